Background: an optimization exercise with open tools, aiming at small area. Do not read the settings as production practice. At most, simulation tests tie the RTL to the original design; equivalence was not proved. The runs stand in the order in which they began. Some may have run side by side, so a run need not build on the results above it, and the first need not be the original design. Not every run is shown, and edits may drop behaviour that the tests do not exercise. No functional check of the RTL was part of run 1. Power is estimated from default activity; no workload was simulated.

<file path="flow/config.mk">
export PLATFORM = sky130hd
export DESIGN_NAME = regfile_bypass
export DESIGN_NICKNAME = regfile_bypass
export VERILOG_FILES = /design/flow/design.v
export SDC_FILE = /design/flow/constraint.sdc
export NUM_CORES = 4
export LEC_CHECK = 0
export CAP_MARGIN = 20
export CORE_MARGIN = 2
export CORE_UTILIZATION = 15
export PLACE_DENSITY = 0.25
export SLEW_MARGIN = 20
</file>
<file path="flow/constraint.sdc">
create_clock -name core_clock -period 10.0 [get_ports {clk_i}]
set_input_delay 2.0000 -clock core_clock [delete_from_list [all_inputs] [get_ports {clk_i}]]
set_output_delay 2.0000 -clock core_clock [all_outputs]
set_load 0.01 [all_outputs]
</file>
<file path="flow/design.v">
module regfile_bypass #(
  parameter int DATA_W   = 32,
  parameter int ADDR_W   = 5,
  parameter int NUM_RD   = 4,
  parameter int ZERO_REG = 1
) (
  input  logic                       clk_i,
  input  logic                       rst_n_i,
  input  logic [NUM_RD*ADDR_W-1:0]   rd_addr_i,
  output logic [NUM_RD*DATA_W-1:0]   rd_data_o,
  output logic [NUM_RD-1:0]          rd_busy_o,
  input  logic                       wa_en_i,
  input  logic [ADDR_W-1:0]          wa_addr_i,
  input  logic [DATA_W-1:0]          wa_data_i,
  input  logic                       wb_en_i,
  input  logic [ADDR_W-1:0]          wb_addr_i,
  input  logic [DATA_W-1:0]          wb_data_i,
  input  logic                       rsv_en_i,
  input  logic [ADDR_W-1:0]          rsv_addr_i,
  output logic                       conflict_o
);
  localparam int DEPTH = 1 << ADDR_W;
  logic [DATA_W-1:0] mem_q [DEPTH];
  logic [DEPTH-1:0]  busy_q;
  logic              conflict_q;
  logic wa_ok;
  logic wb_ok;
  logic rsv_ok;
  function automatic logic is_zero(input logic [ADDR_W-1:0] a);
    is_zero = (ZERO_REG != 0) && (a == '0);
  endfunction
  always_comb begin
    wa_ok  = wa_en_i  && !is_zero(wa_addr_i);
    wb_ok  = wb_en_i  && !is_zero(wb_addr_i);
    rsv_ok = rsv_en_i && !is_zero(rsv_addr_i);
  end
  for (genvar i = 0; i < DEPTH; i++) begin : g_reg
    logic wa_hit;
    logic wb_hit;
    logic rsv_hit;
    assign wa_hit  = wa_ok  && (wa_addr_i  == ADDR_W'(i));
    assign wb_hit  = wb_ok  && (wb_addr_i  == ADDR_W'(i));
    assign rsv_hit = rsv_ok && (rsv_addr_i == ADDR_W'(i));
    always_ff @(posedge clk_i or negedge rst_n_i) begin
      if (!rst_n_i) begin
        mem_q[i]  <= '0;
        busy_q[i] <= 1'b0;
      end else begin
        if (wb_hit) begin
          mem_q[i] <= wb_data_i;
        end else if (wa_hit) begin
          mem_q[i] <= wa_data_i;
        end
        if (rsv_hit) begin
          busy_q[i] <= 1'b1;
        end else if (wa_hit || wb_hit) begin
          busy_q[i] <= 1'b0;
        end
      end
    end
  end
  always_ff @(posedge clk_i or negedge rst_n_i) begin
    if (!rst_n_i) begin
      conflict_q <= 1'b0;
    end else begin
      conflict_q <= wa_ok && wb_ok && (wa_addr_i == wb_addr_i);
    end
  end
  assign conflict_o = conflict_q;
  for (genvar k = 0; k < NUM_RD; k++) begin : g_rd
    logic [ADDR_W-1:0] ra;
    logic [DATA_W-1:0] data;
    logic              busy;
    logic              wa_m;
    logic              wb_m;
    logic              rsv_m;
    assign ra    = rd_addr_i[k*ADDR_W +: ADDR_W];
    assign wa_m  = wa_ok  && (wa_addr_i  == ra);
    assign wb_m  = wb_ok  && (wb_addr_i  == ra);
    assign rsv_m = rsv_ok && (rsv_addr_i == ra);
    always_comb begin
      data = mem_q[ra];
      busy = busy_q[ra];
      if (wb_m) begin
        data = wb_data_i;
      end else if (wa_m) begin
        data = wa_data_i;
      end
      if ((wa_m || wb_m) && !rsv_m) begin
        busy = 1'b0;
      end
      if (!rst_n_i || is_zero(ra)) begin
        data = '0;
        busy = 1'b0;
      end
    end
    assign rd_data_o[k*DATA_W +: DATA_W] = data;
    assign rd_busy_o[k]                  = busy;
  end
endmodule
</file>
<file path="flow/run.sh">
#!/bin/bash
# synth_recipe.tcl (not shown) runs the flow's synth.tcl, then flattens the netlist and writes it again
# the make line also repeats each setting of config.mk as NAME=value (left out here)
make -C /OpenROAD-flow-scripts/flow DESIGN_CONFIG=/design/flow/config.mk WORK_HOME=/design/flow/orfs CLKGATE_MAP_FILE= SYNTH_SCRIPT=/design/flow/synth_recipe.tcl finish
</file>
==> Implementation_results.wiki, run 1 <==
{| class="wikitable"
! Metric !! Value
|-
| Setup repair after global routing missed its margin || no
|-
| Maximum number of pins on one net before global-route repair || 141
|-
| Cell total after placement || between 15,000 and 20,000
|-
| Synth Area per Inst || 8.46 sq um
|-
| Mapped Area || between 0.07 and 0.08 sq mm
|-
| Leakage power || ~37 nW
|-
| Post-Route Skew || 0 ps
|-
| Cell with the most instances on the worst path || sky130_fd_sc_hd__buf_4
|-
| Number of design rule violations left after detail routing || 0
|-
| Count of port buffers added during placement || roughly 240
|-
| Final HPWL from detailed placement || between 600,000 and 700,000 um
|-
| Clock-pin transition on the worst setup and hold timing paths || 60 ps
|-
| Number of cells produced by synthesis || between 9,000 and 10,000
|-
| Category of cells accounting for the largest share of critical-path delay || buffers and inverters
|-
| Maximum fanout count along the critical path || 22
|-
| Main synth FF type || sky130_fd_sc_hd__dfrtp_1
|-
| Endpoint class of the critical path || primary output
|-
| Area of placed instances || 0.0921 sq mm
|-
| Transition time at the pin with the least slew margin || 1350 ps
|-
| Depth of the CTS H-tree || 4
|-
| Nature of the critical path startpoint || input pin
|-
| Post-CTS setup repair buffer count || 0
|-
| Drt total wl || about 1,000,000 um
|-
| Part of the cycle the worst path needs || 95.4%
|-
| Total routing usage reported by global routing || 36.0%
|-
| Flip-flop and latch count after synthesis || 1,056
|-
| Floorplan die height || roughly 720 um
|-
| Floorplan row count || about 260
|-
| Final Cell Area || 0.0982 sq mm
|-
| Proportion of layout cells with a drive suffix above 1 || 14.8%
|-
| Number of clock sinks || 1,056
|-
| Number of primary I/O pins || ~240
|-
| Distinct cell type count of the synthesized netlist || 81
|-
| # nets final || about 9,200
|-
| Synthesis-to-layout area growth || 26.5%
|-
| Reg-to-reg setup timing slack || approximately 9000 ps
|-
| Path type of the worst setup path || in -> out
|-
| Critical-path cell list || clkdlybuf4s50_1 > or2_1 > o41a_4 > nand4_4 > nand2_4 > buf_4 > a2111oi_0 > buf_4 > a2111oi_0 > buf_4 > clkdlybuf4s50_1
|-
| GRT Residual Overflow || 0
|-
| Synthesis Warnings || 2
|-
| Final number of max-transition violations || 0
|-
| Maximum capacitance violations || 0
|-
| CTS Buffer Depth || 4
|-
| Status || finished clean
|-
| Placer congestion estimate || 1.01
|-
| Worst slack at placement || 580 ps
|-
| Final hold violation count || 0
|-
| Vias in the first global route || slightly above 90,000
|-
| Cell with the most instances after synthesis || sky130_fd_sc_hd__dfrtp_1
|-
| Worst-case vdd ir drop || 0.000118 V
|-
| Min-Delay Path Class || reg -> reg
|-
| Final setup violation count || 0
|-
| Total of cells resized after clock tree synthesis || 0
|-
| Insertion delay to the later sink of the worst-skew pair || between 900 and 1000 ps
|-
| Vias after detailed routing || 101,000
|-
| WP data required || about 8000 ps
|-
| CTS tree || built
|-
| Die area || 0.524 sq mm
|-
| Cell chosen for the clock root || sky130_fd_sc_hd__clkbuf_16
|-
| Total Power Consumption || between 15 and 20 mW
|-
| Top cells by count, synth || 1,056 x sky130_fd_sc_hd__dfrtp_1, 1,019 x sky130_fd_sc_hd__nor2_1, 955 x sky130_fd_sc_hd__mux2i_1, 923 x sky130_fd_sc_hd__a21oi_1, 888 x sky130_fd_sc_hd__a22oi_1
|-
| Number of antenna violations at the first check in global routing || 177
|-
| Largest area contributor in the synthesized netlist || sky130_fd_sc_hd__dfrtp_1
|-
| Top post-synthesis cells by area || sky130_fd_sc_hd__dfrtp_1 34%, sky130_fd_sc_hd__mux2i_1 12%, sky130_fd_sc_hd__a22oi_1 8.6%
|-
| Final Instance Count excl. Fillers || 16,300
|-
| Count of antenna-violating nets left after detailed routing || 0
|-
| Number of enable-type register cells in the synthesized netlist || 0
|-
| Initial cell density of the core || 15.0%
|-
| DRT iter0 DRCs || roughly 17,000
|-
| Post-layout util || 19.0%
|-
| Power per unit of standard cell area || about 200 mW/mm^2
|-
| Filler instances || 57,000
|-
| Inserted Clock Buffers || approximately 160
|-
| Die X-Extent || roughly 720 um
|-
| Core outline area || slightly above 0.5 sq mm
|-
| Maximum operating frequency || 0.105 GHz
|-
| Hold-fix buffer count after cts || 0
|-
| Cell at the slowest stage of the critical path || sky130_fd_sc_hd__clkdlybuf4s50_1
|-
| CP Buf/Inv Count || 5
|-
| Detailed-router iteration count before antenna repair || 7
|-
| Post-detailed-route wirelength per cell || around 60 um
|-
| Asr flop ratio synth || between 90% and 100%
|-
| First-pass GRT wire length || ~1,200,000 um
|-
| Stage delay of the slowest cell on the critical path || 870 ps
|-
| Arrival time reported for the critical path endpoint || 7540 ps
|-
| Final-layout worst hold slack || 375 ps
|-
| Fin Setup TNS || 0 ps
|-
| Vias/cell || 6.21
|-
| Slack of the critical path || 459 ps
|-
| Slew Limit Headroom || 10.3%
|-
| Shortest clock period the worst path allows after layout || 9540 ps
|-
| Top-area cell type share of the netlist area || 34.0%
|-
| Sequential share of the synthesized area || 34.0%
|}
==> per-layer routing <==
| layer | track usage [%] | share of wire [%] |
|---|---|---|
| met4 | 25.9 | 8.3 |
| met5 | 0 | 0.039 |
| met1 | 44.6 | 41 |
| met3 | 10.7 | 9.0 |
| met2 | 52.8 | 42 |
==> where the power goes <==
group,total [mW],internal [mW],switching (mW)
logic,4.30,1.56,2.74
registers,8.92,5.36,3.56
clock network,6.44,3.75,2.69
total,19.7,10.7,8.99
==> area by class of cell <==
type                            count  area, sq um  share of cell area, %
Multi-Input combinational cell   6922        48000                   48.9
Sequential cell                  1056        26400                   26.9
Timing Repair Buffer              962         8970                   9.13
Clock inverter                     62          916                  0.932
Clock buffer                      236         4770                   4.85
Antenna cell                      140          350                  0.357
Tap cell                         6916         8650                   8.81
Inverter                           39          146                  0.149
==> worst reg2reg max path: stages, from the launching register on <==
cell	delay [ps]
sky130_fd_sc_hd__dfrtp_1	840
sky130_fd_sc_hd__mux2i_1	160
sky130_fd_sc_hd__a21oi_1	170
==> state kept, by name (all words and copies together) (netlist names) <==
signal / cells
busy_q: 32
conflict_q: 1
mem_q: 1023
==> placed cells by master (no fill, tap or decap), types with 38 or more instances in the layout <==
cell and count:
sky130_fd_sc_hd__a221oi_1 467, sky130_fd_sc_hd__nor3_1 74, sky130_fd_sc_hd__clkdlybuf4s50_1 192, sky130_fd_sc_hd__a22o_1 464
sky130_fd_sc_hd__and3_1 45, sky130_fd_sc_hd__diode_2 140, sky130_fd_sc_hd__clkbuf_16 165, sky130_fd_sc_hd__nor2_4 154
sky130_fd_sc_hd__buf_4 628, sky130_fd_sc_hd__dfrtp_1 1056, sky130_fd_sc_hd__nor2_1 880, sky130_fd_sc_hd__buf_12 94
sky130_fd_sc_hd__mux4_2 42, sky130_fd_sc_hd__a21oi_1 923, sky130_fd_sc_hd__a2111oi_0 38, sky130_fd_sc_hd__nor4_1 57
sky130_fd_sc_hd__o22ai_1 120, sky130_fd_sc_hd__nand2_1 460, sky130_fd_sc_hd__o21ai_0 422, sky130_fd_sc_hd__a22oi_1 888
sky130_fd_sc_hd__nand3_1 146, sky130_fd_sc_hd__nand4_1 289, sky130_fd_sc_hd__mux2i_1 955
==> final timing paths <==
path / from / cells after the start / endpoint
setup reg to reg: mem_q[12][12] / 2 / mem_q[12][12]
max in group asynchronous: rst_n_i / 6 / mem_q[29][5]
hold / removal: mem_q[0][0] / 0 / mem_q[0][0]
min in group asynchronous: rst_n_i / 1 / mem_q[17][29]
hold reg to reg: mem_q[0][0] / 0 / mem_q[0][0]
setup / recovery: wb_addr_i[0] / 11 / rd_data_o[125]
==> cell families (layout without fill, tap and decap cells) <==
| kind of cell | Yosys count | in the layout | synth area share, % |
|---|---|---|---|
| compound gates | 3524 | 3524 | 31.3 |
| simple gates | 2318 | 2318 | 13.7 |
| buf+inv | 1199 | 1299 | 6.41 |
| flops | 1056 | 1056 | 34.0 |
| mux | 1015 | 1015 | 13.8 |
| xor+xnor | 65 | 65 | 0.733 |
| other cells | 0 | 140 | 0 |
==> run 2: changes to the inputs <==
==> flow/design.v (replaced) <==
module regfile_bypass_wsel #(
  parameter int W = 32
) (
  input  logic         sel_b_i,
  input  logic [W-1:0] b_i,
  input  logic         sel_a_i,
  input  logic [W-1:0] a_i,
  input  logic         hold_i,
  input  logic [W-1:0] q_i,
  output logic [W-1:0] d_o
);
  assign d_o = ({W{sel_b_i}} & b_i) | ({W{sel_a_i}} & a_i) | ({W{hold_i}} & q_i);
endmodule
module regfile_bypass_aoi222 #(
  parameter int W = 32
) (
  input  logic         s0_i,
  input  logic [W-1:0] d0_i,
  input  logic         s1_i,
  input  logic [W-1:0] d1_i,
  input  logic         s2_i,
  input  logic [W-1:0] d2_i,
  output logic [W-1:0] y_o
);
  assign y_o = ~(({W{s0_i}} & d0_i) | ({W{s1_i}} & d1_i) | ({W{s2_i}} & d2_i));
endmodule
module regfile_bypass_nand #(
  parameter int W = 32,
  parameter int N = 4
) (
  input  logic [N*W-1:0] a_i,
  output logic [W-1:0]   y_o
);
  always_comb begin
    y_o = '1;
    for (int n = 0; n < N; n++) y_o = y_o & a_i[n*W +: W];
    y_o = ~y_o;
  end
endmodule
module regfile_bypass_or #(
  parameter int W = 32,
  parameter int N = 3
) (
  input  logic [N*W-1:0] a_i,
  output logic [W-1:0]   y_o
);
  always_comb begin
    y_o = '0;
    for (int n = 0; n < N; n++) y_o = y_o | a_i[n*W +: W];
  end
endmodule
module regfile_bypass_rsel #(
  parameter int W = 32,
  parameter int N = 33
) (
  input  logic [N-1:0]   sel_i,
  input  logic [N*W-1:0] src_i,
  output logic [W-1:0]   d_o
);
  localparam int NG  = (N + 2) / 3;         
  localparam int NN  = (NG + 3) / 4;        
  localparam int NP  = NG * 3;
  logic [NP-1:0]   sel;
  logic [NP*W-1:0] src;
  logic [NG*W-1:0] g;
  logic [NN*W-1:0] h;
  assign sel = NP'(sel_i);
  assign src = (NP*W)'(src_i);
  for (genvar j = 0; j < NG; j++) begin : g_aoi
    regfile_bypass_aoi222 #(.W(W)) u_aoi (
      .s0_i(sel[3*j]),   .d0_i(src[(3*j)*W +: W]),
      .s1_i(sel[3*j+1]), .d1_i(src[(3*j+1)*W +: W]),
      .s2_i(sel[3*j+2]), .d2_i(src[(3*j+2)*W +: W]),
      .y_o (g[j*W +: W])
    );
  end
  for (genvar m = 0; m < NN; m++) begin : g_nand
    localparam int LO = 4 * m;
    localparam int CNT = (NG - LO < 4) ? (NG - LO) : 4;
    regfile_bypass_nand #(.W(W), .N(CNT)) u_nand (
      .a_i(g[LO*W +: CNT*W]),
      .y_o(h[m*W +: W])
    );
  end
  regfile_bypass_or #(.W(W), .N(NN)) u_or (
    .a_i(h),
    .y_o(d_o)
  );
endmodule
module regfile_bypass #(
  parameter int DATA_W   = 32,
  parameter int ADDR_W   = 5,
  parameter int NUM_RD   = 4,
  parameter int ZERO_REG = 1
) (
  input  logic                       clk_i,
  input  logic                       rst_n_i,
  input  logic [NUM_RD*ADDR_W-1:0]   rd_addr_i,
  output logic [NUM_RD*DATA_W-1:0]   rd_data_o,
  output logic [NUM_RD-1:0]          rd_busy_o,
  input  logic                       wa_en_i,
  input  logic [ADDR_W-1:0]          wa_addr_i,
  input  logic [DATA_W-1:0]          wa_data_i,
  input  logic                       wb_en_i,
  input  logic [ADDR_W-1:0]          wb_addr_i,
  input  logic [DATA_W-1:0]          wb_data_i,
  input  logic                       rsv_en_i,
  input  logic [ADDR_W-1:0]          rsv_addr_i,
  output logic                       conflict_o
);
  localparam int DEPTH = 1 << ADDR_W;
  localparam int FIRST = (ZERO_REG != 0) ? 1 : 0;
  localparam int NREG  = DEPTH - FIRST;       
  localparam int NSRC  = NREG + 2;            
  logic [DATA_W-1:0] mem_q [DEPTH];
  logic [DEPTH-1:0]  valid_q;
  logic [DEPTH-1:0]  busy_q;
  logic              conflict_q;
  logic wa_ok;
  logic wb_ok;
  logic rsv_ok;
  function automatic logic is_zero(input logic [ADDR_W-1:0] a);
    is_zero = (ZERO_REG != 0) && (a == '0);
  endfunction
  assign wa_ok  = wa_en_i  && !is_zero(wa_addr_i);
  assign wb_ok  = wb_en_i  && !is_zero(wb_addr_i);
  assign rsv_ok = rsv_en_i && !is_zero(rsv_addr_i);
  for (genvar i = 0; i < DEPTH; i++) begin : g_reg
    if (i < FIRST) begin : g_zero
      assign mem_q[i]   = '0;
      assign valid_q[i] = 1'b0;
      assign busy_q[i]  = 1'b0;
    end else begin : g_real
      logic              wa_hit;
      logic              wb_hit;
      logic              rsv_hit;
      logic              wa_sel;
      logic              hold;
      logic [DATA_W-1:0] data_d;
      logic [DATA_W-1:0] data_q;
      logic              valid_r;
      logic              busy_r;
      assign wa_hit  = wa_ok  && (wa_addr_i  == ADDR_W'(i));
      assign wb_hit  = wb_ok  && (wb_addr_i  == ADDR_W'(i));
      assign rsv_hit = rsv_ok && (rsv_addr_i == ADDR_W'(i));
      assign wa_sel  = wa_hit && !wb_hit;
      assign hold    = !(wa_hit || wb_hit);
      regfile_bypass_wsel #(.W(DATA_W)) u_wsel (
        .sel_b_i(wb_hit), .b_i(wb_data_i),
        .sel_a_i(wa_sel), .a_i(wa_data_i),
        .hold_i (hold),   .q_i(data_q),
        .d_o    (data_d)
      );
      always_ff @(posedge clk_i) begin
        data_q <= data_d;
      end
      always_ff @(posedge clk_i or negedge rst_n_i) begin
        if (!rst_n_i) begin
          valid_r <= 1'b0;
          busy_r  <= 1'b0;
        end else begin
          valid_r <= valid_r || !hold;
          busy_r  <= rsv_hit || (busy_r && hold);
        end
      end
      assign mem_q[i]   = data_q;
      assign valid_q[i] = valid_r;
      assign busy_q[i]  = busy_r;
    end
  end
  always_ff @(posedge clk_i or negedge rst_n_i) begin
    if (!rst_n_i) begin
      conflict_q <= 1'b0;
    end else begin
      conflict_q <= wa_ok && wb_ok && (wa_addr_i == wb_addr_i);
    end
  end
  assign conflict_o = conflict_q;
  for (genvar k = 0; k < NUM_RD; k++) begin : g_rd
    logic [ADDR_W-1:0] ra;
    logic              wa_m;
    logic              wb_m;
    logic              rsv_m;
    logic              sel_r;
    logic [NSRC-1:0]   sel;
    logic [NSRC*DATA_W-1:0] src;
    logic              busy;
    assign ra    = rd_addr_i[k*ADDR_W +: ADDR_W];
    assign wa_m  = wa_ok  && (wa_addr_i  == ra);
    assign wb_m  = wb_ok  && (wb_addr_i  == ra);
    assign rsv_m = rsv_ok && (rsv_addr_i == ra);
    assign sel_r = rst_n_i && !wa_m && !wb_m;
    always_comb begin
      busy = 1'b0;
      for (int i = FIRST; i < DEPTH; i++) begin
        sel[i-FIRST] = sel_r && (ra == ADDR_W'(i)) && valid_q[i];
        src[(i-FIRST)*DATA_W +: DATA_W] = mem_q[i];
        busy = busy | ((ra == ADDR_W'(i)) && busy_q[i]);
      end
      sel[NREG]   = rst_n_i && wa_m && !wb_m;
      src[NREG*DATA_W +: DATA_W] = wa_data_i;
      sel[NREG+1] = rst_n_i && wb_m;
      src[(NREG+1)*DATA_W +: DATA_W] = wb_data_i;
      busy = busy && rst_n_i && !((wa_m || wb_m) && !rsv_m);
    end
    regfile_bypass_rsel #(.W(DATA_W), .N(NSRC)) u_rsel (
      .sel_i(sel), .src_i(src), .d_o(rd_data_o[k*DATA_W +: DATA_W])
    );
    assign rd_busy_o[k] = busy;
  end
endmodule
--- a/flow/config.mk
+++ b/flow/config.mk
@@ -7,6 +7,7 @@
 export LEC_CHECK = 0
 export CAP_MARGIN = 20
 export CORE_MARGIN = 2
-export CORE_UTILIZATION = 15
-export PLACE_DENSITY = 0.25
+export CORE_UTILIZATION = 70
+export PLACE_DENSITY = 0.8
 export SLEW_MARGIN = 20
+export SYNTH_HIERARCHICAL = 1
==> run 2 against run 1 <==
  * The run now fails in global routing (5_1_grt)
  * Area after synthesis is 18% lower
  * Synthesized cell count is 29% lower
==> Implementation_results.wiki, run 2 <==
{| class="wikitable"
! Metric !! Value
|-
| Flip-flop and latch count after synthesis || 1,055
|-
| Floorplan row count || 110
|-
| Number of enable-type register cells in the synthesized netlist || 0
|-
| Sequential share of the synthesized area || 33.8%
|-
| Vias in the first global route || between 80,000 and 90,000
|-
| Stage where the run ended || global routing (5_1_grt)
|-
| Depth of the CTS H-tree || 3
|-
| GRT Residual Overflow || 270
|-
| Initial cell density of the core || 70.5%
|-
| Hold-fix buffer count after cts || 0
|-
| Inserted Clock Buffers || 110
|-
| Total of cells resized after clock tree synthesis || 0
|-
| Synthesis Warnings || 11
|-
| Final HPWL from detailed placement || 231,000 um
|-
| Main synth FF type || sky130_fd_sc_hd__dfxtp_1
|-
| Post-CTS setup repair buffer count || 0
|-
| Number of cells produced by synthesis || 6,538
|-
| Total routing usage reported by global routing || 89.5%
|-
| Mapped Area || 0.0634 sq mm
|-
| Placer congestion estimate || 1.18
|-
| Count of port buffers added during placement || 236
|-
| Top-area cell type share of the netlist area || 37.9%
|-
| Top post-synthesis cells by area || sky130_fd_sc_hd__a222oi_1 38%, sky130_fd_sc_hd__dfxtp_1 31%, sky130_fd_sc_hd__buf_6 6.5%
|-
| First-pass GRT wire length || 622,000 um
|-
| Floorplan die height || 305 um
|-
| CTS Buffer Depth || 3
|-
| Cell with the most instances after synthesis || sky130_fd_sc_hd__a222oi_1
|-
| Maximum number of pins on one net before global-route repair || 57
|-
| Status || stopped before the end
|-
| Asr flop ratio synth || 5.97%
|-
| Largest area contributor in the synthesized netlist || sky130_fd_sc_hd__a222oi_1
|-
| Die X-Extent || 305 um
|-
| Number of primary I/O pins || between 200 and 250
|-
| First error || [ERROR GRT-0116] Global routing finished with congestion. Check the congestion regions in the DRC Viewer.
|-
| Synth Area per Inst || 9.70 sq um
|-
| Cell chosen for the clock root || sky130_fd_sc_hd__clkbuf_16
|-
| Distinct cell type count of the synthesized netlist || 81
|-
| Number of clock sinks || 1,055
|-
| Top cells by count, synth || 2,400 x sky130_fd_sc_hd__a222oi_1, 1,001 x sky130_fd_sc_hd__inv_1, 992 x sky130_fd_sc_hd__dfxtp_1, 364 x sky130_fd_sc_hd__buf_6, 329 x sky130_fd_sc_hd__buf_2
|}
[run 2: cell count changes after synthesis, moves of 358 or more]
cell	previous run	this run
sky130_fd_sc_hd__dfrtp_1	1056	63
sky130_fd_sc_hd__a221oi_1	467	1
sky130_fd_sc_hd__a22o_1	464	18
sky130_fd_sc_hd__nor2_1	1019	106
sky130_fd_sc_hd__nand2_1	485	120
sky130_fd_sc_hd__a22oi_1	888	6
sky130_fd_sc_hd__buf_6	6	364
sky130_fd_sc_hd__a222oi_1	7	2400
sky130_fd_sc_hd__inv_1	37	1001
sky130_fd_sc_hd__mux2i_1	955	14
sky130_fd_sc_hd__dfxtp_1	0	992
sky130_fd_sc_hd__a21oi_1	923	40
sky130_fd_sc_hd__o21ai_0	428	15
sky130_fd_sc_hd__clkbuf_1	742	67
[run 2: worst max path at each step]
stage	slack, ps	startpoint	cells past startpoint	end
4_1_cts	920	wb_addr_i[2]	12	rd_data_o[76]
3_5_place_dp	960	wb_addr_i[2]	12	rd_data_o[76]
3_3_place_gp	1050	wb_addr_i[3]	12	rd_data_o[75]
2_1_floorplan	3380	wb_addr_i[2]	12	rd_data_o[32]
[run 2: cells by family after synthesis]
family,after synthesis,share of synthesized area (%)
AOI/OAI and AO/OA,2555,39.7
xor gates and xnor gates,65,0.898
muxes,20,0.363
and+or+nand+nor,1065,9.70
buffers and inverters,1778,15.5
DFF,1055,33.8
[run 2: through the flow]
| stage | util, % | instance area, sq um | std cells | setup slack, ps | total power [mW] |
|---|---|---|---|---|---|
| CTS | 76.9 | 69200 | 7721 | 915 | 13.4 |
| detailed placement | 72.7 | 65300 | 7520 | 960 | 9.00 |
| global placement | 72.7 | 65300 | 7519 | 1050 | 8.82 |
| floorplan | - | 63400 | 6538 | 3380 | 7.75 |
[run 2: per-layer routing]
layer / track usage, % / overflow
met5: 63.5 / 9
met4: 85.3 / 109
met3: 82.8 / 24
met2: 96.8 / 104
met1: 91.5 / 24
[run 2: power by group through the flow]
stage               Sequential [mW]  Combinational [mW]  Clock (mW)
floorplan                      6.32                1.43           0
global placement               6.70                2.12           0
detailed placement             6.75                2.25           0
CTS                            6.70                2.28        4.39
==> run 3: changes to the inputs <==
==> flow/flow/run.sh (new file) <==
#!/bin/bash
# Standard ORFS layout with a leaner clock tree (no dummy loads, larger
# sink clusters) and small port buffers. Each step's full log is under
# orfs/logs/; make's own output goes to flow.log.
set -uo pipefail
export CTS_ARGS="-sink_clustering_enable -repair_clock_nets -dont_use_dummy_load -buf_list sky130_fd_sc_hd__clkbuf_16 -sink_clustering_size 40 -sink_clustering_max_diameter 100"
export BUFFER_PORTS_ARGS="-buffer_cell sky130_fd_sc_hd__buf_2"
bash standard.sh > flow.log 2>&1
rc=$?
tail -40 flow.log
exit $rc
==> flow/standard.sh (new file) <==
#!/bin/bash
# synth_recipe.tcl (not shown) runs the flow's synth.tcl, then flattens the netlist and writes it again
# the make line also repeats each setting of config.mk as NAME=value (left out here)
make -C /OpenROAD-flow-scripts/flow DESIGN_CONFIG=/design/flow/config.mk WORK_HOME=/design/flow/orfs CLKGATE_MAP_FILE= SYNTH_SCRIPT=/design/flow/synth_recipe.tcl "${@:-finish}"
--- a/flow/config.mk
+++ b/flow/config.mk
@@ -6,8 +6,11 @@
 export NUM_CORES = 4
 export LEC_CHECK = 0
 export CAP_MARGIN = 20
+export CELL_PAD_IN_SITES_DETAIL_PLACEMENT = 1
+export CELL_PAD_IN_SITES_GLOBAL_PLACEMENT = 1
 export CORE_MARGIN = 2
-export CORE_UTILIZATION = 70
-export PLACE_DENSITY = 0.8
+export CORE_UTILIZATION = 25
+export GPL_ROUTABILITY_DRIVEN = 1
+export PLACE_DENSITY = 0.3
 export SLEW_MARGIN = 20
 export SYNTH_HIERARCHICAL = 1
removed: flow/run.sh
==> run 3 against run 2 <==
  * Now clean on timing, DRC and antenna
  * Synthesized cell count stayed put
  * Area after synthesis stayed put
==> Implementation_results.wiki, run 3 <==
{| class="wikitable"
! Metric !! Value
|-
| Power per unit of standard cell area || roughly 180 mW/mm^2
|-
| Detailed-router iteration count before antenna repair || 19
|-
| Hold-fix buffer count after cts || 0
|-
| Vias in the first global route || 70,600
|-
| Sequential share of the synthesized area || approximately a third
|-
| Commonest cells after routing, fill and taps aside || 2,400 x sky130_fd_sc_hd__a222oi_1, 1,001 x sky130_fd_sc_hd__inv_1, 992 x sky130_fd_sc_hd__dfxtp_1, 376 x sky130_fd_sc_hd__buf_4, 263 x sky130_fd_sc_hd__nand4_1
|-
| Post-CTS setup repair buffer count || 0
|-
| Number of design rule violations left after detail routing || 0
|-
| Drt total wl || 561,000 um
|-
| Maximum number of pins on one net before global-route repair || 52
|-
| Post-Route Skew || 0 ps
|-
| Die area || 0.258 sq mm
|-
| Arrival time reported for the critical path endpoint || 7080 ps
|-
| Register name with the most flops || g.g_real.data_q
|-
| Maximum fanout count along the critical path || 28
|-
| Min-Delay Path Class || reg -> reg
|-
| Final HPWL from detailed placement || 359,000 um
|-
| Maximum operating frequency || between 0.1 and 0.15 GHz
|-
| Path type of the worst setup path || in -> out
|-
| Final setup violation count || 0
|-
| Leakage power || 30.1 nW
|-
| Vias after detailed routing || 77,100
|-
| Transition time at the pin with the least slew margin || between 1000 and 1500 ps
|-
| Slew Limit Headroom || 12.1%
|-
| Floorplan die height || 508 um
|-
| Number of antenna violations at the first check in global routing || 86
|-
| Post-synthesis share of cell area spent on full adders, half adders and majority gates || 0%
|-
| Synthesized-area fraction occupied by and/or/nand/nor cells || 9.70%
|-
| Total of cells resized after clock tree synthesis || 0
|-
| Most Crowded Layer GR || met2
|-
| Nature of the critical path startpoint || input pin
|-
| Part of the cycle the worst path needs || 90.8%
|-
| WP data required || ~8000 ps
|-
| Flip-flop and latch count after synthesis || 1,055
|-
| Top post-synthesis cells by area || sky130_fd_sc_hd__a222oi_1 38%, sky130_fd_sc_hd__dfxtp_1 31%, sky130_fd_sc_hd__buf_6 6.5%
|-
| Top cells by count, synth || 2,400 x sky130_fd_sc_hd__a222oi_1, 1,001 x sky130_fd_sc_hd__inv_1, 992 x sky130_fd_sc_hd__dfxtp_1, 364 x sky130_fd_sc_hd__buf_6, 329 x sky130_fd_sc_hd__buf_2
|-
| Shortest clock period the worst path allows after layout || 9080 ps
|-
| Largest area contributor in the synthesized netlist || sky130_fd_sc_hd__a222oi_1
|-
| Count of antenna-violating nets left after detailed routing || 0
|-
| Number of clock sinks || between 1,000 and 1,500
|-
| Xor/xnor share of the synthesized area || less than 1%
|-
| Mapped Area || 0.0634 sq mm
|-
| Post-layout util || 27.6%
|-
| Flip-flop count of the largest register after layout || 992
|-
| Status || finished clean
|-
| Met2 track demand over resource || around three fifths
|-
| Most common cell after layout, fill and taps aside || sky130_fd_sc_hd__a222oi_1
|-
| Proportion of layout cells with a drive suffix above 1 || ~15%
|-
| Die X-Extent || 508 um
|-
| Fin Setup TNS || 0 ps
|-
| Cell with the most instances after synthesis || sky130_fd_sc_hd__a222oi_1
|-
| Maximum capacitance violations || 0
|-
| Clock-pin transition on the worst setup and hold timing paths || 70 ps
|-
| First-pass GRT wire length || 723,000 um
|-
| Asr flop ratio synth || 5.97%
|-
| Depth of the CTS H-tree || 3
|-
| Initial cell density of the core || 25.2%
|-
| Total routing usage reported by global routing || 41.3%
|-
| GRT Residual Overflow || 0
|-
| Final hold violation count || 0
|-
| Setup repair after global routing missed its margin || no
|-
| Distinct cell type count of the synthesized netlist || 81
|-
| Synthesis Warnings || 11
|-
| Core outline area || around 0.25 sq mm
|-
| Cell chosen for the clock root || sky130_fd_sc_hd__clkbuf_16
|-
| Registers with the most flip-flops || g.g_real.data_q x992, g.g_real.busy_r x31, g.g_real.valid_r x31
|-
| Multiplexer fraction of the synthesized cell area || 0.363%
|-
| Top-area cell type share of the netlist area || 37.9%
|-
| Post-detailed-route wirelength per cell || 56.3 um
|-
| Combinational family with the most area after synthesis || compound AO/OA/AOI/OAI gates
|-
| DRT iter0 DRCs || between 20,000 and 30,000
|-
| Inserted Clock Buffers || 77
|-
| Count of port buffers added during placement || 236
|-
| Placer congestion estimate || 0.933
|-
| Worst-case vdd ir drop || 0.000146 V
|-
| Met3 usage || around 12%
|-
| Endpoint class of the critical path || primary output
|-
| Main synth FF type || sky130_fd_sc_hd__dfxtp_1
|-
| Vias/cell || between 7 and 8
|-
| CTS Buffer Depth || 3
|-
| GR Util met1 || 53.0%
|-
| Synth Area per Inst || 9.70 sq um
|-
| Final number of max-transition violations || 0
|-
| Number of enable-type register cells in the synthesized netlist || 0
|-
| Insertion delay to the later sink of the worst-skew pair || 700 ps
|-
| Floorplan row count || 184
|-
| CTS tree || built
|-
| Number of primary I/O pins || 237
|-
| Number of cells produced by synthesis || around 6,500
|-
| Fraction of the mapped netlist area in compound gates || 39.7%
|-
| Synthesis-to-layout area growth || 9.61%
|-
| # nets final || 6,563
|}
==> run 3: area by class of cell <==
type	instances	area [sq um]
fillers	28700	182000
multi-input cells	3705	33600
flip-flops and latches	1055	21400
well taps	3348	4190
repair buffers	618	4150
inverters	1002	3760
clock buffers	77	1930
diodes	151	378
==> run 3: worst max-delay path, cell delays in order <==
cell and delay [ps]:
sky130_fd_sc_hd__buf_2 230, sky130_fd_sc_hd__or2_1 640, sky130_fd_sc_hd__o41a_1 290, sky130_fd_sc_hd__a41o_1 440
sky130_fd_sc_hd__nor2b_1 100, sky130_fd_sc_hd__buf_4 270, sky130_fd_sc_hd__and4_2 540, sky130_fd_sc_hd__buf_4 370
sky130_fd_sc_hd__a222oi_1 330, sky130_fd_sc_hd__nand4_1 810, sky130_fd_sc_hd__or3_1 790, sky130_fd_sc_hd__buf_2 200
==> run 3: path summary, 6_finish.rpt <==
check	from	endpoint	slack [ps]	cells after the start
setup / recovery	wb_addr_i[3]	rd_data_o[6]	920	12
hold / removal	g_reg[8].g_real.busy_r	g_reg[8].g_real.busy_r	520	1
setup reg to reg	g_reg[12].g_real.valid_r	g_reg[12].g_real.valid_r	9040	1
hold reg to reg	g_reg[8].g_real.busy_r	g_reg[8].g_real.busy_r	520	1
max in group asynchronous	rst_n_i	g_reg[14].g_real.valid_r	7550	2
min in group asynchronous	rst_n_i	g_reg[27].g_real.valid_r	1170	1
==> run 3: report_power, final <==
part	switching [mW]	internal, mW	leakage [nW]
registers	1.68	5.27	9.02
clock network	1.80	1.36	0.949
logic	1.60	0.928	20.1
==> run 3: cells by family (layout without fill, tap and decap cells) <==
group	Yosys count	after routing
AND/OR/NAND/NOR	1065	1065
multiplexers	20	20
buffers and inverters	1778	1697
flip-flops	1055	1055
AO/OA/AOI/OAI	2555	2555
XOR/XNOR	65	65
other	0	151
==> run 3: routing by layer <==
layer / routed length [um] / up-vias
li1: - / 29100
met1: 217000 / 40100
met2: 235000 / 6630
met3: 67400 / 1290
met4: 41700 / 26
met5: 190 / -
==> run 3: stage by stage <==
stage	setup slack, ps	hold WS [ps]	total power, mW	cells	area, sq um
CTS	1140	520	12.6	9805	69100
global placement	1160	501	9.30	9726	67100
global route	917	527	13.1	9933	69400
detailed placement	1150	499	9.40	9728	67200
finish	919	517	12.6	9956	69500
floorplan	3380	473	7.75	6538	63400
==> run 4: changes to the inputs <==
==> flow/run.sh (new file) <==
#!/bin/bash
# synth_recipe.tcl (not shown) runs the flow's synth.tcl, then flattens the netlist and writes it again
# the make line also repeats each setting of config.mk as NAME=value (left out here)
make -C /OpenROAD-flow-scripts/flow DESIGN_CONFIG=/design/flow/config.mk WORK_HOME=/design/flow/orfs CLKGATE_MAP_FILE= SYNTH_SCRIPT=/design/flow/synth_recipe.tcl finish
removed: flow/flow/run.sh
removed: flow/standard.sh
==> run 4 against run 3 <==
  * Still clean
  * Register-to-register slack worse by 90 ps
  * Worst hold slack better by 22 ps
  * Clock power grew 81%
  * First-iteration DRC count increased by 6.0%
  * Final cell count grew 2.0%
  * Power up 22%
  * Non-clock buffer count increased by 73
  * Critical endpoint unchanged
  * Largest cell class unchanged
==> Implementation_results.wiki, run 4 <==
{| class="wikitable"
! Metric !! Value
|-
| Status || finished clean
|-
| GRT Residual Overflow || 0
|-
| Worst-case vdd ir drop || 0.000183 V
|-
| Registers with the most flip-flops || g.g_real.data_q x992, g.g_real.busy_r x31, g.g_real.valid_r x31
|-
| Largest area contributor in the synthesized netlist || sky130_fd_sc_hd__a222oi_1
|-
| Top cells by count, synth || 2,400 x sky130_fd_sc_hd__a222oi_1, 1,001 x sky130_fd_sc_hd__inv_1, 992 x sky130_fd_sc_hd__dfxtp_1, 364 x sky130_fd_sc_hd__buf_6, 329 x sky130_fd_sc_hd__buf_2
|-
| Clock share of power || 37.4%
|-
| Total of cells resized after clock tree synthesis || 0
|-
| Transition time at the pin with the least slew margin || 1310 ps
|-
| Number of primary I/O pins || 237
|-
| Inserted Clock Buffers || approximately 150
|-
| Final Cell Area || between 0.07 and 0.08 sq mm
|-
| Number of design rule violations left after detail routing || 0
|-
| Core outline area || about 0.25 sq mm
|-
| Final number of max-transition violations || 0
|-
| Area of placed instances || about 0.07 sq mm
|-
| Switching share of power || 36.8%
|-
| Asr flop ratio synth || 5.97%
|-
| Flip-flop count of the largest register after layout || 992
|-
| Slew Limit Headroom || 12.2%
|-
| Arrival time reported for the critical path endpoint || 7460 ps
|-
| # nets final || around 6,700
|-
| R2R depth || 1
|-
| Nature of the critical path startpoint || input pin
|-
| Cell with the most instances after synthesis || sky130_fd_sc_hd__a222oi_1
|-
| Switching component of the power || 5.66 mW
|-
| Maximum number of pins on one net before global-route repair || 45
|-
| Part of the cycle the worst path needs || 94.6%
|-
| R2R Path Start || g_reg[12].g_real.valid_r
|-
| First-pass GRT wire length || 746,000 um
|-
| Vias after detailed routing || 79,800
|-
| Synth Area per Inst || about 9.7 sq um
|-
| Total routing usage reported by global routing || about 43%
|-
| Count of antenna-violating nets left after detailed routing || 0
|-
| Vias in the first global route || 74,000
|-
| Final setup violation count || 0
|-
| Total Power Consumption || 15.4 mW
|-
| Endpoint class of the critical path || primary output
|-
| Launch point of the critical path || wb_addr_i[4]
|-
| Shortest clock period the worst path allows after layout || 9460 ps
|-
| Clock-pin transition on the worst setup and hold timing paths || about 50 ps
|-
| Count of port buffers added during placement || 236
|-
| Synthesis-to-layout area growth || 17.6%
|-
| Setup repair after global routing missed its margin || no
|-
| Vias/cell || 7.85
|-
| Hold-fix buffer count after cts || 0
|-
| Top-area cell type share of the netlist area || 37.9%
|-
| CTS tree || built
|-
| WP data required || 8000 ps
|-
| Synthesis Warnings || 11
|-
| Detailed-router iteration count before antenna repair || 17
|-
| End point of the critical path || rd_data_o[6]
|-
| Maximum operating frequency || 0.106 GHz
|-
| Min-Delay Path Class || reg -> reg
|-
| Top post-synthesis cells by area || sky130_fd_sc_hd__a222oi_1 38%, sky130_fd_sc_hd__dfxtp_1 31%, sky130_fd_sc_hd__buf_6 6.5%
|-
| Flip-flop and latch count after synthesis || between 1,000 and 1,500
|-
| Post-detailed-route wirelength per cell || 57.0 um
|-
| Maximum fanout count along the critical path || 20
|-
| Most common cell after layout, fill and taps aside || sky130_fd_sc_hd__a222oi_1
|-
| Sequential share of the synthesized area || 33.8%
|-
| Path type of the worst setup path || in -> out
|-
| Insertion delay to the later sink of the worst-skew pair || ~810 ps
|-
| Leakage power || 31.8 nW
|-
| Distinct cell type count of the synthesized netlist || 81
|-
| Initial cell density of the core || 25.2%
|-
| Number of cells produced by synthesis || about 6,500
|-
| Cell chosen for the clock root || sky130_fd_sc_hd__clkbuf_16
|-
| Register name with the most flops || g.g_real.data_q
|-
| Post-Route Skew || 0 ps
|-
| Power per unit of standard cell area || 206 mW/mm^2
|-
| Main synth FF type || sky130_fd_sc_hd__dfxtp_1
|-
| Placer congestion estimate || between 0.9 and 1
|-
| Reg-to-reg setup timing slack || 8950 ps
|-
| Post-CTS setup repair buffer count || 0
|-
| Fin Setup TNS || 0 ps
|-
| R2R Path End || g_reg[12].g_real.valid_r
|-
| CTS Buffer Depth || 3
|-
| Post-layout util || approximately 30%
|-
| Final hold violation count || 0
|-
| Number of antenna violations at the first check in global routing || 91
|-
| Number of clock sinks || 1,055
|-
| Commonest cells after routing, fill and taps aside || 2,400 x sky130_fd_sc_hd__a222oi_1, 1,001 x sky130_fd_sc_hd__inv_1, 992 x sky130_fd_sc_hd__dfxtp_1, 409 x sky130_fd_sc_hd__buf_4, 263 x sky130_fd_sc_hd__nand4_1
|-
| Final HPWL from detailed placement || 363,000 um
|-
| Die area || 0.258 sq mm
|-
| Floorplan row count || 184
|-
| Total internal power || 9.73 mW
|-
| Maximum capacitance violations || 0
|-
| Mapped Area || roughly 0.063 sq mm
|-
| DRT iter0 DRCs || 26,700
|-
| Sequential share of power || 45.6%
|-
| Die X-Extent || ~500 um
|-
| Power share of the combinational group || 17.0%
|-
| Depth of the CTS H-tree || 4
|-
| Floorplan die height || 508 um
|-
| Proportion of layout cells with a drive suffix above 1 || ~15%
|-
| Number of enable-type register cells in the synthesized netlist || 0
|-
| Drt total wl || 579,000 um
|}
## run 4: cell counts after synthesis
No cell type changed its count.
## run 4: cells by family after synthesis
kind of cell / Yosys count / share of synthesized area (%)
flops: 1055 / 33.8
simple gates: 1065 / 9.70
compound gates: 2555 / 39.7
mux: 20 / 0.363
xor+xnor: 65 / 0.898
buf+inv: 1778 / 15.5
## run 4: routing by layer
metal  wire length (um)  share of wire (%)  track usage [%]
met5                450              0.078            0.593
met4              48400                8.4             30.8
met3              76400                 13             14.4
met2             236000                 41             60.8
met1             217000                 38             53.4
## run 4: worst min-delay path by stage
stage                           start                endpoint  depth (start not counted)
2_1_floorplan  g_reg[8].g_real.busy_r  g_reg[8].g_real.busy_r                          1
3_3_place_gp   g_reg[8].g_real.busy_r  g_reg[8].g_real.busy_r                          1
3_5_place_dp   g_reg[8].g_real.busy_r  g_reg[8].g_real.busy_r                          1
4_1_cts        g_reg[8].g_real.busy_r  g_reg[8].g_real.busy_r                          1
5_1_grt        g_reg[8].g_real.busy_r  g_reg[8].g_real.busy_r                          1
6_report       g_reg[8].g_real.busy_r  g_reg[8].g_real.busy_r                          1
## run 4: per-stage QoR
stage	hold WS, ps	std cells	setup WS, ps
CTS	533	10100	708
finish	539	10200	543
global route	572	10100	542
global placement	506	9796	686
floorplan	473	6538	3380
detailed placement	517	9801	708
## run 4: final cells by class
cell class                      count  area, sq um
Inverter                         1002         3760
Multi-Input combinational cell   3705        33600
Tap cell                         3348         4190
Clock buffer                      208         4310
Sequential cell                  1055        21400
Fill cell                       28300       177000
Timing Repair Buffer              691         6200
Clock inverter                     52          769
Antenna cell                       98          245
## run 4: worst max-delay path, stage by stage
cell and delay, ps:
sky130_fd_sc_hd__clkdlybuf4s50_1 740, sky130_fd_sc_hd__o41a_1 590, sky130_fd_sc_hd__a41o_1 220, sky130_fd_sc_hd__buf_4 170, sky130_fd_sc_hd__nor2b_1 170, sky130_fd_sc_hd__buf_4 280
sky130_fd_sc_hd__and4_2 940, sky130_fd_sc_hd__buf_4 430, sky130_fd_sc_hd__a222oi_1 110, sky130_fd_sc_hd__nand4_1 560, sky130_fd_sc_hd__buf_4 230, sky130_fd_sc_hd__or3_1 330
sky130_fd_sc_hd__clkdlybuf4s50_1 620
## run 4: power by group through the flow
stage	logic [mW]	registers [mW]	clock network, mW
2_1_floorplan	1.43	6.32	0
3_3_place_gp	2.47	6.98	0
3_5_place_dp	2.55	6.98	0
4_1_cts	2.55	6.91	5.82
5_1_grt	2.79	7.13	5.96
6_report	2.62	7.02	5.75
==> run 5: changes to the inputs <==
--- a/flow/design.v
+++ b/flow/design.v
@@ -182,30 +182,36 @@
     logic              wb_m;
     logic              rsv_m;
     logic              sel_r;
+    logic              busy_en;
+    logic [NREG-1:0]   dec;
     logic [NSRC-1:0]   sel;
     logic [NSRC*DATA_W-1:0] src;
-    logic              busy;
+    logic [NREG-1:0]   busy_src;
+    logic              busy_any;
     assign ra    = rd_addr_i[k*ADDR_W +: ADDR_W];
     assign wa_m  = wa_ok  && (wa_addr_i  == ra);
     assign wb_m  = wb_ok  && (wb_addr_i  == ra);
     assign rsv_m = rsv_ok && (rsv_addr_i == ra);
     assign sel_r = rst_n_i && !wa_m && !wb_m;
+    assign busy_en = rst_n_i && !((wa_m || wb_m) && !rsv_m);
     always_comb begin
-      busy = 1'b0;
       for (int i = FIRST; i < DEPTH; i++) begin
-        sel[i-FIRST] = sel_r && (ra == ADDR_W'(i)) && valid_q[i];
+        dec[i-FIRST] = (ra == ADDR_W'(i));
+        sel[i-FIRST] = sel_r && dec[i-FIRST] && valid_q[i];
         src[(i-FIRST)*DATA_W +: DATA_W] = mem_q[i];
-        busy = busy | ((ra == ADDR_W'(i)) && busy_q[i]);
+        busy_src[i-FIRST] = busy_q[i];
       end
       sel[NREG]   = rst_n_i && wa_m && !wb_m;
       src[NREG*DATA_W +: DATA_W] = wa_data_i;
       sel[NREG+1] = rst_n_i && wb_m;
       src[(NREG+1)*DATA_W +: DATA_W] = wb_data_i;
-      busy = busy && rst_n_i && !((wa_m || wb_m) && !rsv_m);
     end
     regfile_bypass_rsel #(.W(DATA_W), .N(NSRC)) u_rsel (
       .sel_i(sel), .src_i(src), .d_o(rd_data_o[k*DATA_W +: DATA_W])
     );
-    assign rd_busy_o[k] = busy;
-  end
-endmodule
+    regfile_bypass_rsel #(.W(1), .N(NREG)) u_bsel (
+      .sel_i(dec), .src_i(busy_src), .d_o(busy_any)
+    );
+    assign rd_busy_o[k] = busy_any && busy_en;
+  end
+endmodule
==> flow/flow/run.sh (new file) <==
#!/bin/bash
# Standard ORFS layout with a leaner clock tree (no dummy loads, larger
# sink clusters) and small port buffers. Each step's full log is under
# orfs/logs/; make's own output goes to flow.log.
set -uo pipefail
export CTS_ARGS="-sink_clustering_enable -repair_clock_nets -dont_use_dummy_load -buf_list sky130_fd_sc_hd__clkbuf_16 -sink_clustering_size 20 -sink_clustering_max_diameter 100"
export BUFFER_PORTS_ARGS="-buffer_cell sky130_fd_sc_hd__buf_2"
bash standard.sh > flow.log 2>&1
rc=$?
tail -40 flow.log
exit $rc
==> flow/standard.sh (new file) <==
#!/bin/bash
# synth_recipe.tcl (not shown) runs the flow's synth.tcl, then flattens the netlist and writes it again
# the make line also repeats each setting of config.mk as NAME=value (left out here)
make -C /OpenROAD-flow-scripts/flow DESIGN_CONFIG=/design/flow/config.mk WORK_HOME=/design/flow/orfs CLKGATE_MAP_FILE= SYNTH_SCRIPT=/design/flow/synth_recipe.tcl "${@:-finish}"
==> flow/config.mk (replaced) <==
export PLATFORM = sky130hd
export DESIGN_NAME = regfile_bypass
export DESIGN_NICKNAME = regfile_bypass
export VERILOG_FILES = /design/flow/design.v
export SDC_FILE = /design/flow/constraint.sdc
export NUM_CORES = 4
export LEC_CHECK = 0
export CAP_MARGIN = 5
export CELL_PAD_IN_SITES_DETAIL_PLACEMENT = 1
export CELL_PAD_IN_SITES_GLOBAL_PLACEMENT = 1
export CORE_MARGIN = 2
export CORE_UTILIZATION = 30
export GPL_ROUTABILITY_DRIVEN = 1
export PLACE_DENSITY = 0.38
export SLEW_MARGIN = 5
export SYNTH_HIERARCHICAL = 1
removed: flow/run.sh
==> run 5 against run 4 <==
  * Now fails the layout checks on capacitance limit, slew limit
  * Die area down 17%
  * Non-clock buffer count down 207
  * Worst hold slack worse by 16 ps
  * Routed wire length down 7.4%
  * Via count fell by 0.92%
  * Utilization increased by 2.5 points
  * Register-to-register slack better by 160 ps
==> Implementation_results.wiki, run 5 <==
{| class="wikitable"
! Metric !! Value
|-
| Synthesis Warnings || 14
|-
| Post-Route Skew || 0 ps
|-
| Shortest clock period the worst path allows after layout || 9150 ps
|-
| Register name with the most flops || g.g_real.data_q
|-
| Flip-flop count of the largest register after layout || approximately 1,000
|-
| Placer congestion estimate || slightly below 1
|-
| Part of the cycle the worst path needs || 91.5%
|-
| WP data required || 8000 ps
|-
| Post-CTS setup repair buffer count || 0
|-
| Cell with the most instances after synthesis || sky130_fd_sc_hd__a222oi_1
|-
| Final hold violation count || 0
|-
| GRT Residual Overflow || 0
|-
| Total Power Consumption || 12.4 mW
|-
| Initial cell density of the core || between 30% and 40%
|-
| Endpoint class of the critical path || primary output
|-
| DRT iter0 DRCs || 28,400
|-
| Post-detailed-route wirelength per cell || 58.4 um
|-
| Arrival time reported for the critical path endpoint || 7150 ps
|-
| Detailed-router iteration count before antenna repair || 22
|-
| Maximum number of pins on one net before global-route repair || 37
|-
| Vias after detailed routing || between 70,000 and 80,000
|-
| Depth of the CTS H-tree || 3
|-
| Distinct cell type count of the synthesized netlist || 46
|-
| Top cells by count, synth || 2,444 x sky130_fd_sc_hd__a222oi_1, 993 x sky130_fd_sc_hd__inv_1, 992 x sky130_fd_sc_hd__dfxtp_1, 358 x sky130_fd_sc_hd__buf_6, 327 x sky130_fd_sc_hd__buf_2
|-
| Main synth FF type || sky130_fd_sc_hd__dfxtp_1
|-
| Flip-flop and latch count after synthesis || 1,055
|-
| Maximum fanout count along the critical path || 25
|-
| CTS tree || built
|-
| Largest area contributor in the synthesized netlist || sky130_fd_sc_hd__a222oi_1
|-
| Insertion delay to the later sink of the worst-skew pair || 730 ps
|-
| Commonest cells after routing, fill and taps aside || 2,444 x sky130_fd_sc_hd__a222oi_1, 993 x sky130_fd_sc_hd__inv_1, 992 x sky130_fd_sc_hd__dfxtp_1, 271 x sky130_fd_sc_hd__nand4_1, 242 x sky130_fd_sc_hd__buf_4
|-
| Filler instances || around 24,000
|-
| Number of enable-type register cells in the synthesized netlist || 0
|-
| Registers with the most flip-flops || g.g_real.data_q x992, g.g_real.busy_r x31, g.g_real.valid_r x31
|-
| Top-area cell type share of the netlist area || 38.8%
|-
| Worst-case vdd ir drop || 0.000132 V
|-
| Number of primary I/O pins || 237
|-
| Total area of sequential cells || 0.0214 sq mm
|-
| Count of port buffers added during placement || approximately 240
|-
| Floorplan row count || 168
|-
| CTS Buffer Depth || 3
|-
| Number of design rule violations left after detail routing || 0
|-
| Synthesis-to-layout area growth || 6.46%
|-
| First-pass GRT wire length || between 600,000 and 700,000 um
|-
| Multi-input logic area || 0.0332 sq mm
|-
| Min-Delay Path Class || reg -> reg
|-
| Most common cell after layout, fill and taps aside || sky130_fd_sc_hd__a222oi_1
|-
| Layout check failures || capacitance limit, slew limit
|-
| Sequential share of the synthesized area || 34.0%
|-
| Mapped Area || 0.0630 sq mm
|-
| Total of cells resized after clock tree synthesis || 0
|-
| Asr flop ratio synth || 5.97%
|-
| Vias in the first global route || approximately 73,000
|-
| Inserted Clock Buffers || around 80
|-
| Number of cells produced by synthesis || 6,513
|-
| Leakage power || between 20 and 30 nW
|-
| Cell chosen for the clock root || sky130_fd_sc_hd__clkbuf_16
|-
| Path type of the worst setup path || in -> out
|-
| Die area || 0.214 sq mm
|-
| Number of clock sinks || around 1,100
|-
| Vias/cell || about 8.6
|-
| Maximum operating frequency || roughly 0.11 GHz
|-
| Count of antenna-violating nets left after detailed routing || 0
|-
| Nature of the critical path startpoint || input pin
|-
| Total routing usage reported by global routing || 47.6%
|-
| Maximum capacitance violations || 2
|-
| Top post-synthesis cells by area || sky130_fd_sc_hd__a222oi_1 39%, sky130_fd_sc_hd__dfxtp_1 32%, sky130_fd_sc_hd__buf_6 6.4%
|-
| Drt total wl || 536,000 um
|-
| Final number of max-transition violations || between 60 and 70
|-
| Core outline area || roughly 0.21 sq mm
|-
| Transition time at the pin with the least slew margin || roughly 1600 ps
|-
| Final setup violation count || 0
|-
| Hold-fix buffer count after cts || 0
|-
| Clock-pin transition on the worst setup and hold timing paths || 60 ps
|-
| Proportion of layout cells with a drive suffix above 1 || 12.8%
|-
| Status || complete, but fails checks
|-
| # nets final || about 6,400
|-
| Number of antenna violations at the first check in global routing || just under 80
|-
| Die X-Extent || between 400 and 500 um
|-
| Synth Area per Inst || 9.67 sq um
|-
| Floorplan die height || about 460 um
|-
| Slew Limit Headroom || -4.83%
|-
| Setup repair after global routing missed its margin || no
|-
| Final HPWL from detailed placement || about 320,000 um
|-
| Power per unit of standard cell area || 185 mW/mm^2
|-
| Fin Setup TNS || 0 ps
|}
run 5: final cells by class:
cell class | instances | share of cell area [%]
multi-input cells | 3716 | 49.5
repair buffers | 484 | 4.65
diodes | 42 | 0.157
inverters | 993 | 5.56
well taps | 2805 | 5.24
clock buffers | 78 | 2.91
flip-flops and latches | 1055 | 32.0
run 5: logic make-up after synthesis:
| group | synth area share [%] |
|---|---|
| and+or+nand+nor | 9.99 |
| DFF | 34.0 |
| other | 0.0238 |
| buffers and inverters | 15.4 |
| xor gates and xnor gates | 0.904 |
| AOI/OAI and AO/OA | 39.7 |
run 5: critical path, stage by stage:
cell and delay [ps]:
sky130_fd_sc_hd__buf_2 180, sky130_fd_sc_hd__or2_1 520, sky130_fd_sc_hd__o41ai_4 560, sky130_fd_sc_hd__nor4_2 110, sky130_fd_sc_hd__buf_4 180, sky130_fd_sc_hd__nor4b_2 1140, sky130_fd_sc_hd__and3_2 1160, sky130_fd_sc_hd__buf_4 390
sky130_fd_sc_hd__a222oi_1 110, sky130_fd_sc_hd__nand4_1 210, sky130_fd_sc_hd__or3_1 310, sky130_fd_sc_hd__buf_2 200
run 5: path summary, 6_finish.rpt:
| path | cells past startpoint | end | slack (ps) | start |
|---|---|---|---|---|
| setup / recovery | 12 | rd_data_o[105] | 850 | wb_addr_i[4] |
| hold / removal | 1 | g_reg[12].g_real.valid_r | 520 | g_reg[12].g_real.valid_r |
| setup reg to reg | 2 | g_reg[10].g_real.data_q[24] | 9110 | g_reg[10].g_real.data_q[24] |
| hold reg to reg | 1 | g_reg[12].g_real.valid_r | 520 | g_reg[12].g_real.valid_r |
| max in group asynchronous | 3 | g_reg[7].g_real.valid_r | 7580 | rst_n_i |
| min in group asynchronous | 1 | g_reg[8].g_real.valid_r | 1160 | rst_n_i |
run 5: metal layers:
layer,up-vias,track usage [%],part of all wire [%],wire length [um]
li1,28600,-,-,-
met1,40300,58.9,37,196000
met2,8161,64.9,39,209000
met3,1951,22.2,16,87800
met4,44,32.1,8.0,42800
met5,-,1.13,0.10,561
run 5: metrics by stage:
stage               area (sq um)  hold slack [ps]  utilization [%]  std cells  setup WS (ps)
finish                     67000              523             32.1       9173            851
global route               66900              566             32.0       9136            943
CTS                        66900              522             32.0       9130           1140
detailed placement         65000              508             31.1       9052           1150
global placement           65000              511             31.1       9052           1220
floorplan                  63000              463                -       6525           3290
run 5: where the power goes:
part           switching [mW]  total (mW)  internal [mW]
clock                    1.80        3.18           1.38
combinational            1.45        2.35          0.899
sequential               1.59        6.86           5.28
==> run 6: changes to the inputs <==
--- a/flow/design.v
+++ b/flow/design.v
@@ -1,16 +1,3 @@
-module regfile_bypass_wsel #(
-  parameter int W = 32
-) (
-  input  logic         sel_b_i,
-  input  logic [W-1:0] b_i,
-  input  logic         sel_a_i,
-  input  logic [W-1:0] a_i,
-  input  logic         hold_i,
-  input  logic [W-1:0] q_i,
-  output logic [W-1:0] d_o
-);
-  assign d_o = ({W{sel_b_i}} & b_i) | ({W{sel_a_i}} & a_i) | ({W{hold_i}} & q_i);
-endmodule
 module regfile_bypass_aoi222 #(
   parameter int W = 32
 ) (
@@ -38,23 +25,28 @@
   end
 endmodule
 module regfile_bypass_or #(
-  parameter int W = 32,
-  parameter int N = 3
+  parameter int W    = 32,
+  parameter int N    = 3,
+  parameter bit FLIP = 1'b0
 ) (
   input  logic [N*W-1:0] a_i,
+  input  logic           flip_i,
   output logic [W-1:0]   y_o
 );
   always_comb begin
     y_o = '0;
     for (int n = 0; n < N; n++) y_o = y_o | a_i[n*W +: W];
+    if (FLIP) y_o = y_o ^ {W{flip_i}};
   end
 endmodule
 module regfile_bypass_rsel #(
-  parameter int W = 32,
-  parameter int N = 33
+  parameter int W    = 32,
+  parameter int N    = 33,
+  parameter bit FLIP = 1'b0
 ) (
   input  logic [N-1:0]   sel_i,
   input  logic [N*W-1:0] src_i,
+  input  logic           flip_i,
   output logic [W-1:0]   d_o
 );
   localparam int NG  = (N + 2) / 3;         
@@ -82,9 +74,10 @@
       .y_o(h[m*W +: W])
     );
   end
-  regfile_bypass_or #(.W(W), .N(NN)) u_or (
-    .a_i(h),
-    .y_o(d_o)
+  regfile_bypass_or #(.W(W), .N(NN), .FLIP(FLIP)) u_or (
+    .a_i   (h),
+    .flip_i(flip_i),
+    .y_o   (d_o)
   );
 endmodule
 module regfile_bypass #(
@@ -125,6 +118,18 @@
   assign wa_ok  = wa_en_i  && !is_zero(wa_addr_i);
   assign wb_ok  = wb_en_i  && !is_zero(wb_addr_i);
   assign rsv_ok = rsv_en_i && !is_zero(rsv_addr_i);
+  logic              phase_q;
+  logic [DATA_W-1:0] wa_enc;      
+  logic [DATA_W-1:0] wb_enc;      
+  always_ff @(posedge clk_i or negedge rst_n_i) begin
+    if (!rst_n_i) begin
+      phase_q <= 1'b0;
+    end else begin
+      phase_q <= !phase_q;
+    end
+  end
+  assign wa_enc = wa_data_i ^ {DATA_W{phase_q}};
+  assign wb_enc = wb_data_i ^ {DATA_W{phase_q}};
   for (genvar i = 0; i < DEPTH; i++) begin : g_reg
     if (i < FIRST) begin : g_zero
       assign mem_q[i]   = '0;
@@ -137,7 +142,7 @@
       logic              wa_sel;
       logic              hold;
       logic [DATA_W-1:0] data_d;
-      logic [DATA_W-1:0] data_q;
+      logic [DATA_W-1:0] data_q;      
       logic              valid_r;
       logic              busy_r;
       assign wa_hit  = wa_ok  && (wa_addr_i  == ADDR_W'(i));
@@ -145,11 +150,11 @@
       assign rsv_hit = rsv_ok && (rsv_addr_i == ADDR_W'(i));
       assign wa_sel  = wa_hit && !wb_hit;
       assign hold    = !(wa_hit || wb_hit);
-      regfile_bypass_wsel #(.W(DATA_W)) u_wsel (
-        .sel_b_i(wb_hit), .b_i(wb_data_i),
-        .sel_a_i(wa_sel), .a_i(wa_data_i),
-        .hold_i (hold),   .q_i(data_q),
-        .d_o    (data_d)
+      regfile_bypass_aoi222 #(.W(DATA_W)) u_wsel (
+        .s0_i(wb_hit), .d0_i(wb_enc),
+        .s1_i(wa_sel), .d1_i(wa_enc),
+        .s2_i(hold),   .d2_i(data_q),
+        .y_o (data_d)
       );
       always_ff @(posedge clk_i) begin
         data_q <= data_d;
@@ -186,8 +191,9 @@
     logic [NREG-1:0]   dec;
     logic [NSRC-1:0]   sel;
     logic [NSRC*DATA_W-1:0] src;
-    logic [NREG-1:0]   busy_src;
-    logic              busy_any;
+    logic [2*NREG-1:0] bv_src;       
+    logic [1:0]        bv_any;       
+    logic              flip;
     assign ra    = rd_addr_i[k*ADDR_W +: ADDR_W];
     assign wa_m  = wa_ok  && (wa_addr_i  == ra);
     assign wb_m  = wb_ok  && (wb_addr_i  == ra);
@@ -199,19 +205,21 @@
         dec[i-FIRST] = (ra == ADDR_W'(i));
         sel[i-FIRST] = sel_r && dec[i-FIRST] && valid_q[i];
         src[(i-FIRST)*DATA_W +: DATA_W] = mem_q[i];
-        busy_src[i-FIRST] = busy_q[i];
+        bv_src[2*(i-FIRST) +: 2] = {valid_q[i], busy_q[i]};
       end
       sel[NREG]   = rst_n_i && wa_m && !wb_m;
-      src[NREG*DATA_W +: DATA_W] = wa_data_i;
+      src[NREG*DATA_W +: DATA_W] = wa_enc;
       sel[NREG+1] = rst_n_i && wb_m;
-      src[(NREG+1)*DATA_W +: DATA_W] = wb_data_i;
-    end
-    regfile_bypass_rsel #(.W(DATA_W), .N(NSRC)) u_rsel (
-      .sel_i(sel), .src_i(src), .d_o(rd_data_o[k*DATA_W +: DATA_W])
-    );
-    regfile_bypass_rsel #(.W(1), .N(NREG)) u_bsel (
-      .sel_i(dec), .src_i(busy_src), .d_o(busy_any)
-    );
-    assign rd_busy_o[k] = busy_any && busy_en;
-  end
-endmodule
+      src[(NREG+1)*DATA_W +: DATA_W] = wb_enc;
+    end
+    assign flip = phase_q && rst_n_i && (wa_m || wb_m || bv_any[1]);
+    regfile_bypass_rsel #(.W(DATA_W), .N(NSRC), .FLIP(1'b1)) u_rsel (
+      .sel_i(sel), .src_i(src), .flip_i(flip),
+      .d_o(rd_data_o[k*DATA_W +: DATA_W])
+    );
+    regfile_bypass_rsel #(.W(2), .N(NREG)) u_bsel (
+      .sel_i(dec), .src_i(bv_src), .flip_i(1'b0), .d_o(bv_any)
+    );
+    assign rd_busy_o[k] = bv_any[0] && busy_en;
+  end
+endmodule
==> flow/config.mk (replaced) <==
export PLATFORM = sky130hd
export DESIGN_NAME = regfile_bypass
export DESIGN_NICKNAME = regfile_bypass
export VERILOG_FILES = /design/flow/design.v
export SDC_FILE = /design/flow/constraint.sdc
export NUM_CORES = 4
export LEC_CHECK = 0
export CAP_MARGIN = 20
export CELL_PAD_IN_SITES_DETAIL_PLACEMENT = 1
export CELL_PAD_IN_SITES_GLOBAL_PLACEMENT = 1
export CORE_MARGIN = 2
export CORE_UTILIZATION = 25
export GPL_ROUTABILITY_DRIVEN = 1
export PLACE_DENSITY = 0.3
export SLEW_MARGIN = 20
export SYNTH_HIERARCHICAL = 1
==> run 6 against run 5 <==
  * Utilization decreased by 3.9 points
  * Routed wire length increased by 11%
  * Maximum frequency decreased by 1.1%
  * Combinational power increased by 23%
  * Sequential cell count increased by 1
  * The run now finishes clean
  * Via count increased by 0.69%
  * Worst hold slack improved by 11 ps
  * Non-clock buffer count increased by 192
  * Final cell count about the same
  * Setup slack got worse by 110 ps
  * Synthesized cell count decreased by 11%
==> Implementation_results.wiki, run 6 <==
{| class="wikitable"
! Metric !! Value
|-
| Number of design rule violations left after detail routing || 0
|-
| Final Instance Count excl. Fillers || 9,167
|-
| Maximum number of pins on one net before global-route repair || between 40 and 50
|-
| Path type of the worst setup path || in -> out
|-
| Commonest cells after routing, fill and taps aside || 2,488 x sky130_fd_sc_hd__a222oi_1, 992 x sky130_fd_sc_hd__dfxtp_1, 393 x sky130_fd_sc_hd__buf_4, 281 x sky130_fd_sc_hd__nand4_1, 238 x sky130_fd_sc_hd__buf_2
|-
| Clock-pin transition on the worst setup and hold timing paths || 60 ps
|-
| DRT iter0 DRCs || approximately 29,000
|-
| Synthesis Warnings || 14
|-
| Power per unit of standard cell area || 200 mW/mm^2
|-
| Count of port buffers added during placement || 236
|-
| Initial cell density of the core || 25.2%
|-
| R2R depth || 5
|-
| Floorplan row count || 182
|-
| Number of primary I/O pins || 237
|-
| Stage delay of the slowest cell on the critical path || 1090 ps
|-
| Vias/cell || 8.68
|-
| Placer congestion estimate || 0.987
|-
| Shortest clock period the worst path allows after layout || 9250 ps
|-
| Number of clock sinks || between 1,000 and 1,500
|-
| Maximum capacitance violations || 0
|-
| CTS Buffer Depth || 3
|-
| Part of the cycle the worst path needs || 92.5%
|-
| Critical-path cell list || buf_2 > xor2_1 > nor3_1 > nor3_2 > and3_2 > buf_4 > a222oi_1 > nand4_1 > nor3_1 > buf_4 > xnor2_1 > buf_2
|-
| Final HPWL from detailed placement || approximately 380,000 um
|-
| Vias after detailed routing || 79,600
|-
| Maximum fanout count along the critical path || 31
|-
| Total routing usage reported by global routing || 45.0%
|-
| Count of antenna-violating nets left after detailed routing || 0
|-
| WP data required || approximately 8000 ps
|-
| Most common cell after layout, fill and taps aside || sky130_fd_sc_hd__a222oi_1
|-
| Endpoint class of the critical path || primary output
|-
| Min-Delay Path Class || reg -> reg
|-
| CTS tree || built
|-
| Setup repair after global routing missed its margin || no
|-
| Status || finished clean
|-
| Launch point of the critical path || rd_addr_i[14]
|-
| Register name with the most flops || g.g_real.data_q
|-
| Post-detailed-route wirelength per cell || 65.1 um
|-
| Worst-case vdd ir drop || 0.000144 V
|-
| Final setup violation count || 0
|-
| GRT Residual Overflow || 0
|-
| Drt total wl || 597,000 um
|-
| Synth Area per Inst || 10.7 sq um
|-
| Maximum operating frequency || approximately 0.11 GHz
|-
| Vias in the first global route || 73,500
|-
| Floorplan die height || 502 um
|-
| Mapped Area || 0.0621 sq mm
|-
| Final number of max-transition violations || 0
|-
| Proportion of layout cells with a drive suffix above 1 || 18.6%
|-
| Cell total after placement || 9,011
|-
| # nets final || about 5,900
|-
| R2R Path End || g_reg[30].g_real.data_q[26]
|-
| Post-CTS setup repair buffer count || 0
|-
| Number of cells produced by synthesis || 5,794
|-
| Leakage power || 25.0 nW
|-
| Cell at the slowest stage of the critical path || sky130_fd_sc_hd__nor3_1
|-
| Total of cells resized after clock tree synthesis || 0
|-
| Nature of the critical path startpoint || input pin
|-
| Arrival time reported for the critical path endpoint || 7250 ps
|-
| Final hold violation count || 0
|-
| Die area || 0.252 sq mm
|-
| Slew Limit Headroom || under 10%
|-
| Synthesis-to-layout area growth || 11.5%
|-
| Detailed-router iteration count before antenna repair || 17
|-
| Fin Setup TNS || 0 ps
|-
| Reg-to-reg setup timing slack || 6410 ps
|-
| Core outline area || 0.246 sq mm
|-
| R2R Path Start || phase_q
|-
| First-pass GRT wire length || 763,000 um
|-
| Hold-fix buffer count after cts || 0
|-
| Transition time at the pin with the least slew margin || 1350 ps
|-
| Flip-flop count of the largest register after layout || 992
|-
| Insertion delay to the later sink of the worst-skew pair || 830 ps
|-
| Registers with the most flip-flops || g.g_real.data_q x992, g.g_real.busy_r x31, g.g_real.valid_r x31
|-
| Inserted Clock Buffers || 83
|-
| Number of antenna violations at the first check in global routing || 61
|-
| Depth of the CTS H-tree || 3
|-
| Die X-Extent || 502 um
|-
| Cell chosen for the clock root || sky130_fd_sc_hd__clkbuf_16
|-
| Post-Route Skew || 89.9 ps
|-
| End point of the critical path || rd_data_o[79]
|}
==> run 6: changes by cell type in the layout (fill, tap and decap cells not counted), moves of 16 or more <==
| cell | before | now |
|---|---|---|
| sky130_fd_sc_hd__or3_1 | 136 | 12 |
| sky130_fd_sc_hd__a222oi_1 | 2444 | 2488 |
| sky130_fd_sc_hd__buf_12 | 6 | 37 |
| sky130_fd_sc_hd__nor3_1 | 67 | 190 |
| sky130_fd_sc_hd__and3_2 | 54 | 94 |
| sky130_fd_sc_hd__diode_2 | 42 | 61 |
| sky130_fd_sc_hd__buf_4 | 242 | 393 |
| sky130_fd_sc_hd__conb_1 | 16 | 32 |
| sky130_fd_sc_hd__xnor2_1 | 42 | 166 |
| sky130_fd_sc_hd__inv_1 | 993 | 2 |
| sky130_fd_sc_hd__and3_4 | 45 | 2 |
| sky130_fd_sc_hd__xor2_4 | 0 | 60 |
==> run 6: worst max-delay path: cells and delay by family <==
| family | cells | cell delay [ps] |
|---|---|---|
| compound gates | 1 | 470 |
| xor+xnor | 2 | 330 |
| buf+inv | 4 | 1460 |
| simple gates | 5 | 2840 |
==> run 6: how the worst min path moves through the flow <==
stage | startpoint | slack [ps] | cells past startpoint | end
2_1_floorplan | g_reg[11].g_real.data_q[21] | 480 | 1 | g_reg[11].g_real.data_q[21]
5_1_grt | g_reg[15].g_real.data_q[20] | 550 | 1 | g_reg[15].g_real.data_q[20]
6_report | g_reg[18].g_real.data_q[22] | 530 | 1 | g_reg[18].g_real.data_q[22]
3_5_place_dp | g_reg[8].g_real.data_q[19] | 520 | 1 | g_reg[8].g_real.data_q[19]
4_1_cts | g_reg[18].g_real.data_q[22] | 530 | 1 | g_reg[18].g_real.data_q[22]
3_3_place_gp | g_reg[13].g_real.data_q[13] | 510 | 1 | g_reg[13].g_real.data_q[13]
==> run 6: layout make-up <==
cell class,instances,area (sq um)
Antenna cell,61,153
Clock buffer,83,2080
Fill cell,27300,177000
Inverter,2,7.51
Multi-Input combinational cell,3977,36300
Sequential cell,1056,21500
Tap cell,3312,4140
Timing Repair Buffer,676,5100
==> run 6: report_power, final <==
group          leakage (nW)  total [mW]  internal [mW]  switching (mW)
logic                  14.8        2.90           1.14            1.76
registers              9.14        7.62           5.53            2.09
clock network          1.02        3.31           1.46            1.85
==> run 6: metal layers <==
layer	vias to the layer above	wire length [um]	global-route usage [%]	share of wire, %
li1	28000	-	-	-
met5	-	852	1.29	0.14
met2	8371	242000	63.5	40
met3	2054	84900	19.3	14
met1	41100	220000	54.0	37
met4	30	49100	32.8	8.2
==> run 6: metrics by stage <==
| step | worst slack [ps] | total power [mW] | hold WS, ps | utilization (%) | area, sq um |
|---|---|---|---|---|---|
| after global routing | 914 | 14.2 | 548 | 28.0 | 69100 |
| final | 745 | 13.8 | 534 | 28.1 | 69200 |
| after global placement | 880 | 10.3 | 507 | 27.1 | 66700 |
| after CTS | 992 | 13.6 | 528 | 27.9 | 68800 |
| after floorplan | 3230 | 8.47 | 483 | - | 62200 |
| after detailed placement | 989 | 10.3 | 516 | 27.1 | 66700 |
==> run 7: changes to the inputs <==
==> flow/design.v: back to that of run 5 <==
==> run 7 against run 6 <==
  * Area after synthesis grew 1.4%
  * Still clean on timing, DRC and antenna
  * Critical path type unchanged
  * Largest power group unchanged
  * Largest cell class unchanged
  * Critical path depth is 1 lower
  * Setup slack better by 260 ps
  * Die area up 1.4%
==> Implementation_results.wiki, run 7 <==
{| class="wikitable"
! Metric !! Value
|-
| Post-layout util || 27.4%
|-
| Total routing usage reported by global routing || 43.0%
|-
| Synthesis-to-layout area growth || 9.19%
|-
| Nature of the critical path startpoint || input pin
|-
| Synth Area per Inst || 9.67 sq um
|-
| Filler instances || around 28,000
|-
| Maximum operating frequency || 0.111 GHz
|-
| End point of the critical path || rd_data_o[55]
|-
| Final number of max-transition violations || 0
|-
| Top-area cell type share of the netlist area || 38.8%
|-
| Top post-synthesis cells by area || sky130_fd_sc_hd__a222oi_1 39%, sky130_fd_sc_hd__dfxtp_1 32%, sky130_fd_sc_hd__buf_6 6.4%
|-
| Depth of the CTS H-tree || 3
|-
| Final HPWL from detailed placement || 375,000 um
|-
| Top cells by count, synth || 2,444 x sky130_fd_sc_hd__a222oi_1, 993 x sky130_fd_sc_hd__inv_1, 992 x sky130_fd_sc_hd__dfxtp_1, 358 x sky130_fd_sc_hd__buf_6, 327 x sky130_fd_sc_hd__buf_2
|-
| Stage delay of the slowest cell on the critical path || between 700 and 800 ps
|-
| Final Instance Count excl. Fillers || 9,809
|-
| Sequential share of the synthesized area || 34.0%
|-
| Inserted Clock Buffers || 86
|-
| Commonest cells after routing, fill and taps aside || 2,444 x sky130_fd_sc_hd__a222oi_1, 993 x sky130_fd_sc_hd__inv_1, 992 x sky130_fd_sc_hd__dfxtp_1, 329 x sky130_fd_sc_hd__buf_4, 271 x sky130_fd_sc_hd__nand4_1
|-
| Flip-flop count of the largest register after layout || between 900 and 1,000
|-
| Count of antenna-violating nets left after detailed routing || 0
|-
| Maximum number of pins on one net before global-route repair || 50
|-
| Drt total wl || 584,000 um
|-
| Reg-to-reg setup timing slack || 9070 ps
|-
| Final hold violation count || 0
|-
| First-pass GRT wire length || between 700,000 and 800,000 um
|-
| Main synth FF type || sky130_fd_sc_hd__dfxtp_1
|-
| Initial cell density of the core || between 20% and 30%
|-
| Mapped Area || 0.0630 sq mm
|-
| Transition time at the pin with the least slew margin || 1370 ps
|-
| Number of design rule violations left after detail routing || 0
|-
| Registers with the most flip-flops || g.g_real.data_q x992, g.g_real.busy_r x31, g.g_real.valid_r x31
|-
| Number of clock sinks || 1,055
|-
| Shortest clock period the worst path allows after layout || between 8000 and 9000 ps
|-
| Flip-flop and latch count after synthesis || 1,055
|-
| Post-detailed-route wirelength per cell || 59.5 um
|-
| Die X-Extent || between 500 and 600 um
|-
| Core outline area || about 0.25 sq mm
|-
| Number of antenna violations at the first check in global routing || 60
|-
| Part of the cycle the worst path needs || 89.9%
|-
| Status || finished clean
|-
| R2R Path End || g_reg[1].g_real.data_q[30]
|-
| Setup repair after global routing missed its margin || no
|-
| Maximum fanout count along the critical path || 21
|-
| Asr flop ratio synth || 5.97%
|-
| Distinct cell type count of the synthesized netlist || 46
|-
| Critical-path cell list || buf_2 > or2_1 > o41ai_4 > o31ai_2 > nor3_4 > and3_2 > buf_4 > a222oi_1 > nand4_1 > or3_1 > buf_2
|-
| Vias/cell || 8.04
|-
| Arrival time reported for the critical path endpoint || 6990 ps
|-
| DRT iter0 DRCs || between 20,000 and 30,000
|-
| # nets final || 6,544
|-
| Floorplan row count || 184
|-
| Number of enable-type register cells in the synthesized netlist || 0
|-
| Cell at the slowest stage of the critical path || sky130_fd_sc_hd__o31ai_2
|-
| Die area || 0.256 sq mm
|-
| Placer congestion estimate || 0.947
|-
| Power per unit of standard cell area || 187 mW/mm^2
|-
| Slew Limit Headroom || 8.76%
|-
| CTS Buffer Depth || 3
|-
| Cell chosen for the clock root || sky130_fd_sc_hd__clkbuf_16
|-
| R2R Path Start || g_reg[1].g_real.data_q[30]
|-
| Launch point of the critical path || wb_addr_i[0]
|-
| Cell with the most instances on the worst path || sky130_fd_sc_hd__buf_2
|-
| Floorplan die height || 506 um
|-
| Total of cells resized after clock tree synthesis || 0
|-
| Insertion delay to the later sink of the worst-skew pair || about 760 ps
|-
| Proportion of layout cells with a drive suffix above 1 || ~14%
|-
| R2R depth || 2
|-
| Clock-pin transition on the worst setup and hold timing paths || 50 ps
|-
| Maximum capacitance violations || 0
|-
| Fin Setup TNS || 0 ps
|-
| Count of port buffers added during placement || roughly 240
|-
| Register name with the most flops || g.g_real.data_q
|-
| Endpoint class of the critical path || primary output
|-
| Min-Delay Path Class || reg -> reg
|-
| Vias in the first global route || 73,300
|-
| Cell with the most instances after synthesis || sky130_fd_sc_hd__a222oi_1
|-
| Number of primary I/O pins || 237
|-
| Leakage power || slightly above 30 nW
|-
| Number of cells produced by synthesis || 6,513
|-
| Post-Route Skew || 0 ps
|-
| Final setup violation count || 0
|-
| Most common cell after layout, fill and taps aside || sky130_fd_sc_hd__a222oi_1
|-
| Cell total after placement || a little under 10,000
|-
| WP data required || 8000 ps
|-
| Post-CTS setup repair buffer count || 0
|-
| GRT Residual Overflow || 0
|-
| Synthesis Warnings || 14
|-
| Hold-fix buffer count after cts || 0
|-
| Largest area contributor in the synthesized netlist || sky130_fd_sc_hd__a222oi_1
|-
| Vias after detailed routing || about 80,000
|-
| Path type of the worst setup path || in -> out
|-
| Detailed-router iteration count before antenna repair || 15
|-
| CTS tree || built
|-
| Worst-case vdd ir drop || 0.000139 V
|}
==> run 7: final cells by class <==
| class | count | area (sq um) | area share [%] |
|---|---|---|---|
| Timing Repair Buffer | 588 | 4130 | 6.01 |
| Inverter | 993 | 3730 | 5.42 |
| Tap cell | 3348 | 4190 | 6.09 |
| Clock buffer | 86 | 2150 | 3.13 |
| Antenna cell | 23 | 57.6 | 0.0837 |
| Multi-Input combinational cell | 3716 | 33100 | 48.1 |
| Sequential cell | 1055 | 21400 | 31.2 |
==> run 7: layer usage <==
metal	track usage, %	routed length [um]	vias up
met2	60.5	235000	7336
met1	56.7	231000	41300
met3	14.7	79800	1439
met4	24.3	38000	40
li1	-	-	28800
met5	0	276	-
==> run 7: through the flow <==
step                total power [mW]  hold slack (ps)  cell area, sq um  setup slack, ps
floorplan                       7.71              463             63000             3290
CTS                             12.8              516             68700             1070
global route                    13.3              540             68700             1090
global placement                9.30              499             66400             1270
detailed placement              9.38              502             66500             1080
finish                          12.9              529             68800             1010
==> run 7: kinds of logic (layout without fill, tap and decap cells) <==
kind of cell | count (synthesis) | in the layout | share of synthesized area (%)
AO/OA/AOI/OAI | 2515 | 2515 | 39.7
AND/OR/NAND/NOR | 1120 | 1120 | 9.99
other | 4 | 39 | 0.0238
XOR/XNOR | 65 | 65 | 0.904
buffers and inverters | 1754 | 1667 | 15.4
flip-flops | 1055 | 1055 | 34.0
==> run 7: worst min-delay path by stage <==
stage                        startpoint  depth (start not counted)                        to
4_1_cts        g_reg[14].g_real.valid_r                          1  g_reg[14].g_real.valid_r
2_1_floorplan  g_reg[20].g_real.valid_r                          1  g_reg[20].g_real.valid_r
3_5_place_dp   g_reg[14].g_real.valid_r                          1  g_reg[14].g_real.valid_r
6_report       g_reg[14].g_real.valid_r                          1  g_reg[14].g_real.valid_r
5_1_grt         g_reg[6].g_real.valid_r                          1   g_reg[6].g_real.valid_r
3_3_place_gp   g_reg[14].g_real.valid_r                          1  g_reg[14].g_real.valid_r
==> run 7: critical path, delay by kind of cell <==
family / cells / cell delay, ps
simple gates: 5 / 2640
compound gates: 3 / 1420
buf+inv: 3 / 850
==> run 7: power by group <==
group	internal, mW	leakage (nW)	total (mW)	switching, mW
combinational	0.908	20.1	2.41	1.50
sequential	5.28	9.02	7.08	1.80
clock	1.51	1.06	3.38	1.87
total	7.70	30.2	12.9	5.17

[separate check: timing with driven ports]
How much do the figures lean on ideal ports? The routed layouts below were timed once more, with nothing changed but the port constraints.
Step 1 assumes that a clkbuf_16 drives the clock port and a buf_2 every other input.
Step 2 adds t to the input delays and takes it off the output delays; t is the mean of the earliest and latest rising clock arrival at the registers after step 1. Input paths then give back, and output paths get back, about the clock's delay inside the block.
Three values: ideal, step 1, step 2; two values: the first two.
| run | t, ns | setup WS [ns] | slew at the worst register clock pin (ns) |
|---|---|---|---|
| run 1 | 1.079 | 0.459 / 0.433 / 0.433 | 0.07 / 0.07 |
| run 3 | 0.853 | 0.919 / 0.892 / 0.892 | 0.12 / 0.12 |
| run 4 | 0.928 | 0.543 / 0.518 / 0.518 | 0.07 / 0.07 |
| run 5 | 0.840 | 0.851 / 0.829 / 0.829 | 0.10 / 0.10 |
| run 6 | 0.878 | 0.745 / 0.707 / 0.707 | 0.10 / 0.10 |
| run 7 | 0.890 | 1.009 / 0.983 / 0.983 | 0.10 / 0.10 |
The setup slack of run 6, which loses most, moves by -0.038 ns with the drivers and by -0.038 ns with both steps.
